What follows belongs to an exercise in optimizing a design on an open flow for a short achievable clock period and few clock cycles; a production flow would make more cautious choices.
Function was checked by simulation only, so behaviour that the tests miss may differ from the original.
Order is by start time. A run may have started before the one above it ended, and the first run may already hold edits.
Some runs may be left out. An edit can pass the tests and still lose a function that they never use.

==> flow/design.v <==
`default_nettype none
package cpuPkg;
  localparam int DataWidth = 16;
  localparam int MemAddrWidth = 8;
  localparam int RegCount = 4;
  localparam int RegIdxWidth = $clog2(RegCount);
  localparam int AxiAddrWidth = 12;
  localparam int AxiDataWidth = 32;
  typedef enum logic [5:0] {
    opBra = 6'd0,
    opBne = 6'd1,
    opBeq = 6'd2,
    opLsl = 6'd7,
    opLsr = 6'd8,
    opNot = 6'd14,
    opMovl = 6'd17,
    opLd = 6'd18,
    opSt = 6'd19,
    opAdd = 6'd21,
    opSub = 6'd23,
    opAnd = 6'd27,
    opOrr = 6'd28,
    opXor = 6'd29,
    opHlt = 6'd63
  } opcode_t;
  typedef enum logic [2:0] {
    aluAdd, aluSub, aluAnd, aluOrr, aluXor, aluNot, aluLsl, aluLsr
  } aluOp_t;
  typedef enum logic [1:0] {
    wbAlu, wbImm, wbMemLow, wbMemHigh
  } wbSource_t;
  typedef enum logic [2:0] {
    stIdle, stFetchLow, stFetchHigh, stExecLow, stExecHigh, stHalted
  } seqState_t;
  typedef struct packed {
    logic zero;
    logic negative;
    logic carry;
  } aluFlags_t;
  typedef struct packed {
    logic regWrite;
    logic [RegIdxWidth-1:0] regDest;
    wbSource_t wbSource;
    aluOp_t aluOp;
    logic [RegIdxWidth-1:0] srcA;
    logic [RegIdxWidth-1:0] srcB;
    logic flagUpdate;
  } controlWord_t;
  typedef struct packed {
    logic write;
    logic [MemAddrWidth-1:0] addr;
    logic [DataWidth-1:0] storeWord;
    logic highByte;
  } coreMemReq_t;
  typedef struct packed {
    logic write;
    logic [MemAddrWidth-1:0] addr;
    logic [7:0] wrByte;
  } hostMemReq_t;
  typedef struct packed {
    logic [AxiAddrWidth-1:0] awaddr;
    logic awvalid;
    logic [AxiDataWidth-1:0] wdata;
    logic [AxiDataWidth/8-1:0] wstrb;
    logic wvalid;
    logic bready;
    logic [AxiAddrWidth-1:0] araddr;
    logic arvalid;
    logic rready;
  } axiLiteReq_t;
  typedef struct packed {
    logic awready;
    logic wready;
    logic bvalid;
    logic [1:0] bresp;
    logic arready;
    logic rvalid;
    logic [AxiDataWidth-1:0] rdata;
    logic [1:0] rresp;
  } axiLiteRsp_t;
  typedef logic [RegCount*DataWidth-1:0] regView_t;
endpackage
`default_nettype wire
`timescale 1ns/1ps
`default_nettype none
import cpuPkg::*;
module aluUnit (
  input  wire logic Clock,
  input  wire logic rstN,
  input  wire cpuPkg::controlWord_t ctrl,
  input  wire logic [cpuPkg::DataWidth-1:0] operandA,
  input  wire logic [cpuPkg::DataWidth-1:0] operandB,
  output logic [cpuPkg::DataWidth-1:0] result,
  output cpuPkg::aluFlags_t flags
);
  logic carryOut;
  always_comb begin
    result = '0;
    carryOut = 1'b0;
    case (ctrl.aluOp)
      aluAdd: {carryOut, result} = {1'b0, operandA} + {1'b0, operandB};
      aluSub: {carryOut, result} = {1'b0, operandA} + {1'b0, ~operandB} + 1'b1;
      aluAnd: result = operandA & operandB;
      aluOrr: result = operandA | operandB;
      aluXor: result = operandA ^ operandB;
      aluNot: result = ~operandA;
      aluLsl: {carryOut, result} = {operandA, 1'b0};
      aluLsr: {result, carryOut} = {1'b0, operandA};
      default: begin
      end
    endcase
  end
  always_ff @(posedge Clock) begin
    if (!rstN) begin
      flags <= '0;
    end else if (ctrl.flagUpdate) begin
      flags.zero <= result == '0;
      flags.negative <= result[DataWidth-1];
      flags.carry <= carryOut;
    end
  end
endmodule
`default_nettype wire
`timescale 1ns/1ps
`default_nettype none
import cpuPkg::*;
module byteMemory (
  input  wire logic Clock,
  input  wire cpuPkg::coreMemReq_t coreMem,
  input  wire cpuPkg::hostMemReq_t hostMem,
  input  wire logic [cpuPkg::MemAddrWidth-1:0] hostRdAddr,
  output logic [7:0] coreRdData,
  output logic [7:0] hostRdData
);
  logic [7:0] mem [2**MemAddrWidth];
  assign coreRdData = mem[coreMem.addr];
  assign hostRdData = mem[hostRdAddr];
  always_ff @(posedge Clock) begin
    if (coreMem.write) begin
      mem[coreMem.addr] <= coreMem.highByte ? coreMem.storeWord[15:8] : coreMem.storeWord[7:0];
    end else if (hostMem.write) begin
      mem[hostMem.addr] <= hostMem.wrByte;
    end
  end
endmodule
`default_nettype wire
`timescale 1ns/1ps
`default_nettype none
import cpuPkg::*;
module registerFile (
  input  wire logic Clock,
  input  wire logic rstN,
  input  wire cpuPkg::controlWord_t ctrl,
  input  wire logic [cpuPkg::DataWidth-1:0] aluResult,
  input  wire logic [7:0] rdByte,
  output logic [cpuPkg::DataWidth-1:0] operandA,
  output logic [cpuPkg::DataWidth-1:0] operandB,
  output cpuPkg::regView_t regView
);
  logic [DataWidth-1:0] regs [RegCount];
  logic [DataWidth-1:0] destValue;
  logic [DataWidth-1:0] wbData;
  assign destValue = regs[ctrl.regDest];
  assign operandA = regs[ctrl.srcA];
  assign operandB = regs[ctrl.srcB];
  always_comb begin
    for (int i = 0; i < RegCount; i++) begin
      regView[DataWidth*i +: DataWidth] = regs[i];
    end
  end
  always_comb begin
    case (ctrl.wbSource)
      wbImm: wbData = {8'h00, rdByte};
      wbMemLow: wbData = {destValue[15:8], rdByte};
      wbMemHigh: wbData = {rdByte, destValue[7:0]};
      default: wbData = aluResult;
    endcase
  end
  always_ff @(posedge Clock) begin
    if (!rstN) begin
      for (int i = 0; i < RegCount; i++) begin
        regs[i] <= '0;
      end
    end else if (ctrl.regWrite) begin
      regs[ctrl.regDest] <= wbData;
    end
  end
endmodule
`default_nettype wire
`timescale 1ns/1ps
`default_nettype none
import cpuPkg::*;
module sequenceController (
  input  wire logic Clock,
  input  wire logic rstN,
  input  wire logic start,
  input  wire logic [7:0] rdByte,
  input  wire cpuPkg::aluFlags_t flags,
  output cpuPkg::controlWord_t ctrl,
  output cpuPkg::coreMemReq_t coreMem,
  output logic busy,
  output logic halted
);
  cpuPkg::seqState_t state;
  logic [MemAddrWidth-1:0] pc;
  logic [7:0] irLow;
  logic [7:0] irHigh;
  logic [DataWidth-1:0] ir;
  cpuPkg::opcode_t opcode;
  logic branchTaken;
  function automatic cpuPkg::aluOp_t toAluOp(input cpuPkg::opcode_t op);
    case (op)
      opSub: toAluOp = aluSub;
      opAnd: toAluOp = aluAnd;
      opOrr: toAluOp = aluOrr;
      opXor: toAluOp = aluXor;
      opNot: toAluOp = aluNot;
      opLsl: toAluOp = aluLsl;
      opLsr: toAluOp = aluLsr;
      default: toAluOp = aluAdd;
    endcase
  endfunction
  assign ir = {irHigh, irLow};
  assign opcode = cpuPkg::opcode_t'(ir[15:10]);
  assign busy = !(state == stIdle || state == stHalted);
  assign halted = state == stHalted;
  assign branchTaken = opcode == opBra
                    || (opcode == opBne && !flags.zero)
                    || (opcode == opBeq && flags.zero);
  always_comb begin
    ctrl = '0;
    coreMem = '0;
    coreMem.addr = pc;
    if (state == stExecLow) begin
      case (opcode)
        opMovl: begin
          coreMem.addr = pc - 8'd2;
          ctrl.regWrite = 1'b1;
          ctrl.regDest = ir[9:8];
          ctrl.wbSource = wbImm;
        end
        opLd: begin
          coreMem.addr = ir[7:0];
          ctrl.regWrite = 1'b1;
          ctrl.regDest = ir[9:8];
          ctrl.wbSource = wbMemLow;
        end
        opSt: begin
          coreMem.write = 1'b1;
          coreMem.addr = ir[7:0];
          ctrl.srcA = ir[9:8];
        end
        opAdd, opSub, opAnd, opOrr, opXor, opNot, opLsl, opLsr: begin
          ctrl.regWrite = 1'b1;
          ctrl.regDest = ir[7:6];
          ctrl.wbSource = wbAlu;
          ctrl.aluOp = toAluOp(opcode);
          ctrl.srcA = ir[4:3];
          ctrl.srcB = ir[1:0];
          ctrl.flagUpdate = ir[9];
        end
        default: begin
        end
      endcase
    end else if (state == stExecHigh) begin
      coreMem.addr = ir[7:0] + 8'd1;
      if (opcode == opLd) begin
        ctrl.regWrite = 1'b1;
        ctrl.regDest = ir[9:8];
        ctrl.wbSource = wbMemHigh;
      end else begin
        coreMem.write = 1'b1;
        coreMem.highByte = 1'b1;
        ctrl.srcA = ir[9:8];
      end
    end
  end
  always_ff @(posedge Clock) begin
    if (!rstN) begin
      state <= stIdle;
      pc <= '0;
    end else begin
      case (state)
        stIdle, stHalted: begin
          if (start) begin
            pc <= '0;
            state <= stFetchLow;
          end
        end
        stFetchLow: begin
          pc <= pc + 8'd1;
          state <= stFetchHigh;
        end
        stFetchHigh: begin
          pc <= pc + 8'd1;
          state <= stExecLow;
        end
        stExecLow: begin
          if (opcode == opLd || opcode == opSt) begin
            state <= stExecHigh;
          end else if (opcode == opHlt) begin
            state <= stHalted;
          end else begin
            state <= stFetchLow;
          end
          if (branchTaken) begin
            pc <= ir[7:0];
          end
        end
        stExecHigh: state <= stFetchLow;
        default: state <= stIdle;
      endcase
    end
  end
  always_ff @(posedge Clock) begin
    if (state == stFetchLow) begin
      irLow <= rdByte;
    end
    if (state == stFetchHigh) begin
      irHigh <= rdByte;
    end
  end
endmodule
`default_nettype wire
`timescale 1ns/1ps
`default_nettype none
import cpuPkg::*;
module hostConfigRegs (
  input  wire logic Clock,
  input  wire logic rstN,
  input  wire cpuPkg::axiLiteReq_t axiReq,
  output cpuPkg::axiLiteRsp_t axiRsp,
  input  wire logic busy,
  input  wire logic halted,
  input  wire cpuPkg::aluFlags_t flags,
  input  wire cpuPkg::regView_t regView,
  input  wire logic [7:0] hostRdData,
  output logic start,
  output cpuPkg::hostMemReq_t hostMem
);
  localparam logic [1:0] RespOkay = 2'b00;
  localparam logic [1:0] RespSlvErr = 2'b10;
  logic wrAccept;
  logic rdAccept;
  logic bValid;
  logic rValid;
  logic [1:0] bResp;
  logic [1:0] rResp;
  logic [AxiDataWidth-1:0] rData;
  logic wrReq;
  logic rdReq;
  logic wrIsCtrl;
  logic wrIsMem;
  logic startBit;
  logic wrErr;
  logic rdErr;
  logic [AxiDataWidth-1:0] rdValue;
  assign wrReq = axiReq.awvalid && axiReq.wvalid && !wrAccept && !bValid;
  assign rdReq = axiReq.arvalid && !rdAccept && !rValid && !wrReq;
  assign wrIsCtrl = axiReq.awaddr == 12'h000;
  assign wrIsMem = axiReq.awaddr[11:8] == 4'h1;
  assign startBit = axiReq.wdata[0] && axiReq.wstrb[0];
  assign wrErr = !(wrIsCtrl || wrIsMem) || (busy && (wrIsMem || startBit));
  assign start = wrAccept && wrIsCtrl && startBit && !busy;
  assign hostMem.write = wrAccept && wrIsMem && axiReq.wstrb[0] && !busy;
  assign hostMem.addr = wrAccept ? axiReq.awaddr[7:0] : axiReq.araddr[7:0];
  assign hostMem.wrByte = axiReq.wdata[7:0];
  always_comb begin
    rdErr = 1'b0;
    rdValue = '0;
    if (axiReq.araddr == 12'h004) begin
      rdValue = {25'd0, flags.carry, flags.negative, flags.zero, 2'b00, halted, busy};
    end else if (axiReq.araddr[11:4] == 8'h01 && axiReq.araddr[1:0] == 2'b00) begin
      case (axiReq.araddr[3:2])
        2'd0: rdValue = {16'h0000, regView[15:0]};
        2'd1: rdValue = {16'h0000, regView[31:16]};
        2'd2: rdValue = {16'h0000, regView[47:32]};
        default: rdValue = {16'h0000, regView[63:48]};
      endcase
    end else if (axiReq.araddr[11:8] == 4'h1) begin
      rdValue = {24'd0, hostRdData};
    end else begin
      rdErr = 1'b1;
    end
  end
  always_ff @(posedge Clock) begin
    if (!rstN) begin
      wrAccept <= 1'b0;
      rdAccept <= 1'b0;
      bValid <= 1'b0;
      rValid <= 1'b0;
      bResp <= RespOkay;
      rResp <= RespOkay;
    end else begin
      wrAccept <= wrReq;
      rdAccept <= rdReq;
      if (wrAccept) begin
        bValid <= 1'b1;
        bResp <= wrErr ? RespSlvErr : RespOkay;
      end else if (bValid && axiReq.bready) begin
        bValid <= 1'b0;
      end
      if (rdAccept) begin
        rValid <= 1'b1;
        rResp <= rdErr ? RespSlvErr : RespOkay;
      end else if (rValid && axiReq.rready) begin
        rValid <= 1'b0;
      end
    end
  end
  always_ff @(posedge Clock) begin
    if (rdAccept) begin
      rData <= rdValue;
    end
  end
  assign axiRsp.awready = wrAccept;
  assign axiRsp.wready = wrAccept;
  assign axiRsp.bvalid = bValid;
  assign axiRsp.bresp = bResp;
  assign axiRsp.arready = rdAccept;
  assign axiRsp.rvalid = rValid;
  assign axiRsp.rdata = rData;
  assign axiRsp.rresp = rResp;
endmodule
`default_nettype wire
`timescale 1ns/1ps
`default_nettype none
import cpuPkg::*;
module cpuTop (
  input  wire logic Clock,
  input  wire logic rstN,
  input  wire cpuPkg::axiLiteReq_t axiReq,
  output cpuPkg::axiLiteRsp_t axiRsp
);
  logic start;
  logic busy;
  logic halted;
  cpuPkg::aluFlags_t flags;
  cpuPkg::regView_t regView;
  cpuPkg::controlWord_t ctrl;
  cpuPkg::coreMemReq_t ctrlMem;
  cpuPkg::coreMemReq_t coreMem;
  cpuPkg::hostMemReq_t hostMem;
  logic [7:0] coreRdData;
  logic [7:0] hostRdData;
  logic [DataWidth-1:0] operandA;
  logic [DataWidth-1:0] operandB;
  logic [DataWidth-1:0] aluResult;
  assign coreMem.write = ctrlMem.write;
  assign coreMem.addr = ctrlMem.addr;
  assign coreMem.storeWord = operandA;
  assign coreMem.highByte = ctrlMem.highByte;
  hostConfigRegs u_hostConfigRegs (
    .Clock(Clock),
    .rstN(rstN),
    .axiReq(axiReq),
    .axiRsp(axiRsp),
    .busy(busy),
    .halted(halted),
    .flags(flags),
    .regView(regView),
    .hostRdData(hostRdData),
    .start(start),
    .hostMem(hostMem)
  );
  sequenceController u_sequenceController (
    .Clock(Clock),
    .rstN(rstN),
    .start(start),
    .rdByte(coreRdData),
    .flags(flags),
    .ctrl(ctrl),
    .coreMem(ctrlMem),
    .busy(busy),
    .halted(halted)
  );
  registerFile u_registerFile (
    .Clock(Clock),
    .rstN(rstN),
    .ctrl(ctrl),
    .aluResult(aluResult),
    .rdByte(coreRdData),
    .operandA(operandA),
    .operandB(operandB),
    .regView(regView)
  );
  aluUnit u_aluUnit (
    .Clock(Clock),
    .rstN(rstN),
    .ctrl(ctrl),
    .operandA(operandA),
    .operandB(operandB),
    .result(aluResult),
    .flags(flags)
  );
  byteMemory u_byteMemory (
    .Clock(Clock),
    .coreMem(coreMem),
    .hostMem(hostMem),
    .hostRdAddr(hostMem.addr),
    .coreRdData(coreRdData),
    .hostRdData(hostRdData)
  );
endmodule
`default_nettype wire
`timescale 1ns/1ps
`default_nettype none
import cpuPkg::*;
module cpuTopFlat (
  input  wire logic        Clock,
  input  wire logic        rstN,
  input  wire logic [11:0] s_awaddr,
  input  wire logic        s_awvalid,
  output logic             s_awready,
  input  wire logic [31:0] s_wdata,
  input  wire logic [3:0]  s_wstrb,
  input  wire logic        s_wvalid,
  output logic             s_wready,
  output logic             s_bvalid,
  output logic [1:0]       s_bresp,
  input  wire logic        s_bready,
  input  wire logic [11:0] s_araddr,
  input  wire logic        s_arvalid,
  output logic             s_arready,
  output logic             s_rvalid,
  output logic [31:0]      s_rdata,
  output logic [1:0]       s_rresp,
  input  wire logic        s_rready
);
  cpuPkg::axiLiteReq_t axiReq;
  cpuPkg::axiLiteRsp_t axiRsp;
  assign axiReq.awaddr = s_awaddr;
  assign axiReq.awvalid = s_awvalid;
  assign axiReq.wdata = s_wdata;
  assign axiReq.wstrb = s_wstrb;
  assign axiReq.wvalid = s_wvalid;
  assign axiReq.bready = s_bready;
  assign axiReq.araddr = s_araddr;
  assign axiReq.arvalid = s_arvalid;
  assign axiReq.rready = s_rready;
  assign s_awready = axiRsp.awready;
  assign s_wready = axiRsp.wready;
  assign s_bvalid = axiRsp.bvalid;
  assign s_bresp = axiRsp.bresp;
  assign s_arready = axiRsp.arready;
  assign s_rvalid = axiRsp.rvalid;
  assign s_rdata = axiRsp.rdata;
  assign s_rresp = axiRsp.rresp;
  cpuTop u_cpuTop (
    .Clock(Clock),
    .rstN(rstN),
    .axiReq(axiReq),
    .axiRsp(axiRsp)
  );
endmodule
`default_nettype wire
==> flow/run.sh <==
#!/bin/bash
# synth_recipe.tcl (not shown) runs the flow's synth.tcl, then flattens the netlist and writes it again
# the make line also repeats each setting of config.mk as NAME=value (left out here)
make -C /OpenROAD-flow-scripts/flow DESIGN_CONFIG=/design/flow/config.mk WORK_HOME=/design/flow/orfs CLKGATE_MAP_FILE= SYNTH_SCRIPT=/design/flow/synth_recipe.tcl finish
==> flow/config.mk <==
export PLATFORM = sky130hd
export DESIGN_NAME = cpuTopFlat
export DESIGN_NICKNAME = cpuTopFlat
export VERILOG_FILES = /design/flow/design.v
export SDC_FILE = /design/flow/constraint.sdc
export NUM_CORES = 4
export LEC_CHECK = 0
export CAP_MARGIN = 20
export CORE_MARGIN = 2
export CORE_UTILIZATION = 40
export SLEW_MARGIN = 20
==> flow/constraint.sdc <==
create_clock -name core_clock -period 10.0 [get_ports {Clock}]
set_input_delay 2.0000 -clock core_clock [delete_from_list [all_inputs] [get_ports {Clock}]]
set_output_delay 2.0000 -clock core_clock [all_outputs]
set_load 0.01 [all_outputs]
==> flow_summary_export.csv, run 1 <==
group,metric,value,unit
synthesis,syn_area,110000,sq um
placement,dp_cells,12600,
floorplanning,die_area,280000,sq um
global_routing,use_met2,0.442,
cells_and_area,fillers,24500,
timing,period_share,0.784,
cts,cts_buffers,236,
synthesis,syn-instance-count,9315,
worst_setup_path,crit_path_start_kind,"flop",
timing,drv_slew,0,
floorplanning,die_y,529,microns
drt,postRouteAntennaNets,0,
global_routing,use_met3,0.102,
run,maxCapViolations,0,
worst_setup_path,r2r_cells,12,
floorplanning,boundaryPins,108,
synthesis,yosysMostFrequentCell,"nand2_1",
cts,cts_setup_buffers,0,
min_path,min_from,"u_cpuTop.u_hostConfigRegs.rValid",
worst_setup_path,critPathRequiredTime,10.76,ns
cts,htreeDepth,4,
cts,clk_latency,0.90,ns
timing,relSlewSlack,0.162,
timing,timing.setup.tns,0,ns
cts,max-clock-path-buffers,4,
synthesis,synth_area_leaders,"edfxtp_1 58%, mux4_2 11%, nand2_1 8.3%",
synthesis,ys_top_cells_by_count,"2441 x nand2_1, 2144 x edfxtp_1, 857 x nand3_1",
placement,io_buffers,62,
drt,vias,86700,
floorplanning,core_area,274000,sq um
global_routing,grt_pass1_vias,80300,
synthesis,synth_top_cell_by_area,"edfxtp_1",
timing,timing.fmax,127,MHz
min_path,hold_path_end,"u_cpuTop.u_hostConfigRegs.rdAccept",
cts,cts_resized,0,
floorplanning,dieWidth,529,microns
cts,path_clk_slew,0.06,ns
worst_setup_path,cp-end-kind,"flop",
synthesis,synth_top_area_frac,0.583,
cells_and_area,layout-drive-gt1-share,0.134,
drt,avgViaCountPerCell,6.67,
synthesis,synth.avg_cell_area,11.8,sq um
min_path,hold_path_depth,1,
global_routing,grt_use_total,0.303,
cts,cts_sinks,2164,
cells_and_area,fin_nets,9225,
synthesis,ys.flop_type,"edfxtp_1",
drt,post_drt_wl_per_cell,33.6,microns
floorplanning,fp-row-count,192,
placement,gp_congestion,0.976,
global_routing,busiest_layer,"met2",
cells_and_area,syn2layout_area_growth,11.3,%
worst_setup_path,crit_type,"reg2reg",
cts,cts-root-buf,"clkbuf_16",
worst_setup_path,r2r-start,"u_cpuTop.u_sequenceController.irHigh[6]",
timing,finalCriticalPeriod,7.84,ns
synthesis,synth-seq-area-share,0.587,
global_routing,met1_usage,0.396,
timing,fin_skew,0.0623,ns
global_routing,overflow,0,
synthesis,ys_ff_latch,2164,
synthesis,ys_async_sr_fraction,0,
timing,hold_viol_final,0,
synthesis,synth_edf_count,2144,
timing,worstMarginPinSlew,1.25,ns
synthesis,ys_warn_count,5,
synthesis,ys_types,104,
timing,setup_viol,0,
cells_and_area,multi_input_area,42200,sq um
floorplanning,start_util,0.403,
drt,drc,0,
worst_setup_path,crit_arrival,8.61,ns
status,outcome,"no timing/DRC/antenna violations",
cells_and_area,seq_area,64800,sq um
global_routing,antenna_found_initial,28,
drt,dr.pass1.iters,13,
drt,drt_iter0_drc,14900,
global_routing,grt_max_degree,194,
min_path,hold_class,"reg2reg",
drt,wl,437000,microns
worst_setup_path,cp_max_fo,57,
cts,cts_tree,"done",
placement,dpl.hpwl,278000,microns
global_routing,grt_pass1_wl,610000,microns
worst_setup_path,ff2ff_setup_slack,2.16,ns
cts,cts_hold_buf,0,
cells_and_area,final_cells,13000,
worst_setup_path,r2r-end,"u_cpuTop.u_registerFile.regs[1][2]",
timing,rsz0062_at_grt,"no",
## worst max-delay path, stage by stage (launching register included)
cell and delay (ns):
edfxtp_1 0.70, or4b_1 0.82, o311ai_4 0.90, nand3_4 0.80, buf_12 0.52, buf_4 0.25, a311oi_1 0.23, o21ai_0 0.34
a41o_1 0.44, nor4bb_1 0.93, nand4b_1 0.91, o22ai_1 0.60, and2_1 0.18
## cell families (layout without fill, tap and decap cells)
logic type | after synthesis | count (layout) | synth area share
AND/OR/NAND/NOR | 4187 | 4187 | 0.164
multiplexers | 625 | 625 | 0.117
flip-flops | 2164 | 2164 | 0.587
AO/OA/AOI/OAI | 1348 | 1348 | 0.0885
XOR/XNOR | 23 | 23 | 0.00183
other | 1 | 40 | 0.0000340
buffers and inverters | 917 | 877 | 0.0360
adder cells (fa/ha/maj) | 50 | 50 | 0.00581
## cell type report
| type | instances | area share |
|---|---|---|
| Sequential cell | 2164 | 0.528 |
| Timing Repair Buffer | 332 | 0.0263 |
| Multi-Input combinational cell | 6251 | 0.343 |
| Clock buffer | 279 | 0.0494 |
| Tap cell | 3686 | 0.0376 |
| Antenna cell | 22 | 0.000448 |
| Inverter | 123 | 0.00376 |
| Clock inverter | 143 | 0.0114 |
## cell usage in the layout (no fill, tap or decap), drive strengths merged, types with 87 or more instances in the layout
master / Yosys / routed
a311oi: 252 / 252
o21ai: 98 / 98
clkinv: 1 / 104
inv: 122 / 131
nand2: 2442 / 2442
nor2: 412 / 412
edfxtp: 2144 / 2144
mux4: 528 / 528
mux2i: 87 / 87
nand3: 858 / 858
a21oi: 211 / 211
clkbuf: 355 / 280
a211oi: 134 / 134
a31oi: 245 / 245
buf: 439 / 269
and3: 256 / 256
## routing by layer
| layer | wire length (microns) | part of all wire |
|---|---|---|
| met2 | 188000 | 0.43 |
| met3 | 63400 | 0.15 |
| met4 | 28200 | 0.065 |
| met1 | 157000 | 0.36 |
| met5 | 341 | 0.00078 |
## how the worst max path moves through the flow
stage	cells past startpoint	slack [ns]	from	end
after global placement	21	2.59	u_cpuTop.u_sequenceController.state[2]	u_cpuTop.u_registerFile.regs[0][15]
final	12	2.16	u_cpuTop.u_sequenceController.irHigh[6]	u_cpuTop.u_registerFile.regs[1][2]
after detailed placement	21	2.48	u_cpuTop.u_sequenceController.state[2]	u_cpuTop.u_registerFile.regs[0][15]
after floorplan	7	-1.43	s_awaddr[9]	u_cpuTop.u_byteMemory.mem[0][0]
after CTS	21	2.49	u_cpuTop.u_sequenceController.state[2]	u_cpuTop.u_registerFile.regs[0][15]
after global routing	22	1.79	u_cpuTop.u_sequenceController.state[0]	u_cpuTop.u_registerFile.regs[3][15]
## registers in the layout, indices dropped and copies added (netlist names), 3 cells and up
name,cells
u_cpuTop.u_hostConfigRegs.rData,16
u_cpuTop.u_byteMemory.mem,2048
u_cpuTop.u_sequenceController.irLow,8
u_cpuTop.u_aluUnit.flags,3
u_cpuTop.u_sequenceController.pc,8
u_cpuTop.u_sequenceController.irHigh,8
u_cpuTop.u_sequenceController.state,3
u_cpuTop.u_registerFile.regs,64
## stage by stage
stage	setup WS, ns	util	instance area, sq um	hold WS (ns)
after floorplan	-1.43	-	110000	0.477
after global placement	2.59	0.420	115000	0.435
after detailed placement	2.48	0.420	115000	0.447
after CTS	2.49	0.447	123000	0.456
after global routing	1.79	0.448	123000	0.471
final	2.16	0.448	123000	0.450
Testbench counts, summed over its fixed seeds: cycles 33,171.
Power of run 1 is not shown: the default activity estimate is doubtful for this run.
==> run 2: changes to the inputs <==
==> flow/design.v (replaced) <==
`default_nettype none
package cpuPkg;
  localparam int DataWidth = 16;
  localparam int MemAddrWidth = 8;
  localparam int RegCount = 4;
  localparam int RegIdxWidth = $clog2(RegCount);
  localparam int AxiAddrWidth = 12;
  localparam int AxiDataWidth = 32;
  typedef enum logic [5:0] {
    opBra = 6'd0,
    opBne = 6'd1,
    opBeq = 6'd2,
    opLsl = 6'd7,
    opLsr = 6'd8,
    opNot = 6'd14,
    opMovl = 6'd17,
    opLd = 6'd18,
    opSt = 6'd19,
    opAdd = 6'd21,
    opSub = 6'd23,
    opAnd = 6'd27,
    opOrr = 6'd28,
    opXor = 6'd29,
    opHlt = 6'd63
  } opcode_t;
  typedef enum logic [2:0] {
    aluAdd, aluSub, aluAnd, aluOrr, aluXor, aluNot, aluLsl, aluLsr
  } aluOp_t;
  typedef enum logic [1:0] {
    wbAlu, wbImm, wbMemLow, wbMemHigh
  } wbSource_t;
  typedef enum logic [2:0] {
    stIdle, stFetchLow, stFetchHigh, stExecLow, stExecHigh, stHalted
  } seqState_t;
  typedef struct packed {
    logic zero;
    logic negative;
    logic carry;
  } aluFlags_t;
  typedef struct packed {
    logic regWrite;
    logic [RegIdxWidth-1:0] regDest;
    wbSource_t wbSource;
    aluOp_t aluOp;
    logic [RegIdxWidth-1:0] srcA;
    logic [RegIdxWidth-1:0] srcB;
    logic flagUpdate;
  } controlWord_t;
  typedef struct packed {
    logic write;
    logic [MemAddrWidth-1:0] addr;
    logic [DataWidth-1:0] storeWord;
    logic highByte;
  } coreMemReq_t;
  typedef struct packed {
    logic write;
    logic [MemAddrWidth-1:0] addr;
    logic [7:0] wrByte;
  } hostMemReq_t;
  typedef struct packed {
    logic [AxiAddrWidth-1:0] awaddr;
    logic awvalid;
    logic [AxiDataWidth-1:0] wdata;
    logic [AxiDataWidth/8-1:0] wstrb;
    logic wvalid;
    logic bready;
    logic [AxiAddrWidth-1:0] araddr;
    logic arvalid;
    logic rready;
  } axiLiteReq_t;
  typedef struct packed {
    logic awready;
    logic wready;
    logic bvalid;
    logic [1:0] bresp;
    logic arready;
    logic rvalid;
    logic [AxiDataWidth-1:0] rdata;
    logic [1:0] rresp;
  } axiLiteRsp_t;
  typedef logic [RegCount*DataWidth-1:0] regView_t;
endpackage
`default_nettype wire
`timescale 1ns/1ps
`default_nettype none
module cpuTopFlat (
  input  wire logic        Clock,
  input  wire logic        rstN,
  input  wire logic [11:0] s_awaddr,
  input  wire logic        s_awvalid,
  output logic             s_awready,
  input  wire logic [31:0] s_wdata,
  input  wire logic [3:0]  s_wstrb,
  input  wire logic        s_wvalid,
  output logic             s_wready,
  output logic             s_bvalid,
  output logic [1:0]       s_bresp,
  input  wire logic        s_bready,
  input  wire logic [11:0] s_araddr,
  input  wire logic        s_arvalid,
  output logic             s_arready,
  output logic             s_rvalid,
  output logic [31:0]      s_rdata,
  output logic [1:0]       s_rresp,
  input  wire logic        s_rready
);
  localparam logic [1:0] RespOkay = 2'b00;
  localparam logic [1:0] RespSlvErr = 2'b10;
  logic [7:0]  mem [256];
  logic [15:0] regs [4];
  logic        fz, fn, fc;
  logic        running;
  logic        halted;
  logic [7:0]  fpc;         
  logic [7:0]  fpc1;        
  logic        exAlu;
  logic [2:0]  exAluOp;     
  logic        exFlag;
  logic        exMovl;
  logic        exLd;
  logic        exSt;
  logic [3:0]  exWe;        
  logic [1:0]  exSrcA;
  logic [1:0]  exSrcB;
  logic [7:0]  exImm;       
  logic [7:0]  exImm1;      
  logic [15:0] opA, opB, aluRes, wbData;
  logic        aluC;
  logic        setFlags;
  logic        zNext;
  assign opA = regs[exSrcA];
  assign opB = regs[exSrcB];
  always_comb begin
    aluRes = '0;
    aluC = 1'b0;
    case (exAluOp)
      3'd0: {aluC, aluRes} = {1'b0, opA} + {1'b0, opB};
      3'd1: {aluC, aluRes} = {1'b0, opA} + {1'b0, ~opB} + 17'd1;
      3'd2: aluRes = opA & opB;
      3'd3: aluRes = opA | opB;
      3'd4: aluRes = opA ^ opB;
      3'd5: aluRes = ~opA;
      3'd6: {aluC, aluRes} = {opA, 1'b0};
      default: {aluRes, aluC} = {1'b0, opA};
    endcase
  end
  assign setFlags = exAlu && exFlag;
  assign zNext = setFlags ? (aluRes == 16'd0) : fz;
  always_comb begin
    if (exAlu) wbData = aluRes;
    else if (exMovl) wbData = {8'h00, exImm};
    else wbData = {mem[exImm1], mem[exImm]};
  end
  always_ff @(posedge Clock) begin
    if (!rstN) begin
      for (int i = 0; i < 4; i++) regs[i] <= '0;
      fz <= 1'b0;
      fn <= 1'b0;
      fc <= 1'b0;
    end else begin
      for (int i = 0; i < 4; i++) begin
        if (exWe[i]) regs[i] <= wbData;
      end
      if (setFlags) begin
        fz <= aluRes == 16'd0;
        fn <= aluRes[15];
        fc <= aluC;
      end
    end
  end
  logic [15:0] fw;
  logic [5:0]  fop;
  logic        stall;
  logic        fBranch;
  logic        fHalt;
  logic [7:0]  fpc2, fpc3;
  assign fw = {mem[fpc1], mem[fpc]};
  assign fop = fw[15:10];
  assign fpc2 = fpc + 8'd2;
  assign fpc3 = fpc + 8'd3;
  assign stall = exSt && (exImm == fpc || exImm == fpc1 || exImm1 == fpc);
  assign fBranch = fop == 6'd0 || (fop == 6'd1 && !zNext) || (fop == 6'd2 && zNext);
  assign fHalt = fop == 6'd63;
  logic        haltNow;
  assign haltNow = running && !stall && fHalt;
  logic        awReady, wReady;
  logic        awHeld, wHeld;
  logic [11:0] awAddrHeld;
  logic [7:0]  wDataHeld;
  logic        wStrbHeld;
  logic        wStartHeld;
  logic        bValid;
  logic [1:0]  bResp;
  logic        hwPend;
  logic [7:0]  hwAddr;
  logic [7:0]  hwData;
  logic        awHs, wHs, doWrite;
  logic [11:0] wAddr;
  logic [7:0]  wByte;
  logic        wStrb0;
  logic        wStartBit;
  logic        wIsCtrl, wIsMem, wErr, start, hostWrite;
  assign awHs = s_awvalid && awReady;
  assign wHs = s_wvalid && wReady;
  assign doWrite = (awHs || awHeld) && (wHs || wHeld);
  assign wAddr = awHeld ? awAddrHeld : s_awaddr;
  assign wByte = wHeld ? wDataHeld : s_wdata[7:0];
  assign wStrb0 = wHeld ? wStrbHeld : s_wstrb[0];
  assign wStartBit = wHeld ? wStartHeld : (s_wdata[0] && s_wstrb[0]);
  assign wIsCtrl = wAddr == 12'h000;
  assign wIsMem = wAddr[11:8] == 4'h1;
  assign wErr = !(wIsCtrl || wIsMem) || (running && (wIsMem || wStartBit));
  assign start = doWrite && wIsCtrl && wStartBit && !running;
  assign hostWrite = doWrite && wIsMem && wStrb0 && !running;
  always_ff @(posedge Clock) begin
    if (!rstN) begin
      awReady <= 1'b1;
      wReady <= 1'b1;
      awHeld <= 1'b0;
      wHeld <= 1'b0;
      bValid <= 1'b0;
      bResp <= RespOkay;
      hwPend <= 1'b0;
    end else begin
      hwPend <= hostWrite;
      if (doWrite) begin
        awHeld <= 1'b0;
        wHeld <= 1'b0;
        bValid <= 1'b1;
        bResp <= wErr ? RespSlvErr : RespOkay;
        awReady <= 1'b0;
        wReady <= 1'b0;
      end else begin
        if (awHs) begin
          awHeld <= 1'b1;
          awReady <= 1'b0;
        end
        if (wHs) begin
          wHeld <= 1'b1;
          wReady <= 1'b0;
        end
        if (bValid && s_bready) begin
          bValid <= 1'b0;
          awReady <= 1'b1;
          wReady <= 1'b1;
        end
      end
    end
  end
  always_ff @(posedge Clock) begin
    if (awHs) awAddrHeld <= s_awaddr;
    if (wHs) begin
      wDataHeld <= s_wdata[7:0];
      wStrbHeld <= s_wstrb[0];
      wStartHeld <= s_wdata[0] && s_wstrb[0];
    end
    if (hostWrite) begin
      hwAddr <= wAddr[7:0];
      hwData <= wByte;
    end
  end
  always_ff @(posedge Clock) begin
    if (!rstN) begin
      running <= 1'b0;
      halted <= 1'b0;
      exAlu <= 1'b0;
      exFlag <= 1'b0;
      exMovl <= 1'b0;
      exLd <= 1'b0;
      exSt <= 1'b0;
      exWe <= 4'd0;
    end else begin
      exAlu <= 1'b0;
      exFlag <= 1'b0;
      exMovl <= 1'b0;
      exLd <= 1'b0;
      exSt <= 1'b0;
      exWe <= 4'd0;
      if (start) begin
        running <= 1'b1;
        halted <= 1'b0;
      end else if (running && !stall) begin
        if (fHalt) begin
          running <= 1'b0;
          halted <= 1'b1;
        end else begin
          case (fop)
            6'd7, 6'd8, 6'd14, 6'd21, 6'd23, 6'd27, 6'd28, 6'd29: begin
              exAlu <= 1'b1;
              exFlag <= fw[9];
              exWe <= 4'd1 << fw[7:6];
            end
            6'd17: begin
              exMovl <= 1'b1;
              exWe <= 4'd1 << fw[9:8];
            end
            6'd18: begin
              exLd <= 1'b1;
              exWe <= 4'd1 << fw[9:8];
            end
            6'd19: exSt <= 1'b1;
            default: ;
          endcase
        end
      end
    end
  end
  always_ff @(posedge Clock) begin
    if (start) begin
      fpc <= 8'd0;
      fpc1 <= 8'd1;
    end else if (running && !stall) begin
      if (fBranch) begin
        fpc <= fw[7:0];
        fpc1 <= fw[7:0] + 8'd1;
      end else begin
        fpc <= fpc2;
        fpc1 <= fpc3;
      end
    end
    case (fop)
      6'd8: exAluOp <= 3'd7;
      6'd7: exAluOp <= 3'd6;
      6'd14: exAluOp <= 3'd5;
      6'd23: exAluOp <= 3'd1;
      6'd27: exAluOp <= 3'd2;
      6'd28: exAluOp <= 3'd3;
      6'd29: exAluOp <= 3'd4;
      default: exAluOp <= 3'd0;
    endcase
    exSrcA <= (fop == 6'd19) ? fw[9:8] : fw[4:3];
    exSrcB <= fw[1:0];
    exImm <= fw[7:0];
    exImm1 <= fw[7:0] + 8'd1;
  end
  always_ff @(posedge Clock) begin
    for (int i = 0; i < 256; i++) begin
      if (exSt && exImm == 8'(i)) mem[i] <= opA[7:0];
      else if (exSt && exImm1 == 8'(i)) mem[i] <= opA[15:8];
      else if (hwPend && hwAddr == 8'(i)) mem[i] <= hwData;
    end
  end
  logic        arReady;
  logic        rValid;
  logic [31:0] rData;
  logic [1:0]  rResp;
  logic        rPendStat;
  logic        rPendMem;
  logic [7:0]  rMemAddr;
  logic [5:0]  rTimer;
  logic        arHs;
  logic        aIsStat, aIsReg, aIsMem;
  logic [15:0] regSel;
  logic        runningNext, haltedNext, fzNext, fnNext, fcNext;
  logic        statRespond;
  assign arHs = s_arvalid && arReady;
  assign aIsStat = s_araddr == 12'h004;
  assign aIsReg = s_araddr[11:4] == 8'h01 && s_araddr[1:0] == 2'b00;
  assign aIsMem = s_araddr[11:8] == 4'h1;
  assign regSel = regs[s_araddr[3:2]];
  assign runningNext = start || (running && !haltNow);
  assign haltedNext = !start && (halted || haltNow);
  assign fzNext = setFlags ? (aluRes == 16'd0) : fz;
  assign fnNext = setFlags ? aluRes[15] : fn;
  assign fcNext = setFlags ? aluC : fc;
  assign statRespond = rPendStat && (!runningNext || rTimer == 6'd50);
  always_ff @(posedge Clock) begin
    if (!rstN) begin
      arReady <= 1'b1;
      rValid <= 1'b0;
      rResp <= RespOkay;
      rPendStat <= 1'b0;
      rPendMem <= 1'b0;
      rTimer <= 6'd0;
    end else begin
      rTimer <= rTimer + 6'd1;
      if (arHs) begin
        arReady <= 1'b0;
        rTimer <= 6'd0;
        if (aIsStat && running) begin
          rPendStat <= 1'b1;
        end else if (aIsMem) begin
          rPendMem <= 1'b1;
        end else begin
          rValid <= 1'b1;
          rResp <= (aIsStat || aIsReg) ? RespOkay : RespSlvErr;
        end
      end else if (statRespond) begin
        rPendStat <= 1'b0;
        rValid <= 1'b1;
        rResp <= RespOkay;
      end else if (rPendMem) begin
        rPendMem <= 1'b0;
        rValid <= 1'b1;
        rResp <= RespOkay;
      end else if (rValid && s_rready) begin
        rValid <= 1'b0;
        arReady <= 1'b1;
      end
    end
  end
  always_ff @(posedge Clock) begin
    if (arHs) begin
      if (aIsMem) rMemAddr <= s_araddr[7:0];
      if (aIsStat) rData <= {25'd0, fc, fn, fz, 2'b00, halted, running};
      else if (aIsReg) rData <= {16'h0000, regSel};
      else rData <= 32'd0;
    end else if (statRespond) begin
      rData <= {25'd0, fcNext, fnNext, fzNext, 2'b00, haltedNext, runningNext};
    end else if (rPendMem) begin
      rData <= {24'd0, mem[rMemAddr]};
    end
  end
  assign s_awready = awReady;
  assign s_wready = wReady;
  assign s_bvalid = bValid;
  assign s_bresp = bResp;
  assign s_arready = arReady;
  assign s_rvalid = rValid;
  assign s_rdata = rData;
  assign s_rresp = rResp;
endmodule
`default_nettype wire
==> run 2 against run 1 <==
  * The flow now stops in 5_1_grt
  * Synthesized area up 73%
  * Synthesized cell count increased to 2.5 times the previous value
==> flow_summary_export.csv, run 2 <==
group,metric,value,unit
synthesis,synth_mux_area_frac,0.0184,
floorplanning,boundaryPins,108,
cts,cts_sinks,2242,
placement,gp_congestion,2.37,
synthesis,synth_top_cell_by_area,"edfxtp_1",
cts,cts_hold_buf,0,
synthesis,ys_top_cells_by_count,"3171 x a22oi_1, 2594 x nor2_1, 2110 x edfxtp_1",
synthesis,ys_ff_latch,2242,
floorplanning,start_util,0.401,
status,error_message,"[ERROR GRT-0116] Global routing finished with congestion. Check the congestion regions in the DRC Viewer.",
synthesis,ys.flop_type,"edfxtp_1",
global_routing,grt_pass1_vias,321000,
cts,htreeDepth,4,
synthesis,yosysMostFrequentCell,"a22oi_1",
synthesis,synth_area_leaders,"edfxtp_1 33%, a22oi_1 12%, a22o_1 6.6%",
cts,cts-root-buf,"clkbuf_16",
synthesis,synth_top_area_frac,0.331,
global_routing,overflow,190000,
synthesis,synth_edf_count,2110,
synthesis,syn_area,191000,sq um
cts,max-clock-path-buffers,4,
synthesis,ys_async_sr_fraction,0,
synthesis,synth.avg_cell_area,8.20,sq um
synthesis,ys_types,110,
floorplanning,fp-row-count,254,
status,lastStage,"5_1_grt",
synthesis,synth-seq-area-share,0.345,
placement,pre_cts_ws,2.32,ns
synthesis,synth_compound_area_frac,0.371,
synthesis,synthAdderAreaFrac,0.00400,
synthesis,ys_warn_count,3,
floorplanning,dieWidth,696,microns
synthesis,syn-instance-count,23300,
floorplanning,die_y,696,microns
status,outcome,"did not finish",
synthesis,yosys.area_share.simple,0.206,
cts,cts_setup_buffers,0,
synthesis,synth_comb_area_leader,"compound AO/OA/AOI/OAI gates",
placement,io_buffers,62,
global_routing,grt_use_total,1.50,
global_routing,grt_pass1_wl,4620000,microns
synthesis,synth-xor-area-share,0.00238,
global_routing,grt_max_degree,168,
cts,cts_buffers,243,
placement,dpl.hpwl,2740000,microns
cts,cts_resized,0,
## run 2: logic make-up after synthesis
group | Yosys count
AO/OA/AOI/OAI | 10000
AND/OR/NAND/NOR | 8121
buffers and inverters | 2565
flip-flops | 2242
multiplexers | 287
adder cells (fa/ha/maj) | 60
XOR/XNOR | 52
other | 1
## run 2: stage by stage
stage               std cells  cell area [sq um]   util
floorplan               23400             191000      -
global placement        30900             222000  0.466
detailed placement      30900             223000  0.466
CTS                     31400             231000  0.483
## run 2: routing by layer
layer | overflow | GRT usage
met5 | 1718 | 1.06
met1 | 61600 | 1.48
met3 | 19000 | 1.19
met4 | 11200 | 1.19
met2 | 96100 | 1.96
## run 2: worst max path at each step
| stage | end | slack (ns) | cells past startpoint |
|---|---|---|---|
| 2_1_floorplan | fpc1[5] | 4.40 | 19 |
| 3_5_place_dp | rData[9] | 2.32 | 16 |
| 3_3_place_gp | rData[14] | 2.01 | 15 |
| 4_1_cts | rData[9] | 2.23 | 16 |
Testbench counts for the RTL of run 2, summed over its fixed seeds: cycles 11,124.
==> run 3: changes to the inputs <==
--- a/flow/design.v
+++ b/flow/design.v
@@ -113,41 +113,89 @@
   logic        halted;
-  logic [7:0]  fpc;         
-  logic [7:0]  fpc1;        
-  logic        exAlu;
-  logic [2:0]  exAluOp;     
-  logic        exFlag;
-  logic        exMovl;
-  logic        exLd;
+  logic [7:0]  fpc0;                      
+  logic [7:0]  fpc1, fpc2, fpc3, fpc4, fpc5;    
+  assign fpc1 = fpc0 + 8'd1;
+  assign fpc2 = fpc0 + 8'd2;
+  assign fpc3 = fpc0 + 8'd3;
+  assign fpc4 = fpc0 + 8'd4;
+  assign fpc5 = fpc0 + 8'd5;
+  logic [39:0] fRows;                     
+  logic [47:0] fRot;                      
+  logic        sAlu0, sAlu1;
+  logic        sMovl0, sMovl1;
+  logic        sFlag0, sFlag1;
+  logic [2:0]  sOp0, sOp1;                
+  logic [3:0]  sWe0, sWe1;                
+  logic [1:0]  sA0, sB0, sA1, sB1;
+  logic [7:0]  sImm0, sImm1;
+  logic        fwdA1, fwdB1;              
   logic        exSt;
-  logic [3:0]  exWe;        
-  logic [1:0]  exSrcA;
-  logic [1:0]  exSrcB;
-  logic [7:0]  exImm;       
-  logic [7:0]  exImm1;      
-  logic [15:0] opA, opB, aluRes, wbData;
-  logic        aluC;
-  logic        setFlags;
-  logic        zNext;
-  assign opA = regs[exSrcA];
-  assign opB = regs[exSrcB];
-  always_comb begin
-    aluRes = '0;
-    aluC = 1'b0;
-    case (exAluOp)
-      3'd0: {aluC, aluRes} = {1'b0, opA} + {1'b0, opB};
-      3'd1: {aluC, aluRes} = {1'b0, opA} + {1'b0, ~opB} + 17'd1;
-      3'd2: aluRes = opA & opB;
-      3'd3: aluRes = opA | opB;
-      3'd4: aluRes = opA ^ opB;
-      3'd5: aluRes = ~opA;
-      3'd6: {aluC, aluRes} = {opA, 1'b0};
-      default: {aluRes, aluC} = {1'b0, opA};
+  logic [7:0]  exMa, exMa1;               
+  logic [5:0]  lRow0, lRow1, lRow2, lRow3;  
+  logic [1:0]  lRot;
+  logic [1:0]  exStSrc;
+  logic        exBrChk;
+  logic        exBrBne;
+  logic        exBrPred;
+  logic [95:0] exAltAt;                   
+  function automatic logic [16:0] aluF(input logic [2:0] op, input logic [15:0] a,
+                                       input logic [15:0] b);
+    logic [16:0] r;
+    case (op)
+      3'd0: r = {1'b0, a} + {1'b0, b};
+      3'd1: r = {1'b0, a} + {1'b0, ~b} + 17'd1;
+      3'd2: r = {1'b0, a & b};
+      3'd3: r = {1'b0, a | b};
+      3'd4: r = {1'b0, a ^ b};
+      3'd5: r = {1'b0, ~a};
+      3'd6: r = {a, 1'b0};
+      default: r = {a[0], 1'b0, a[15:1]};
     endcase
-  end
-  assign setFlags = exAlu && exFlag;
-  assign zNext = setFlags ? (aluRes == 16'd0) : fz;
+    aluF = r;
+  endfunction
+  logic [15:0] opA0, opB0, opA1, opB1;
+  logic [16:0] alu0, alu1;                
+  logic [15:0] ldData, wb0, wb1, stData;
+  logic        zNext, fnNext, fcNext;
+  assign opA0 = regs[sA0];
+  assign opB0 = regs[sB0];
+  assign opA1 = fwdA1 ? {8'h00, sImm0} : regs[sA1];
+  assign opB1 = fwdB1 ? {8'h00, sImm0} : regs[sB1];
+  assign alu0 = aluF(sOp0, opA0, opB0);
+  assign alu1 = aluF(sOp1, opA1, opB1);
+  logic [7:0] lb [4];
+  assign lb[0] = mem[{lRow0, 2'd0}];
+  assign lb[1] = mem[{lRow1, 2'd1}];
+  assign lb[2] = mem[{lRow2, 2'd2}];
+  assign lb[3] = mem[{lRow3, 2'd3}];
+  assign ldData = {lb[lRot + 2'd1], lb[lRot]};
+  assign stData = regs[exStSrc];
+  assign wb0 = sAlu0 ? alu0[15:0] : sMovl0 ? {8'h00, sImm0} : ldData;
+  assign wb1 = sAlu1 ? alu1[15:0] : sMovl1 ? {8'h00, sImm1} : ldData;
+  function automatic logic zeroF(input logic [2:0] op, input logic [15:0] a,
+                                 input logic [15:0] b);
+    case (op)
+      3'd0: zeroF = (a ^ b) == {a[14:0] | b[14:0], 1'b0};
+      3'd1: zeroF = a == b;
+      3'd2: zeroF = (a & b) == 16'd0;
+      3'd3: zeroF = (a | b) == 16'd0;
+      3'd4: zeroF = a == b;
+      3'd5: zeroF = a == 16'hffff;
+      3'd6: zeroF = a[14:0] == 15'd0;
+      default: zeroF = a[15:1] == 15'd0;
+    endcase
+  endfunction
   always_comb begin
-    if (exAlu) wbData = aluRes;
-    else if (exMovl) wbData = {8'h00, exImm};
-    else wbData = {mem[exImm1], mem[exImm]};
+    if (sFlag1) begin
+      zNext = zeroF(sOp1, opA1, opB1);
+      fnNext = alu1[15];
+      fcNext = alu1[16];
+    end else if (sFlag0) begin
+      zNext = zeroF(sOp0, opA0, opB0);
+      fnNext = alu0[15];
+      fcNext = alu0[16];
+    end else begin
+      zNext = fz;
+      fnNext = fn;
+      fcNext = fc;
+    end
   end
@@ -161,26 +209,137 @@
       for (int i = 0; i < 4; i++) begin
-        if (exWe[i]) regs[i] <= wbData;
-      end
-      if (setFlags) begin
-        fz <= aluRes == 16'd0;
-        fn <= aluRes[15];
-        fc <= aluC;
+        if (sWe1[i]) regs[i] <= wb1;
+        else if (sWe0[i]) regs[i] <= wb0;
       end
+      fz <= zNext;
+      fn <= fnNext;
+      fc <= fcNext;
     end
   end
-  logic [15:0] fw;
-  logic [5:0]  fop;
-  logic        stall;
-  logic        fBranch;
-  logic        fHalt;
-  logic [7:0]  fpc2, fpc3;
-  assign fw = {mem[fpc1], mem[fpc]};
-  assign fop = fw[15:10];
-  assign fpc2 = fpc + 8'd2;
-  assign fpc3 = fpc + 8'd3;
-  assign stall = exSt && (exImm == fpc || exImm == fpc1 || exImm1 == fpc);
-  assign fBranch = fop == 6'd0 || (fop == 6'd1 && !zNext) || (fop == 6'd2 && zNext);
-  assign fHalt = fop == 6'd63;
-  logic        haltNow;
-  assign haltNow = running && !stall && fHalt;
+  logic mispredict;
+  assign mispredict = exBrChk && ((exBrBne ? !zNext : zNext) != exBrPred);
+  logic [15:0] w0, w1, w2;
+  logic [7:0] fb [8];
+  always_comb begin
+    for (int k = 0; k < 8; k++) fb[k] = mem[{fRows[5*k +: 5], 3'(k)}];
+  end
+  logic [7:0] fByte [6];
+  always_comb begin
+    for (int j = 0; j < 6; j++) begin
+      fByte[j] = 8'd0;
+      for (int k = 0; k < 8; k++) fByte[j] = fByte[j] | (fRot[8*j + k] ? fb[k] : 8'd0);
+    end
+  end
+  assign w0 = {fByte[1], fByte[0]};
+  assign w1 = {fByte[3], fByte[2]};
+  assign w2 = {fByte[5], fByte[4]};
+  function automatic logic [7:0] addK(input logic [7:0] a, input logic [7:0] k);
+    logic c;
+    c = 1'b0;
+    for (int i = 0; i < 8; i++) begin
+      addK[i] = a[i] ^ k[i] ^ c;
+      c = (a[i] & k[i]) | (c & (a[i] ^ k[i]));
+    end
+  endfunction
+  function automatic logic [95:0] fetchAt(input logic [7:0] a);
+    logic [4:0] r1;
+    logic [39:0] rows;
+    logic [7:0] oh;
+    logic [47:0] rot;
+    for (int i = 0; i < 5; i++) r1[i] = a[3 + i] ^ (&(a[7:3] | ~(5'h1f >> (5 - i))));
+    for (int k = 0; k < 8; k++) rows[5*k +: 5] = (3'(k) < a[2:0]) ? r1 : a[7:3];
+    for (int k = 0; k < 8; k++) oh[k] = a[2:0] == 3'(k);
+    for (int j = 0; j < 6; j++) rot[8*j +: 8] = (oh << j) | (oh >> (8 - j));
+    fetchAt = {a, rows, rot};
+  endfunction
+  function automatic logic [23:0] rowsOf(input logic [7:0] a);
+    logic [5:0] r, r1;
+    r = a[7:2];
+    for (int i = 0; i < 6; i++) r1[i] = a[2 + i] ^ (&(a[7:2] | ~(6'h3f >> (6 - i))));
+    case (a[1:0])
+      2'd0: rowsOf = {r, r, r, r};
+      2'd1: rowsOf = {r, r, r, r1};
+      2'd2: rowsOf = {r, r, r1, r1};
+      default: rowsOf = {r, r1, r1, r1};
+    endcase
+  endfunction
+  function automatic logic isAluOp(input logic [5:0] op);
+    isAluOp = op == 6'd7 || op == 6'd8 || op == 6'd14 || op == 6'd21 || op == 6'd23
+           || op == 6'd27 || op == 6'd28 || op == 6'd29;
+  endfunction
+  function automatic logic readsBOp(input logic [5:0] op);
+    readsBOp = op == 6'd21 || op == 6'd23 || op == 6'd27 || op == 6'd28 || op == 6'd29;
+  endfunction
+  function automatic logic [2:0] aluCode(input logic [5:0] op);
+    case (op)
+      6'd23: aluCode = 3'd1;
+      6'd27: aluCode = 3'd2;
+      6'd28: aluCode = 3'd3;
+      6'd29: aluCode = 3'd4;
+      6'd14: aluCode = 3'd5;
+      6'd7: aluCode = 3'd6;
+      6'd8: aluCode = 3'd7;
+      default: aluCode = 3'd0;
+    endcase
+  endfunction
+  logic [5:0] op0, op1;
+  logic alu0F, movl0F, ld0F, st0F, br0F, hlt0F, wr0F;
+  logic alu1F, movl1F, ld1F, st1F, br1F, hlt1F, rdA1F, rdB1F;
+  logic [1:0] dst0F, a1F, b1F;
+  logic raw, fwdA, fwdB, pairOk, stHitsW1, fold1;
+  logic taken0, taken1, predT;
+  logic [5:0] op2;
+  logic br2F, condBr1, condBr2, flags01, stHitsW2, fold2, taken2, predT2;
+  logic [7:0] tgt2;
+  logic stall;
+  logic haltNow;
+  logic [7:0] tgt0, tgt1;
+  assign op0 = w0[15:10];
+  assign op1 = w1[15:10];
+  assign alu0F = isAluOp(op0);
+  assign movl0F = op0 == 6'd17;
+  assign ld0F = op0 == 6'd18;
+  assign st0F = op0 == 6'd19;
+  assign br0F = op0 == 6'd0 || op0 == 6'd1 || op0 == 6'd2;
+  assign hlt0F = op0 == 6'd63;
+  assign wr0F = alu0F || movl0F || ld0F;
+  assign dst0F = alu0F ? w0[7:6] : w0[9:8];
+  assign alu1F = isAluOp(op1);
+  assign movl1F = op1 == 6'd17;
+  assign ld1F = op1 == 6'd18;
+  assign st1F = op1 == 6'd19;
+  assign br1F = op1 == 6'd0 || op1 == 6'd1 || op1 == 6'd2;
+  assign hlt1F = op1 == 6'd63;
+  assign a1F = st1F ? w1[9:8] : w1[4:3];
+  assign b1F = w1[1:0];
+  assign rdA1F = alu1F || st1F;
+  assign rdB1F = readsBOp(op1);
+  assign fwdA = wr0F && rdA1F && a1F == dst0F;
+  assign fwdB = wr0F && rdB1F && b1F == dst0F;
+  assign raw = (fwdA || fwdB) && !(movl0F && alu1F);
+  assign stHitsW1 = st0F && (w0[7:0] == fpc1 || w0[7:0] == fpc2 || w0[7:0] == fpc3);
+  assign fold1 = br1F && !stHitsW1;
+  assign pairOk = !br1F && !hlt1F && !raw && !stHitsW1
+               && !((ld0F || st0F) && (ld1F || st1F));
+  assign tgt0 = w0[7:0];
+  assign tgt1 = w1[7:0];
+  assign taken0 = op0 == 6'd0 || (op0 == 6'd1 && !zNext) || (op0 == 6'd2 && zNext);
+  assign taken1 = op1 == 6'd0 || (op1 == 6'd1 && !zNext) || (op1 == 6'd2 && zNext);
+  assign predT = op1 == 6'd1;
+  assign op2 = w2[15:10];
+  assign br2F = op2 == 6'd0 || op2 == 6'd1 || op2 == 6'd2;
+  assign condBr1 = op1 == 6'd1 || op1 == 6'd2;
+  assign condBr2 = op2 == 6'd1 || op2 == 6'd2;
+  assign tgt2 = w2[7:0];
+  assign taken2 = op2 == 6'd0 || (op2 == 6'd1 && !zNext) || (op2 == 6'd2 && zNext);
+  assign predT2 = op2 == 6'd1;
+  assign flags01 = (alu0F && w0[9]) || (alu1F && w1[9]);
+  assign stHitsW2 = (st0F && (w0[7:0] == fpc3 || w0[7:0] == fpc4 || w0[7:0] == fpc5))
+                 || (st1F && (w1[7:0] == fpc3 || w1[7:0] == fpc4 || w1[7:0] == fpc5))
+                 || (exSt && (exMa == fpc4 || exMa == fpc5));
+  assign fold2 = pairOk && br2F && !stHitsW2;
+  assign stall = exSt && (exMa == fpc0 || exMa == fpc1 || exMa == fpc2 || exMa == fpc3
+                          || exMa1 == fpc0);
+  logic run;
+  assign run = running || start;
+  assign haltNow = run && !mispredict && !stall && hlt0F;
   logic        awReady, wReady;
@@ -261,2 +420,20 @@
   end
+  logic issue0, issue1, brChkNow;
+  assign issue0 = run && !mispredict && !stall && !hlt0F && !br0F;
+  assign issue1 = issue0 && pairOk;
+  logic brChk1, brChk2;
+  assign brChk1 = fold1 && condBr1 && alu0F && w0[9];
+  assign brChk2 = fold2 && condBr2 && flags01;
+  assign brChkNow = issue0 && (brChk1 || brChk2);
+  logic takeNow;
+  logic [95:0] tgtAt;
+  assign tgtAt = br0F ? fetchAt(tgt0) : fold1 ? fetchAt(tgt1) : fetchAt(tgt2);
+  logic [95:0] seq2At, seq4At, seq6At, fallAt;
+  assign seq2At = fetchAt(fpc2);
+  assign seq4At = fetchAt(fpc4);
+  assign seq6At = fetchAt(addK(fpc4, 8'd2));
+  assign fallAt = br0F ? seq2At : fold1 ? seq4At : fold2 ? seq6At : pairOk ? seq4At : seq2At;
+  assign takeNow = br0F ? taken0
+                 : fold1 ? (brChk1 ? predT : taken1)
+                 : fold2 && (brChk2 ? predT2 : taken2);
   always_ff @(posedge Clock) begin
@@ -265,42 +442,30 @@
       halted <= 1'b0;
-      exAlu <= 1'b0;
-      exFlag <= 1'b0;
-      exMovl <= 1'b0;
-      exLd <= 1'b0;
+      sAlu0 <= 1'b0;
+      sAlu1 <= 1'b0;
+      sMovl0 <= 1'b0;
+      sMovl1 <= 1'b0;
+      sFlag0 <= 1'b0;
+      sFlag1 <= 1'b0;
+      sWe0 <= 4'd0;
+      sWe1 <= 4'd0;
       exSt <= 1'b0;
-      exWe <= 4'd0;
+      exBrChk <= 1'b0;
     end else begin
-      exAlu <= 1'b0;
-      exFlag <= 1'b0;
-      exMovl <= 1'b0;
-      exLd <= 1'b0;
-      exSt <= 1'b0;
-      exWe <= 4'd0;
-      if (start) begin
+      if (haltNow) begin
+        running <= 1'b0;
+        halted <= 1'b1;
+      end else if (start) begin
         running <= 1'b1;
         halted <= 1'b0;
-      end else if (running && !stall) begin
-        if (fHalt) begin
-          running <= 1'b0;
-          halted <= 1'b1;
-        end else begin
-          case (fop)
-            6'd7, 6'd8, 6'd14, 6'd21, 6'd23, 6'd27, 6'd28, 6'd29: begin
-              exAlu <= 1'b1;
-              exFlag <= fw[9];
-              exWe <= 4'd1 << fw[7:6];
-            end
-            6'd17: begin
-              exMovl <= 1'b1;
-              exWe <= 4'd1 << fw[9:8];
-            end
-            6'd18: begin
-              exLd <= 1'b1;
-              exWe <= 4'd1 << fw[9:8];
-            end
-            6'd19: exSt <= 1'b1;
-            default: ;
-          endcase
-        end
       end
+      sAlu0 <= issue0 && alu0F;
+      sMovl0 <= issue0 && movl0F;
+      sFlag0 <= issue0 && alu0F && w0[9];
+      sWe0 <= (issue0 && wr0F) ? (4'd1 << dst0F) : 4'd0;
+      sAlu1 <= issue1 && alu1F;
+      sMovl1 <= issue1 && movl1F;
+      sFlag1 <= issue1 && alu1F && w1[9];
+      sWe1 <= (issue1 && (alu1F || movl1F || ld1F)) ? (4'd1 << (alu1F ? w1[7:6] : w1[9:8])) : 4'd0;
+      exSt <= (issue0 && st0F) || (issue1 && st1F);
+      exBrChk <= brChkNow;
     end
@@ -308,34 +473,56 @@
   always_ff @(posedge Clock) begin
-    if (start) begin
-      fpc <= 8'd0;
-      fpc1 <= 8'd1;
-    end else if (running && !stall) begin
-      if (fBranch) begin
-        fpc <= fw[7:0];
-        fpc1 <= fw[7:0] + 8'd1;
+    if (!rstN || haltNow) begin
+      {fpc0, fRows, fRot} <= fetchAt(8'd0);
+    end else if (run && (mispredict || !stall)) begin
+      if (mispredict) begin
+        {fpc0, fRows, fRot} <= exAltAt;
+      end else if (takeNow) begin
+        {fpc0, fRows, fRot} <= tgtAt;
       end else begin
-        fpc <= fpc2;
-        fpc1 <= fpc3;
+        {fpc0, fRows, fRot} <= fallAt;
       end
     end
-    case (fop)
-      6'd8: exAluOp <= 3'd7;
-      6'd7: exAluOp <= 3'd6;
-      6'd14: exAluOp <= 3'd5;
-      6'd23: exAluOp <= 3'd1;
-      6'd27: exAluOp <= 3'd2;
-      6'd28: exAluOp <= 3'd3;
-      6'd29: exAluOp <= 3'd4;
-      default: exAluOp <= 3'd0;
-    endcase
-    exSrcA <= (fop == 6'd19) ? fw[9:8] : fw[4:3];
-    exSrcB <= fw[1:0];
-    exImm <= fw[7:0];
-    exImm1 <= fw[7:0] + 8'd1;
+    if (brChk1) begin
+      exBrBne <= op1 == 6'd1;
+      exBrPred <= predT;
+      exAltAt <= predT ? fetchAt(fpc4) : fetchAt(tgt1);
+    end else begin
+      exBrBne <= op2 == 6'd1;
+      exBrPred <= predT2;
+      exAltAt <= predT2 ? fetchAt(fpc2 + 8'd4) : fetchAt(tgt2);
+    end
+    sOp0 <= aluCode(op0);
+    sA0 <= w0[4:3];
+    sB0 <= w0[1:0];
+    sImm0 <= w0[7:0];
+    sOp1 <= aluCode(op1);
+    sA1 <= w1[4:3];
+    sB1 <= w1[1:0];
+    sImm1 <= w1[7:0];
+    fwdA1 <= fwdA;
+    fwdB1 <= fwdB;
+    if (ld0F || st0F) begin
+      exMa <= w0[7:0];
+      exMa1 <= addK(w0[7:0], 8'd1);
+      exStSrc <= w0[9:8];
+    end else begin
+      exMa <= w1[7:0];
+      exMa1 <= addK(w1[7:0], 8'd1);
+      exStSrc <= w1[9:8];
+    end
+    if (run) begin
+      {lRow3, lRow2, lRow1, lRow0} <= (ld0F || st0F) ? rowsOf(w0[7:0]) : rowsOf(w1[7:0]);
+      lRot <= (ld0F || st0F) ? w0[1:0] : w1[1:0];
+    end else begin
+      {lRow3, lRow2, lRow1, lRow0} <= {4{s_araddr[7:2]}};
+      lRot <= s_araddr[1:0];
+    end
   end
+  logic [7:0] wdEven, wdOdd;
+  assign wdEven = !exSt ? hwData : exMa[0] ? stData[15:8] : stData[7:0];
+  assign wdOdd = !exSt ? hwData : exMa[0] ? stData[7:0] : stData[15:8];
   always_ff @(posedge Clock) begin
     for (int i = 0; i < 256; i++) begin
-      if (exSt && exImm == 8'(i)) mem[i] <= opA[7:0];
-      else if (exSt && exImm1 == 8'(i)) mem[i] <= opA[15:8];
-      else if (hwPend && hwAddr == 8'(i)) mem[i] <= hwData;
+      if ((exSt && (exMa == 8'(i) || exMa1 == 8'(i))) || (hwPend && hwAddr == 8'(i)))
+        mem[i] <= i[0] ? wdOdd : wdEven;
     end
@@ -348,3 +535,2 @@
   logic        rPendMem;
-  logic [7:0]  rMemAddr;
   logic [5:0]  rTimer;
@@ -353,3 +539,3 @@
   logic [15:0] regSel;
-  logic        runningNext, haltedNext, fzNext, fnNext, fcNext;
+  logic        runningNext, haltedNext;
   logic        statRespond;
@@ -360,7 +546,4 @@
   assign regSel = regs[s_araddr[3:2]];
-  assign runningNext = start || (running && !haltNow);
-  assign haltedNext = !start && (halted || haltNow);
-  assign fzNext = setFlags ? (aluRes == 16'd0) : fz;
-  assign fnNext = setFlags ? aluRes[15] : fn;
-  assign fcNext = setFlags ? aluC : fc;
+  assign runningNext = run && !haltNow;
+  assign haltedNext = haltNow || (halted && !start);
   assign statRespond = rPendStat && (!runningNext || rTimer == 6'd50);
@@ -403,3 +586,2 @@
     if (arHs) begin
-      if (aIsMem) rMemAddr <= s_araddr[7:0];
       if (aIsStat) rData <= {25'd0, fc, fn, fz, 2'b00, halted, running};
@@ -407,6 +589,6 @@
       else rData <= 32'd0;
-    end else if (statRespond) begin
-      rData <= {25'd0, fcNext, fnNext, fzNext, 2'b00, haltedNext, runningNext};
+    end else if (rPendStat) begin
+      rData <= {25'd0, fcNext, fnNext, zNext, 2'b00, haltedNext, runningNext};
     end else if (rPendMem) begin
-      rData <= {24'd0, mem[rMemAddr]};
+      rData <= {24'd0, lb[lRot]};
     end
--- a/flow/config.mk
+++ b/flow/config.mk
@@ -7,5 +7,10 @@
 export LEC_CHECK = 0
-export CAP_MARGIN = 20
+export CAP_MARGIN = 40
+export CELL_PAD_IN_SITES_DETAIL_PLACEMENT = 1
+export CELL_PAD_IN_SITES_GLOBAL_PLACEMENT = 2
 export CORE_MARGIN = 2
-export CORE_UTILIZATION = 40
-export SLEW_MARGIN = 20
+export CORE_UTILIZATION = 25
+export PLACE_DENSITY = 0.55
+export SETUP_SLACK_MARGIN = 5
+export SLEW_MARGIN = 60
+export TNS_END_PERCENT = 20
==> run 3 against run 2 <==
  * The run now finishes clean
  * Synthesized cell count shrank 47%
  * Synthesized area down 29%
==> flow_summary_export.csv, run 3 <==
group,metric,value,unit
synthesis,ys_types,133,
timing,relSlewSlack,0.450,
floorplanning,boundaryPins,108,
cells_and_area,max_flop_register,"mem",
run,maxCapViolations,0,
timing,rsz0062_at_grt,"yes",
placement,io_buffers,62,
cts,cts_sinks,2375,
synthesis,synth_area_leaders,"edfxtp_1 47%, a22oi_1 4.5%, dfxtp_1 4.0%",
drt,avgViaCountPerCell,6.53,
floorplanning,fp-row-count,269,
cells_and_area,reg_top3,"mem: 2048 flops, regs: 64 flops, exAltAt: 51 flops",
synthesis,synth_edf_count,2102,
floorplanning,die_area,546000,sq um
timing,finalCriticalPeriod,6.56,ns
drt,vias,136000,
min_path,hold_path_depth,1,
placement,dp_cells,19900,
cells_and_area,mostFrequentLayoutCells,"2102 x edfxtp_1, 1061 x buf_4, 812 x nand3_1, 790 x nand2_1, 787 x a22oi_1",
floorplanning,dieWidth,739,microns
global_routing,grt_pass1_vias,130000,
worst_setup_path,cp-end-kind,"flop",
global_routing,overflow,0,
synthesis,ys_ff_latch,2375,
global_routing,antenna_found_initial,76,
cells_and_area,layout-drive-gt1-share,0.259,
worst_setup_path,critPathRequiredTime,10.96,ns
timing,period_share,0.656,
cts,htreeDepth,5,
synthesis,syn_area,135000,sq um
drt,wl,1040000,microns
timing,drv_slew,0,
cells_and_area,final_cells,20900,
drt,drt_iter0_drc,21200,
synthesis,ys.flop_type,"edfxtp_1",
timing,timing.fmax,152,MHz
global_routing,grt_pass1_wl,1340000,microns
floorplanning,start_util,0.251,
cells_and_area,utilization,0.320,
cts,cts-root-buf,"clkbuf_16",
synthesis,yosysMostFrequentCell,"edfxtp_1",
synthesis,ys_top_cells_by_count,"2102 x edfxtp_1, 839 x nand3_1, 831 x nand2_1",
floorplanning,core_area,537000,sq um
min_path,hold_class,"reg2reg",
synthesis,synth-seq-area-share,0.508,
worst_setup_path,crit_type,"reg2reg",
cts,cts_tree,"done",
timing,hold_ws,0.493,ns
cts,cts_buffers,310,
cells_and_area,final_common_cell,"edfxtp_1",
cts,cts_hold_buf,0,
worst_setup_path,cp-startpoint,"fRows[6]",
synthesis,ys_warn_count,6,
cts,path_clk_slew,0.06,ns
worst_setup_path,crit_path_start_kind,"flop",
timing,timing.setup.tns,0,ns
synthesis,synth_top_area_frac,0.468,
worst_setup_path,cp_max_fo,8,
cts,clk_latency,1.04,ns
cells_and_area,syn2layout_area_growth,27.4,%
synthesis,synth_top_cell_by_area,"edfxtp_1",
worst_setup_path,r2r-start,"fRows[6]",
timing,hold_viol_final,0,
drt,postRouteAntennaNets,0,
min_path,min_from,"rTimer[0]",
global_routing,grt_use_total,0.364,
timing,setup_viol,0,
placement,gp_congestion,1.01,
status,outcome,"no timing/DRC/antenna violations",
worst_setup_path,r2r_cells,24,
drt,post_drt_wl_per_cell,50.0,microns
cts,max-clock-path-buffers,4,
timing,fin_skew,0.0747,ns
floorplanning,die_y,739,microns
drt,dr.pass1.iters,9,
cells_and_area,fin_nets,13600,
timing,worstMarginPinSlew,0.823,ns
synthesis,synth.avg_cell_area,10.8,sq um
placement,dpl.hpwl,771000,microns
synthesis,ys_async_sr_fraction,0,
drt,drc,0,
global_routing,grt_max_degree,98,
cells_and_area,fillers,58500,
cells_and_area,largest_reg_flops,2048,
worst_setup_path,crit_arrival,7.52,ns
synthesis,syn-instance-count,12500,
-- run 3: changes by cell type after synthesis, sizes merged, moves of 384 or more --
cell	before	now
a32oi	469	85
clkbuf	1917	632
a22o	1436	383
o22ai	1452	313
a22oi	3171	803
nand3	1401	839
nand2	1699	832
nor2	2597	796
a21oi	1628	375
-- run 3: path summary, 6_finish.rpt --
kind / slack (ns) / to
worst max register to register: 3.44 / fRows[6]
worst min register to register: 0.49 / rTimer[0]
worst min-delay path: 0.49 / rTimer[0]
worst max-delay path: 3.44 / fRows[6]
-- run 3: logic make-up (layout without fill, tap and decap cells) --
kind of cell	after synthesis	in the layout	synth area share
AOI/OAI and AO/OA	3744	3744	0.203
buffers and inverters	1168	2320	0.0387
adders and majority gates	168	168	0.0158
muxes	585	585	0.0552
and+or+nand+nor	4146	4148	0.160
DFF	2375	2375	0.508
xor gates and xnor gates	296	296	0.0194
other	1	61	0.0000278
-- run 3: timing repair --
action,4_1_cts,5_1_grt
setup buffers,256,114
cloned,29,2
gates resized for setup,641,226
endpoints found under the setup margin,227,240
endpoints found under the hold margin,0,0
pin swaps,163,98
-- run 3: layout make-up --
cell class	instances	area, sq um	share of cell area
diodes	43	108	0.000626
clock buffers	367	8130	0.0473
clock inverters	197	2040	0.0119
inverters	203	786	0.00457
multi-input cells	8959	68200	0.397
flip-flops and latches	2375	68800	0.400
well taps	7181	8980	0.0522
repair buffers	1553	14900	0.0866
-- run 3: through the flow --
| step | setup slack (ns) | area (sq um) |
|---|---|---|
| final | 3.44 | 172000 |
| after global placement | 1.27 | 149000 |
| after floorplan | 3.99 | 135000 |
| after CTS | 3.64 | 169000 |
| after detailed placement | 2.23 | 153000 |
| after global routing | 3.42 | 172000 |
-- run 3: worst max-delay path, stage by stage, from the launching register on --
cell and delay (ns):
dfxtp_4 0.62, buf_6 0.21, or2_2 0.30, nor2_2 0.15, a32oi_2 0.38, o2111a_2 0.43
buf_4 0.17, a211oi_4 0.08, a2111o_1 0.45, a2111oi_4 0.41, buf_4 0.23, or4b_4 0.49
nor2_4 0.15, mux2i_4 0.34, xnor2_2 0.11, o22ai_2 0.29, a311oi_4 0.19, buf_6 0.18
or2_4 0.26, buf_12 0.16, buf_16 0.16, a211oi_4 0.17, a211oi_2 0.07, o41ai_2 0.29
buf_4 0.18
-- run 3: metal layers --
layer | vias up | global-route usage | routed length [microns]
met3 | 2437 | 0.0831 | 103000
met1 | 71900 | 0.479 | 418000
li1 | 51900 | - | -
met5 | - | 0 | 318
met4 | 44 | 0.215 | 77800
met2 | 10100 | 0.548 | 444000
Testbench counts for the RTL of run 3, summed over its fixed seeds: cycles 6,563.
Power of run 3 is not shown: the default activity estimate is doubtful for this run.
==> run 4: changes to the inputs <==
--- a/flow/design.v
+++ b/flow/design.v
@@ -315,4 +315,7 @@
   assign rdB1F = readsBOp(op1);
-  assign fwdA = wr0F && rdA1F && a1F == dst0F;
-  assign fwdB = wr0F && rdB1F && b1F == dst0F;
+  assign fwdA = (alu0F && ((alu1F && w1[4:3] == w0[7:6]) || (st1F && w1[9:8] == w0[7:6])))
+             || ((movl0F || ld0F) && ((alu1F && w1[4:3] == w0[9:8])
+                                      || (st1F && w1[9:8] == w0[9:8])));
+  assign fwdB = rdB1F && ((alu0F && w1[1:0] == w0[7:6])
+                          || ((movl0F || ld0F) && w1[1:0] == w0[9:8]));
   assign raw = (fwdA || fwdB) && !(movl0F && alu1F);
==> run 4 against run 3 <==
  * Fmax up 5.9%
  * Synthesized area is 0.19% lower
  * Hold slack lost 0.022 ns
  * Final area down 1.0%
  * Cell count about the same
  * Critical path depth increased by 1
  * Routed wire length decreased by 3.4%
  * Via count grew 0.24%
  * Global-route usage fell by 1.0 points
  * First-iteration DRC count is 7.8% higher
==> flow_summary_export.csv, run 4 <==
group,metric,value,unit
status,outcome,"no timing/DRC/antenna violations",
timing,timing.setup.tns,0,ns
cells_and_area,max_flop_register,"mem",
timing,worstMarginPinSlew,0.700,ns
drt,drt_iter0_drc,22800,
floorplanning,die_y,738,microns
cells_and_area,largest_reg_flops,2048,
drt,vias,137000,
timing,setup_viol,0,
global_routing,grt_pass1_vias,131000,
min_path,min_from,"rTimer[0]",
drt,drc,0,
cells_and_area,syn2layout_area_growth,26.3,%
synthesis,synth-seq-area-share,0.509,
drt,postRouteAntennaNets,0,
floorplanning,start_util,0.251,
timing,finalCriticalPeriod,6.19,ns
timing,period_share,0.619,
worst_setup_path,r2r-end,"fRows[4]",
drt,avgViaCountPerCell,6.54,
cts,htreeDepth,5,
cells_and_area,final_cells,20900,
placement,io_buffers,62,
global_routing,overflow,0,
synthesis,ys_async_sr_fraction,0,
timing,drv_slew,0,
synthesis,synth_top_area_frac,0.468,
synthesis,syn_area,135000,sq um
synthesis,ys_ff_latch,2375,
worst_setup_path,cp-end-kind,"flop",
timing,fin_skew,0.0699,ns
synthesis,ys_top_cells_by_count,"2102 x edfxtp_1, 1064 x nand3_1, 865 x a22oi_1",
min_path,hold_class,"reg2reg",
drt,wl,1010000,microns
floorplanning,die_area,545000,sq um
worst_setup_path,ff2ff_setup_slack,3.81,ns
placement,dp_cells,19900,
synthesis,synth_area_leaders,"edfxtp_1 47%, a22oi_1 4.8%, dfxtp_1 4.1%",
cells_and_area,fillers,58600,
timing,hold_ws,0.470,ns
worst_setup_path,critPathRequiredTime,10.90,ns
cts,cts-root-buf,"clkbuf_16",
synthesis,ys_types,114,
global_routing,grt_use_total,0.354,
worst_setup_path,crit_arrival,7.09,ns
synthesis,ys.flop_type,"edfxtp_1",
run,maxCapViolations,0,
cts,cts_sinks,2375,
worst_setup_path,crit_path_start_kind,"flop",
min_path,hold_path_end,"rTimer[0]",
synthesis,synth.avg_cell_area,10.7,sq um
worst_setup_path,crit_type,"reg2reg",
synthesis,synth_edf_count,2102,
global_routing,grt_max_degree,98,
cells_and_area,reg_top3,"mem: 2048 flops, regs: 64 flops, exAltAt: 51 flops",
floorplanning,dieWidth,738,microns
global_routing,antenna_found_initial,59,
synthesis,syn-instance-count,12600,
timing,hold_viol_final,0,
floorplanning,fp-row-count,269,
worst_setup_path,r2r-start,"fRows[9]",
cells_and_area,final_common_cell,"edfxtp_1",
cts,max-clock-path-buffers,4,
placement,dpl.hpwl,737000,microns
timing,relSlewSlack,0.528,
cells_and_area,fin_nets,13700,
cells_and_area,layout-drive-gt1-share,0.248,
synthesis,yosysMostFrequentCell,"edfxtp_1",
timing,timing.fmax,161,MHz
cts,clk_latency,1.03,ns
global_routing,grt_pass1_wl,1300000,microns
cts,path_clk_slew,0.06,ns
cts,cts_tree,"done",
worst_setup_path,cp_max_fo,20,
cts,cts_buffers,305,
cells_and_area,utilization,0.317,
placement,gp_congestion,1.01,
floorplanning,boundaryPins,108,
cells_and_area,mostFrequentLayoutCells,"2102 x edfxtp_1, 1024 x nand3_1, 996 x buf_4, 842 x a22oi_1, 752 x nand2_1",
floorplanning,core_area,537000,sq um
synthesis,ys_warn_count,6,
worst_setup_path,r2r_cells,25,
timing,rsz0062_at_grt,"yes",
min_path,hold_path_depth,1,
synthesis,synth_top_cell_by_area,"edfxtp_1",
drt,dr.pass1.iters,13,
drt,post_drt_wl_per_cell,48.2,microns
## run 4: layer usage
metal	vias to the layer above	routed length (microns)	share of wire	track usage
met4	42	81600	0.081	0.230
met3	2610	103000	0.10	0.0824
met1	71500	394000	0.39	0.458
met5	-	272	0.00027	0
li1	52100	-	-	-
met2	10500	429000	0.43	0.531
## run 4: final cells by class
| class | count | area [sq um] | area share |
|---|---|---|---|
| Sequential cell | 2375 | 68800 | 0.404 |
| Multi-Input combinational cell | 9084 | 67400 | 0.396 |
| Timing Repair Buffer | 1461 | 14200 | 0.0835 |
| Tap cell | 7181 | 8980 | 0.0528 |
| Clock buffer | 370 | 8010 | 0.0471 |
| Clock inverter | 184 | 1950 | 0.0115 |
| Inverter | 195 | 756 | 0.00444 |
| Antenna cell | 36 | 90.1 | 0.000529 |
## run 4: cells by family after synthesis
logic type / after synthesis / share of synthesized area
XOR/XNOR: 311 / 0.0202
other: 1 / 0.0000278
AND/OR/NAND/NOR: 4352 / 0.168
flip-flops: 2375 / 0.509
AO/OA/AOI/OAI: 3673 / 0.196
adder cells (fa/ha/maj): 163 / 0.0154
multiplexers: 566 / 0.0535
buffers and inverters: 1190 / 0.0380
## run 4: how the worst max path moves through the flow
| stage | slack (ns) | depth (start not counted) | to | startpoint |
|---|---|---|---|---|
| after floorplan | 3.99 | 5 | mem[0][2] | exStSrc[0] |
| after global placement | 1.29 | 20 | fRows[34] | fRows[19] |
| final | 3.81 | 25 | fRows[4] | fRows[9] |
| after CTS | 4.01 | 20 | fRot[43] | fRows[28] |
| after global routing | 3.80 | 25 | fRows[27] | fRows[17] |
| after detailed placement | 2.41 | 22 | fRows[0] | fRows[26] |
## run 4: critical path, cell delays in order (launching register included)
cell	delay, ns
dfxtp_4	0.37
buf_16	0.16
buf_4	0.17
nor3b_2	0.16
buf_8	0.18
nand3_1	0.12
nand4_1	0.44
nor4_4	0.44
a21oi_4	0.18
buf_6	0.18
a222oi_1	0.26
o211ai_1	0.26
buf_4	0.24
buf_4	0.20
mux2_4	0.29
a32o_2	0.27
o211ai_1	0.31
a31o_2	0.21
a21oi_2	0.06
nor4b_4	0.15
buf_6	0.15
or3_4	0.44
buf_8	0.17
a21o_1	0.20
a31oi_2	0.19
buf_4	0.18
## run 4: per-stage QoR
stage | worst slack [ns] | instance area, sq um
2_1_floorplan | 3.99 | 135000
3_3_place_gp | 1.29 | 148000
3_5_place_dp | 2.41 | 152000
4_1_cts | 4.01 | 169000
5_1_grt | 3.80 | 170000
6_report | 3.81 | 170000
## run 4: repair_timing
action | in CTS | in global routing
gates cloned | 26 | 0
setup endpoints to repair | 251 | 238
gates resized for setup | 626 | 89
setup buffers | 302 | 50
hold buffers | 0 | 0
pin swaps | 167 | 87
Testbench counts for the RTL of run 4, summed over its fixed seeds: cycles 6,563.
Power of run 4 is not shown: the default activity estimate is doubtful for this run.
==> run 5: changes to the inputs <==
--- a/flow/config.mk
+++ b/flow/config.mk
@@ -11,4 +11,4 @@
 export CORE_MARGIN = 2
-export CORE_UTILIZATION = 25
-export PLACE_DENSITY = 0.55
+export CORE_UTILIZATION = 30
+export PLACE_DENSITY = 0.65
 export SETUP_SLACK_MARGIN = 5
==> run 5 against run 4 <==
  * Hold slack improved by 0.017 ns
  * Via count increased by 2.1%
  * Synthesized cell count unchanged
  * Clock-buffer cell count increased by 2
  * Fmax increased by 2.1%
  * Flip-flop and latch count unchanged
  * Worst setup slack improved by 0.13 ns
  * Highest routed layer unchanged
  * Core utilization increased by 6.7 points
  * Global-route usage increased by 6.6 points
  * First-iteration DRC count increased by 13%
==> flow_summary_export.csv, run 5 <==
group,metric,value,unit
drt,drc,0,
worst_setup_path,path_cells,"buf_4 > or2_2 > or2_4 > nand3_1 > a21oi_1 > nand4_1 > nor4_1 > nand2_1 > o21ai_0 > o21ai_4 > a21oi_1 > o21a_1 > o21ai_0 > mux2_2 > o211a_1",
synthesis,synth_edf_count,2102,
synthesis,ys_types,114,
cts,cts_sinks,2375,
global_routing,grt_pass1_wl,1290000,microns
cells_and_area,reg_top3,"mem: 2048 flops, regs: 64 flops, exAltAt: 51 flops",
timing,fin_skew,0.0600,ns
floorplanning,core_area,448000,sq um
worst_setup_path,crit_type,"reg2reg",
cells_and_area,multi_input_area,68500,sq um
worst_setup_path,crit_arrival,6.93,ns
drt,post_drt_wl_per_cell,50.5,microns
worst_setup_path,cpMaxStageDelayCell,"a21oi_1",
timing,rsz0062_at_grt,"yes",
cells_and_area,mostFrequentLayoutCells,"2102 x edfxtp_1, 1024 x nand3_1, 1002 x buf_4, 837 x a22oi_1, 747 x nand2_1",
worst_setup_path,critPathRequiredTime,10.87,ns
timing,hold_viol_final,0,
cells_and_area,largest_reg_flops,2048,
global_routing,use_met3,0.166,
timing,timing.setup.tns,0,ns
worst_setup_path,critPathMaxStageDelay,0.58,ns
global_routing,met1_usage,0.561,
timing,period_share,0.606,
cells_and_area,final_common_cell,"edfxtp_1",
synthesis,ys_ff_latch,2375,
drt,avgViaCountPerCell,7.05,
cts,htreeDepth,5,
timing,setup_viol,0,
placement,dpl.hpwl,719000,microns
run,maxCapViolations,0,
status,outcome,"no timing/DRC/antenna violations",
synthesis,synth-seq-area-share,0.509,
placement,io_buffers,62,
synthesis,synth_top_cell_by_area,"edfxtp_1",
cts,cts_buffers,303,
synthesis,synth.avg_cell_area,10.7,sq um
cts,max-clock-path-buffers,4,
global_routing,busiest_layer,"met2",
worst_setup_path,cp_max_fo,16,
placement,pre_cts_ws,2.32,ns
cts,clk_latency,1.01,ns
drt,postRouteAntennaNets,0,
cells_and_area,layout-drive-gt1-share,0.266,
floorplanning,fp-row-count,246,
cells_and_area,fin_nets,13800,
floorplanning,dieWidth,674,microns
synthesis,syn_area,135000,sq um
global_routing,grt_max_degree,90,
synthesis,syn-instance-count,12600,
synthesis,ys_async_sr_fraction,0,
cells_and_area,fillers,48000,
global_routing,grt_use_total,0.421,
global_routing,grt_pass1_vias,131000,
floorplanning,die_area,455000,sq um
floorplanning,boundaryPins,108,
cells_and_area,seq_area,68800,sq um
synthesis,ys.flop_type,"edfxtp_1",
timing,relSlewSlack,0.509,
global_routing,antenna_found_initial,73,
floorplanning,die_y,674,microns
drt,vias,140000,
synthesis,ys_warn_count,6,
min_path,hold_class,"reg2reg",
timing,worst_slack,3.94,ns
synthesis,yosysMostFrequentCell,"edfxtp_1",
timing,worstMarginPinSlew,0.735,ns
synthesis,synth_area_leaders,"edfxtp_1 47%, a22oi_1 4.8%, dfxtp_1 4.1%",
drt,wl,999000,microns
drt,dr.pass1.iters,11,
global_routing,use_met2,0.582,
worst_setup_path,critPathBufInv,1,
synthesis,synth_top_area_frac,0.468,
floorplanning,start_util,0.301,
global_routing,overflow,0,
worst_setup_path,crit_path_start_kind,"flop",
cts,cts-root-buf,"clkbuf_16",
timing,finalCriticalPeriod,6.06,ns
cts,path_clk_slew,0.06,ns
cells_and_area,max_flop_register,"mem",
worst_setup_path,cp_top_family,"simple AND/OR/NAND/NOR gates",
cts,cts_hold_buf,0,
synthesis,ys_top_cells_by_count,"2102 x edfxtp_1, 1064 x nand3_1, 865 x a22oi_1",
cells_and_area,syn2layout_area_growth,27.7,%
drt,drt_iter0_drc,25900,
worst_setup_path,cp-end-kind,"flop",
timing,drv_slew,0,
cts,cts_tree,"done",
placement,gp_congestion,1.04,
timing,timing.fmax,165,MHz
==> run 5: cell count changes in the layout (fill, tap and decap cells not counted), sizes merged <==
cell	before	now
and3b	62	63
buf	1369	1524
bufbuf	15	14
bufinv	29	41
clkbuf	384	389
clkdlybuf4s15	0	1
clkdlybuf4s50	60	57
clkinv	139	130
clkinvlp	20	14
diode	36	27
dlymetal6s2s	3	0
or2	45	46
==> run 5: cell families (layout without fill, tap and decap cells) <==
kind of cell | after synthesis | in the layout | synth area share
fa+ha+maj | 163 | 163 | 0.0154
mux | 566 | 566 | 0.0535
other cells | 1 | 45 | 0.0000278
flops | 2375 | 2375 | 0.509
simple gates | 4352 | 4355 | 0.168
xor+xnor | 311 | 311 | 0.0202
compound gates | 3673 | 3673 | 0.196
buf+inv | 1190 | 2361 | 0.0380
==> run 5: layout make-up <==
cell class | count | area share
multi-input combinational | 9086 | 0.398
tap | 5952 | 0.0433
clock inverter | 181 | 0.0127
timing repair buffer | 1613 | 0.0945
antenna | 27 | 0.000393
sequential | 2375 | 0.400
clock buffer | 372 | 0.0470
inverter | 195 | 0.00448
==> run 5: through the flow <==
| step | hold WS (ns) | utilization | instances | cell area (sq um) |
|---|---|---|---|---|
| 4_1_cts | 0.497 | 0.377 | 19600 | 169000 |
| 6_report | 0.488 | 0.384 | 19800 | 172000 |
| 5_1_grt | 0.539 | 0.384 | 19800 | 172000 |
| 3_5_place_dp | 0.492 | 0.335 | 18600 | 150000 |
| 2_1_floorplan | 0.430 | - | 12600 | 135000 |
| 3_3_place_gp | 0.439 | 0.325 | 18400 | 146000 |
==> run 5: worst register-to-register path: stages, from the launching register on <==
cell and delay (ns):
dfxtp_2 0.56, buf_4 0.46, or2_2 0.53, or2_4 0.55
nand3_1 0.15, a21oi_1 0.39, nand4_1 0.17, nor4_1 0.48
nand2_1 0.47, o21ai_0 0.41, o21ai_4 0.26, a21oi_1 0.59
o21a_1 0.18, o21ai_0 0.18, mux2_2 0.35, o211a_1 0.21
==> run 5: repair_timing <==
action                     in CTS  in global routing
setup buffers                 443                116
setup endpoints to repair     249                221
cloned                         36                  7
gates resized for setup       837                206
pin swaps                     206                131
==> run 5: final timing paths <==
check | from | to | depth (start not counted) | slack (ns)
setup / recovery | lRow1[5] | regs[3][7] | 15 | 3.94
hold / removal | rValid | rValid | 2 | 0.49
setup reg to reg | lRow1[5] | regs[3][7] | 15 | 3.94
hold reg to reg | rValid | rValid | 2 | 0.49
==> run 5: metal layers <==
layer | wire length, microns | vias to the layer above
met5 | 518 | -
met4 | 65600 | 58
met3 | 146000 | 2495
met2 | 398000 | 12100
met1 | 390000 | 72600
li1 | - | 52400
Power of run 5 is not shown: the default activity estimate is doubtful for this run.

-- re-timing with driven ports --
The flow's constraints put no driver on any port. The routed layouts listed below were extracted and timed again, unchanged, in two steps. Step 1: set_driving_cell puts a clkbuf_16 on Clock and a buf_2 on each other input, an assumption about the parent block. Step 2 adds t to the input delays and takes it off the output delays; t is the mean of the earliest and latest rising clock arrival at the registers after step 1. Input paths then give back, and output paths get back, about the clock's delay inside the block. Slacks: ideal / step 1 / step 2; pairs: ideal / step 1.
run | t (ns) | setup slack, ns | clock arrival spread, ns
run 1 | 0.977 | 2.157 / 2.157 / 2.157 | 0.084 / 0.084
run 3 | 1.142 | 3.440 / 3.440 / 3.214 | 0.075 / 0.075
run 4 | 1.138 | 3.808 / 3.808 / 3.326 | 0.070 / 0.070
run 5 | 1.111 | 3.938 / 3.938 / 3.919 | 0.067 / 0.066
After both steps setup and hold are still met in every run listed. The setup slack of run 4, which loses most, moves by 0.000 ns with the drivers and by -0.482 ns with both steps.
